Source: an optimization exercise on an open RTL-to-GDS flow (aim: small area). Production flows keep margins and buffers that such runs may drop.
Where RTL was checked, it was by simulation tests only, not by an equivalence proof against the original.
Order is by start time. A run may have started before the one above it ended, and the first run may already hold edits.
Some runs may be left out. An edit can pass the tests and still lose a function that they never use.
The RTL of run 2 was laid out without a check of its function.
Power figures rest on the tool's default switching activity, not on a simulated workload.

[run.sh]
#!/bin/bash
# synth_recipe.tcl (not shown) runs the flow's synth.tcl, then flattens the netlist and writes it again
# the make line also repeats each setting of config.mk as NAME=value (left out here)
make -C /OpenROAD-flow-scripts/flow DESIGN_CONFIG=/design/flow/config.mk WORK_HOME=/design/flow/orfs CLKGATE_MAP_FILE= SYNTH_SCRIPT=/design/flow/synth_recipe.tcl finish
[config.mk]
export PLATFORM = sky130hd
export DESIGN_NAME = fetch_unit
export DESIGN_NICKNAME = fetch_unit
export VERILOG_FILES = /design/flow/design.v
export SDC_FILE = /design/flow/constraint.sdc
export NUM_CORES = 4
export LEC_CHECK = 0
export CAP_MARGIN = 20
export CORE_MARGIN = 2
export CORE_UTILIZATION = 40
export SLEW_MARGIN = 20
[constraint.sdc]
create_clock -name core_clock -period 10.0 [get_ports {clk}]
set_input_delay 2.0000 -clock core_clock [delete_from_list [all_inputs] [get_ports {clk}]]
set_output_delay 2.0000 -clock core_clock [all_outputs]
set_load 0.01 [all_outputs]
[design.v]
`default_nettype none
`timescale 1ns/1ps
package fetch_pkg;
    localparam int ADDR_W      = 32;
    localparam int OFFSET_W    = 2;
    localparam int SET_W       = 3;
    localparam int SETS        = 8;
    localparam int WAYS        = 2;
    localparam int TAG_W       = ADDR_W - SET_W - OFFSET_W;
    localparam int INSTR_BYTES = 4;
    localparam int CTR_W = 2;
    localparam logic [CTR_W-1:0] CTR_RESET         = 2'b01;
    localparam logic [CTR_W-1:0] CTR_NEW_TAKEN     = 2'b10;
    localparam logic [CTR_W-1:0] CTR_NEW_NOT_TAKEN = 2'b01;
    typedef struct packed {
        logic [TAG_W-1:0]    tag;
        logic [SET_W-1:0]    set;
        logic [OFFSET_W-1:0] offset;
    } btb_addr_fields_t;
    typedef union packed {
        logic [ADDR_W-1:0] raw;
        btb_addr_fields_t  f;
    } btb_addr_u;
endpackage
`default_nettype wire
`timescale 1ns/1ps
`default_nettype none
module btb_array (
    input  logic                                         clk,
    input  logic                                         rst,
    input  logic [fetch_pkg::SET_W-1:0]                  f_set,
    output logic [fetch_pkg::WAYS-1:0]                   f_way_valid,
    output logic [fetch_pkg::WAYS-1:0][fetch_pkg::TAG_W-1:0]  f_way_tag,
    output logic [fetch_pkg::WAYS-1:0][fetch_pkg::ADDR_W-1:0] f_way_target,
    output logic [fetch_pkg::WAYS-1:0][fetch_pkg::CTR_W-1:0]  f_way_ctr,
    output logic                                         f_lru,
    input  logic [fetch_pkg::SET_W-1:0]                  u_set,
    output logic [fetch_pkg::WAYS-1:0]                   u_way_valid,
    output logic [fetch_pkg::WAYS-1:0][fetch_pkg::TAG_W-1:0]  u_way_tag,
    output logic [fetch_pkg::WAYS-1:0][fetch_pkg::ADDR_W-1:0] u_way_target,
    output logic [fetch_pkg::WAYS-1:0][fetch_pkg::CTR_W-1:0]  u_way_ctr,
    output logic                                         u_lru,
    input  logic                                         wr_en,
    input  logic [fetch_pkg::SET_W-1:0]                  wr_set,
    input  logic                                         wr_way,
    input  logic                                         wr_valid,
    input  logic [fetch_pkg::TAG_W-1:0]                  wr_tag,
    input  logic [fetch_pkg::ADDR_W-1:0]                 wr_target,
    input  logic [fetch_pkg::CTR_W-1:0]                  wr_ctr,
    input  logic                                         lru_en,
    input  logic                                         lru_val
);
    logic [fetch_pkg::WAYS-1:0]                          valid_q  [fetch_pkg::SETS];
    logic [fetch_pkg::WAYS-1:0][fetch_pkg::TAG_W-1:0]    tag_q    [fetch_pkg::SETS];
    logic [fetch_pkg::WAYS-1:0][fetch_pkg::ADDR_W-1:0]   target_q [fetch_pkg::SETS];
    logic [fetch_pkg::WAYS-1:0][fetch_pkg::CTR_W-1:0]    ctr_q    [fetch_pkg::SETS];
    logic [fetch_pkg::SETS-1:0]                          lru_q;
    assign f_way_valid  = valid_q[f_set];
    assign f_way_tag    = tag_q[f_set];
    assign f_way_target = target_q[f_set];
    assign f_way_ctr    = ctr_q[f_set];
    assign f_lru        = lru_q[f_set];
    assign u_way_valid  = valid_q[u_set];
    assign u_way_tag    = tag_q[u_set];
    assign u_way_target = target_q[u_set];
    assign u_way_ctr    = ctr_q[u_set];
    assign u_lru        = lru_q[u_set];
    always_ff @(posedge clk or posedge rst) begin
        if (rst) begin
            for (int s = 0; s < fetch_pkg::SETS; s++) begin
                valid_q[s]  <= '0;
                tag_q[s]    <= '0;
                target_q[s] <= '0;
                ctr_q[s]    <= {fetch_pkg::WAYS{fetch_pkg::CTR_RESET}};
            end
            lru_q <= '0;
        end else begin
            if (wr_en) begin
                valid_q[wr_set][wr_way]  <= wr_valid;
                tag_q[wr_set][wr_way]    <= wr_tag;
                target_q[wr_set][wr_way] <= wr_target;
                ctr_q[wr_set][wr_way]    <= wr_ctr;
            end
            if (lru_en) begin
                lru_q[wr_set] <= lru_val;
            end
        end
    end
endmodule
`default_nettype wire
`timescale 1ns/1ps
`default_nettype none
module btb_lookup (
    input  logic [fetch_pkg::ADDR_W-1:0]                      pc,
    output logic [fetch_pkg::SET_W-1:0]                       rd_set,
    input  logic [fetch_pkg::WAYS-1:0]                        rd_way_valid,
    input  logic [fetch_pkg::WAYS-1:0][fetch_pkg::TAG_W-1:0]  rd_way_tag,
    input  logic [fetch_pkg::WAYS-1:0][fetch_pkg::ADDR_W-1:0] rd_way_target,
    input  logic [fetch_pkg::WAYS-1:0][fetch_pkg::CTR_W-1:0]  rd_way_ctr,
    output logic                                              predict_taken,
    output logic [fetch_pkg::ADDR_W-1:0]                      predict_target
);
    fetch_pkg::btb_addr_u         pc_u;
    logic                         hit0;
    logic                         hit1;
    logic [fetch_pkg::CTR_W-1:0]  hit_ctr;
    logic [fetch_pkg::ADDR_W-1:0] hit_target;
    logic [fetch_pkg::ADDR_W-1:0] seq_pc;
    assign pc_u.raw = pc;
    assign rd_set   = pc_u.f.set;
    assign hit0 = rd_way_valid[0] && (rd_way_tag[0] == pc_u.f.tag);
    assign hit1 = rd_way_valid[1] && (rd_way_tag[1] == pc_u.f.tag);
    assign hit_ctr    = hit0 ? rd_way_ctr[0]    : rd_way_ctr[1];
    assign hit_target = hit0 ? rd_way_target[0] : rd_way_target[1];
    assign seq_pc = pc_u.raw + fetch_pkg::ADDR_W'(fetch_pkg::INSTR_BYTES);
    always_comb begin
        if ((hit0 || hit1) && hit_ctr[fetch_pkg::CTR_W-1]) begin
            predict_taken  = 1'b1;
            predict_target = hit_target;
        end else begin
            predict_taken  = 1'b0;
            predict_target = seq_pc;
        end
    end
endmodule
`default_nettype wire
`timescale 1ns/1ps
`default_nettype none
module btb_update (
    input  logic                                              update_en,
    input  logic [fetch_pkg::ADDR_W-1:0]                      update_pc,
    input  logic                                              actual_taken,
    input  logic [fetch_pkg::ADDR_W-1:0]                      update_target,
    output logic [fetch_pkg::SET_W-1:0]                       rd_set,
    input  logic [fetch_pkg::WAYS-1:0]                        rd_way_valid,
    input  logic [fetch_pkg::WAYS-1:0][fetch_pkg::TAG_W-1:0]  rd_way_tag,
    input  logic [fetch_pkg::WAYS-1:0][fetch_pkg::CTR_W-1:0]  rd_way_ctr,
    input  logic                                              rd_lru,
    output logic                                              wr_en,
    output logic [fetch_pkg::SET_W-1:0]                       wr_set,
    output logic                                              wr_way,
    output logic                                              wr_valid,
    output logic [fetch_pkg::TAG_W-1:0]                       wr_tag,
    output logic [fetch_pkg::ADDR_W-1:0]                      wr_target,
    output logic [fetch_pkg::CTR_W-1:0]                       wr_ctr,
    output logic                                              lru_en,
    output logic                                              lru_val
);
    function automatic [1:0] ctr_step(input [1:0] ctr, input taken);
        begin
            ctr_step = ctr;
            if (taken && ctr != 2'b11) begin
                ctr_step = ctr + 2'b01;
            end else if (!taken && ctr != 2'b00) begin
                ctr_step = ctr - 2'b01;
            end
        end
    endfunction
    fetch_pkg::btb_addr_u        upd_u;
    logic                        hit0;
    logic                        hit1;
    logic                        way_sel;
    logic [fetch_pkg::CTR_W-1:0] new_ctr;
    assign upd_u.raw = update_pc;
    assign rd_set    = upd_u.f.set;
    assign hit0 = rd_way_valid[0] && (rd_way_tag[0] == upd_u.f.tag);
    assign hit1 = rd_way_valid[1] && (rd_way_tag[1] == upd_u.f.tag);
    always_comb begin
        if (hit0) begin
            way_sel = 1'b0;
            new_ctr = ctr_step(rd_way_ctr[0], actual_taken);
        end else if (hit1) begin
            way_sel = 1'b1;
            new_ctr = ctr_step(rd_way_ctr[1], actual_taken);
        end else begin
            if (!rd_way_valid[0]) begin
                way_sel = 1'b0;
            end else if (!rd_way_valid[1]) begin
                way_sel = 1'b1;
            end else begin
                way_sel = rd_lru;
            end
            new_ctr = actual_taken ? fetch_pkg::CTR_NEW_TAKEN
                                   : fetch_pkg::CTR_NEW_NOT_TAKEN;
        end
    end
    assign wr_en     = update_en;
    assign wr_set    = upd_u.f.set;
    assign wr_way    = way_sel;
    assign wr_valid  = 1'b1;
    assign wr_tag    = upd_u.f.tag;
    assign wr_target = update_target;
    assign wr_ctr    = new_ctr;
    assign lru_en  = update_en;
    assign lru_val = ~way_sel;
endmodule
`default_nettype wire
`timescale 1ns/1ps
`default_nettype none
module fetch_unit (
    input  logic                         clk,
    input  logic                         rst,
    input  logic                         pc_en,
    input  logic                         modify_pc_ex,
    input  logic [fetch_pkg::ADDR_W-1:0] update_pc_ex,
    input  logic                         update_btb_ex,
    input  logic [fetch_pkg::ADDR_W-1:0] pc_ex,
    input  logic [fetch_pkg::ADDR_W-1:0] jump_addr_ex,
    input  logic                         ex_branch_taken,
    output logic [fetch_pkg::ADDR_W-1:0] pc_if,
    output logic                         predicted_taken_if,
    output logic [fetch_pkg::ADDR_W-1:0] predicted_target_if
);
    logic [fetch_pkg::ADDR_W-1:0] pc_q;
    logic [fetch_pkg::ADDR_W-1:0] pc_next;
    logic [fetch_pkg::SET_W-1:0]                       f_set;
    logic [fetch_pkg::WAYS-1:0]                        f_way_valid;
    logic [fetch_pkg::WAYS-1:0][fetch_pkg::TAG_W-1:0]  f_way_tag;
    logic [fetch_pkg::WAYS-1:0][fetch_pkg::ADDR_W-1:0] f_way_target;
    logic [fetch_pkg::WAYS-1:0][fetch_pkg::CTR_W-1:0]  f_way_ctr;
    logic                                              f_lru;
    logic [fetch_pkg::SET_W-1:0]                       u_set;
    logic [fetch_pkg::WAYS-1:0]                        u_way_valid;
    logic [fetch_pkg::WAYS-1:0][fetch_pkg::TAG_W-1:0]  u_way_tag;
    logic [fetch_pkg::WAYS-1:0][fetch_pkg::ADDR_W-1:0] u_way_target;
    logic [fetch_pkg::WAYS-1:0][fetch_pkg::CTR_W-1:0]  u_way_ctr;
    logic                                              u_lru;
    logic                          wr_en;
    logic [fetch_pkg::SET_W-1:0]   wr_set;
    logic                          wr_way;
    logic                          wr_valid;
    logic [fetch_pkg::TAG_W-1:0]   wr_tag;
    logic [fetch_pkg::ADDR_W-1:0]  wr_target;
    logic [fetch_pkg::CTR_W-1:0]   wr_ctr;
    logic                          lru_en;
    logic                          lru_val;
    always_comb begin
        if (modify_pc_ex) begin
            pc_next = update_pc_ex;
        end else begin
            pc_next = predicted_target_if;
        end
    end
    always_ff @(posedge clk or posedge rst) begin
        if (rst) begin
            pc_q <= '0;
        end else if (pc_en) begin
            pc_q <= pc_next;
        end
    end
    assign pc_if = pc_q;
    btb_lookup u_lookup (
        .pc             (pc_q),
        .rd_set         (f_set),
        .rd_way_valid   (f_way_valid),
        .rd_way_tag     (f_way_tag),
        .rd_way_target  (f_way_target),
        .rd_way_ctr     (f_way_ctr),
        .predict_taken  (predicted_taken_if),
        .predict_target (predicted_target_if)
    );
    btb_update u_update (
        .update_en     (update_btb_ex),
        .update_pc     (pc_ex),
        .actual_taken  (ex_branch_taken),
        .update_target (jump_addr_ex),
        .rd_set        (u_set),
        .rd_way_valid  (u_way_valid),
        .rd_way_tag    (u_way_tag),
        .rd_way_ctr    (u_way_ctr),
        .rd_lru        (u_lru),
        .wr_en         (wr_en),
        .wr_set        (wr_set),
        .wr_way        (wr_way),
        .wr_valid      (wr_valid),
        .wr_tag        (wr_tag),
        .wr_target     (wr_target),
        .wr_ctr        (wr_ctr),
        .lru_en        (lru_en),
        .lru_val       (lru_val)
    );
    btb_array u_array (
        .clk          (clk),
        .rst          (rst),
        .f_set        (f_set),
        .f_way_valid  (f_way_valid),
        .f_way_tag    (f_way_tag),
        .f_way_target (f_way_target),
        .f_way_ctr    (f_way_ctr),
        .f_lru        (f_lru),
        .u_set        (u_set),
        .u_way_valid  (u_way_valid),
        .u_way_tag    (u_way_tag),
        .u_way_target (u_way_target),
        .u_way_ctr    (u_way_ctr),
        .u_lru        (u_lru),
        .wr_en        (wr_en),
        .wr_set       (wr_set),
        .wr_way       (wr_way),
        .wr_valid     (wr_valid),
        .wr_tag       (wr_tag),
        .wr_target    (wr_target),
        .wr_ctr       (wr_ctr),
        .lru_en       (lru_en),
        .lru_val      (lru_val)
    );
endmodule
`default_nettype wire
==> results.cfg, run 1 <==
[run_status]
status = no timing/DRC/antenna violations

[final_layout]
multi_input_area_sq_um = 24700
regArea_sq_um = 25800
final_nets = 4450
drive_above_1_share = 0.274
stdcell_count = 6179
syn_to_final_growth_pct = 13.3
fillers = 12100

[logic_synthesis]
synth_nets = 4505
ys_dominant_reg_cell = dfrtp_1
yosysSeqAreaShare = 0.491
synth.most_common_cell = dfrtp_1
synth_area_leader_cell = dfrtp_1
synth.top_cell.area_share = 0.483
async_flop_share = 1.00
synth.area.top_cells = dfrtp_1, mux2_2, mux2i_1
netlist_area_sq_um = 52700
synthCells = 4386
synth_warnings = 8
synth-seq-cells = 1032
synthTopCellsByCount = dfrtp_1, mux2_2, clkbuf_1, nand2_1, mux2i_1
synth_cell_types = 80
syn_area_per_cell_sq_um = 12.0
synth_edf_count = 0

[global_routing]
grt_pass1_vias = 38900
grt_pass1_wl_um = 270000
grt_max_degree = 167
grt_overflow = 0
track_usage = 0.267
antenna_found_initial = 9

[clock_tree]
hold_buffers = 0
cts_root_buf = clkbuf_16
cts.reportedPaths.clkPinSlew_ns = 0.06
post_cts_resized = 0
clk_latency_ns = 0.74
cts_buffers = 111
cts_tree = done
clock_path_buffers = 3
postCtsSetupBuffers = 0
ctsHtreeMaxLevel = 3
clock_sinks = 1032

[floorplan]
fp.dieH_um = 367
ios = 167
row_count = 133
core_sq_um = 131000
die_area_sq_um = 135000
start_util = 0.402
chipWidth_um = 367

[sta]
rsz0062_at_grt = false
finalCriticalPeriod_ns = 9.40
period_share = 0.940
hold_violations = 0
finClkSkew_ns = 0.0343
setup_viol = 0
tightest_slew_ns = 1.06
timing.hold.ws_ns = 0.479
fmax_mhz = 106
tns_ns = 0
slew_headroom = 0.292
maxSlewViolCount = 0

[power]
p_leak_nw = 23.9
irDropWorstVdd_v = 0.000158
power_per_cell_area_nw_per_um2 = 293

[worst_setup_path]
crit_fanout = 45
cp_slowest_cell = or4_2
arrival_ns = 7.40
required_ns = 8.00
worst-setup-path-type = flip-flop to primary output
worstPathCellList = ha_4, or4_2, or2_4, a31oi_1, xnor2_1, nand2_1, a2111oi_0, and3_4, buf_12, mux2_2, o21ai_0, mux2i_1, clkdlybuf4s50_1
start_kind = flip-flop
end_kind = primary output
cpPeakStageDelay_ns = 0.78

[place]
hpwl_um = 107000
dp_cells = 5972
place_congestion = 0.920
port_buffers = 164

[drt]
postRouteAntennaNets = 0
drt-total-wl_um = 184000
vias = 39200
drt_iter0_drc = 5599
detail_route.wl_per_cell_um = 29.7
post_drt_via_cell_ratio = 6.34
post-route-drc-count = 0
dr.pass1.iters = 10

[job]
drv_cap = 0

[worst_hold_path]
min-delay-path-class = flip-flop to flip-flop
[kinds of logic after synthesis]
| family | Yosys count | synth area share |
|---|---|---|
| fa+ha+maj | 17 | 0.00404 |
| buf+inv | 500 | 0.0445 |
| compound gates | 818 | 0.121 |
| flops | 1032 | 0.491 |
| xor+xnor | 117 | 0.0195 |
| mux | 1207 | 0.254 |
| simple gates | 695 | 0.0668 |
[cell type report]
type	count	area share
timing repair buffer	290	0.0508
antenna	5	0.000210
clock buffer	162	0.0541
tap	1755	0.0368
multi-input combinational	2854	0.414
clock inverter	39	0.00805
sequential	1032	0.433
inverter	42	0.00270
[metrics by stage]
stage               cell area [sq um]   util  worst slack, ns  power (W)
detailed placement              55900  0.427             1.28     0.0132
global route                    59700  0.455            0.395     0.0184
finish                          59700  0.455            0.597     0.0175
floorplan                       52700      -            -6.21     0.0113
global placement                55900  0.427             1.30     0.0130
CTS                             59700  0.455            0.716     0.0174
[routing by layer]
layer / vias to the layer above / global-route usage / part of all wire / routed length, um
li1: 16400 / - / - / -
met1: 20500 / 0.372 / 0.43 / 79200
met2: 1964 / 0.403 / 0.44 / 80600
met3: 373 / 0.0672 / 0.094 / 17300
met4: 8 / 0.0901 / 0.034 / 6290
met5: - / 0.0107 / 0.0014 / 249
[cell usage in the layout (no fill, tap or decap), drive strengths merged, types with 71 or more instances in the layout]
| cell type | netlist | final |
|---|---|---|
| a222oi | 182 | 182 |
| buf | 224 | 129 |
| clkbuf | 234 | 162 |
| clkdlybuf4s50 | 0 | 161 |
| dfrtp | 1016 | 1016 |
| mux2 | 998 | 998 |
| mux2i | 207 | 207 |
| nand2 | 228 | 228 |
| nand3 | 72 | 72 |
| nor2 | 135 | 135 |
| o21ai | 139 | 139 |
| xnor2 | 71 | 71 |
[worst paths after layout]
check                           from                    endpoint  slack (ns)  cells past startpoint
setup / recovery             pc_q[4]     predicted_target_if[28]        0.60                     13
hold / removal             flip-flop                   flip-flop        0.48                      2
setup reg to reg             pc_q[4]                    pc_q[28]        3.80                     12
hold reg to reg            flip-flop                   flip-flop        0.48                      2
max in group asynchronous        rst  asynchronous set/reset pin        6.34                      4
min in group asynchronous        rst  asynchronous set/reset pin        1.68                      2
[report_power, final]
group          internal, W  switching [W]
clock              0.00244        0.00179
combinational      0.00281        0.00284
sequential         0.00624        0.00138
[worst max-delay path, delay by kind of cell, from the launching register on]
kind / cells / cell delay [ns]
buffers and inverters: 2 / 0.83
xor gates and xnor gates: 1 / 0.24
adders and majority gates: 1 / 0.47
and+or+nand+nor: 4 / 1.97
AOI/OAI and AO/OA: 3 / 1.70
muxes: 2 / 0.62
DFF: 1 / 0.75
==> inputs of run 2 (changes only) <==
==> design.v (replaced) <==
`default_nettype none
`timescale 1ns/1ps
package fetch_pkg;
    localparam int ADDR_W      = 32;
    localparam int OFFSET_W    = 2;
    localparam int SET_W       = 3;
    localparam int SETS        = 8;
    localparam int WAYS        = 2;
    localparam int TAG_W       = ADDR_W - SET_W - OFFSET_W;
    localparam int INSTR_BYTES = 4;
    localparam int CTR_W = 2;
    localparam logic [CTR_W-1:0] CTR_RESET         = 2'b01;
    localparam logic [CTR_W-1:0] CTR_NEW_TAKEN     = 2'b10;
    localparam logic [CTR_W-1:0] CTR_NEW_NOT_TAKEN = 2'b01;
    typedef struct packed {
        logic [TAG_W-1:0]    tag;
        logic [SET_W-1:0]    set;
        logic [OFFSET_W-1:0] offset;
    } btb_addr_fields_t;
    typedef union packed {
        logic [ADDR_W-1:0] raw;
        btb_addr_fields_t  f;
    } btb_addr_u;
endpackage
`default_nettype wire
`timescale 1ns/1ps
`timescale 1ns/1ps
`timescale 1ns/1ps
`timescale 1ns/1ps
`default_nettype none
module fetch_unit (
    input  logic                         clk,
    input  logic                         rst,
    input  logic                         pc_en,
    input  logic                         modify_pc_ex,
    input  logic [fetch_pkg::ADDR_W-1:0] update_pc_ex,
    input  logic                         update_btb_ex,
    input  logic [fetch_pkg::ADDR_W-1:0] pc_ex,
    input  logic [fetch_pkg::ADDR_W-1:0] jump_addr_ex,
    input  logic                         ex_branch_taken,
    output logic [fetch_pkg::ADDR_W-1:0] pc_if,
    output logic                         predicted_taken_if,
    output logic [fetch_pkg::ADDR_W-1:0] predicted_target_if
);
    localparam int SETS  = fetch_pkg::SETS;
    localparam int TAG_W = fetch_pkg::TAG_W;
    localparam int AW    = fetch_pkg::ADDR_W;
    logic [1:0]       st_q   [SETS];
    logic [TAG_W-1:0] tag0_q [SETS];
    logic [TAG_W-1:0] tag1_q [SETS];
    logic [AW-1:0]    tgt0_q [SETS];
    logic [AW-1:0]    tgt1_q [SETS];
    logic [1:0]       ctr0_q [SETS];
    logic [1:0]       ctr1_q [SETS];
    logic [AW-1:0]    pc_q;
    logic [SETS-1:0]  f_dec;
    logic [TAG_W-1:0] f_tag0, f_tag1;
    logic [1:0]       f_st;
    logic             f_c0, f_c1;
    logic             f_hit0, f_hit1, f_tk0, f_tk1;
    logic [AW-1:0]    seq_pc;
    logic [AW-1:0]    pred_tgt;
    always_comb begin
        f_dec = '0;
        f_dec[pc_q[4:2]] = 1'b1;
    end
    assign f_tag0 = tag0_q[pc_q[4:2]];
    assign f_tag1 = tag1_q[pc_q[4:2]];
    assign f_st   = st_q[pc_q[4:2]];
    assign f_c0   = ctr0_q[pc_q[4:2]][1];
    assign f_c1   = ctr1_q[pc_q[4:2]][1];
    assign f_hit0 = (|f_st) && (f_tag0 == pc_q[31:5]);
    assign f_hit1 = f_st[1] && (f_tag1 == pc_q[31:5]);
    assign f_tk0  = f_hit0 && f_c0;
    assign f_tk1  = f_hit1 && f_c1 && !f_hit0;
    assign seq_pc = pc_q + AW'(fetch_pkg::INSTR_BYTES);
    assign pred_tgt = f_tk0 ? tgt0_q[pc_q[4:2]] : f_tk1 ? tgt1_q[pc_q[4:2]] : seq_pc;
    assign pc_if               = pc_q;
    assign predicted_taken_if  = f_tk0 || f_tk1;
    assign predicted_target_if = pred_tgt;
    always_ff @(posedge clk or posedge rst) begin
        if (rst) begin
            pc_q <= '0;
        end else if (pc_en) begin
            pc_q <= modify_pc_ex ? update_pc_ex : pred_tgt;
        end
    end
    logic [SETS-1:0]  u_dec;
    logic [TAG_W-1:0] u_tag0, u_tag1;
    logic [1:0]       u_st;
    logic [1:0]       u_c0, u_c1, u_ctr, new_ctr;
    logic             u_hit0, u_hit1, u_way;
    logic [1:0]       new_st;
    always_comb begin
        u_dec = '0;
        u_dec[pc_ex[4:2]] = 1'b1;
    end
    assign u_tag0 = tag0_q[pc_ex[4:2]];
    assign u_tag1 = tag1_q[pc_ex[4:2]];
    assign u_st   = st_q[pc_ex[4:2]];
    assign u_c0   = ctr0_q[pc_ex[4:2]];
    assign u_c1   = ctr1_q[pc_ex[4:2]];
    assign u_hit0 = (|u_st) && (u_tag0 == pc_ex[31:5]);
    assign u_hit1 = u_st[1] && (u_tag1 == pc_ex[31:5]);
    assign u_way  = u_hit0 ? 1'b0 : (u_hit1 ? 1'b1 : u_st[0]);
    assign u_ctr  = u_hit0 ? u_c0 : u_c1;
    assign new_st = {u_st[1] | u_way, !u_way};
    always_comb begin
        if (u_hit0 || u_hit1) begin
            new_ctr = u_ctr;
            if (ex_branch_taken && u_ctr != 2'b11)
                new_ctr = u_ctr + 2'b01;
            else if (!ex_branch_taken && u_ctr != 2'b00)
                new_ctr = u_ctr - 2'b01;
        end else begin
            new_ctr = ex_branch_taken ? fetch_pkg::CTR_NEW_TAKEN
                                      : fetch_pkg::CTR_NEW_NOT_TAKEN;
        end
    end
    always_ff @(posedge clk or posedge rst) begin
        if (rst) begin
            for (int s = 0; s < SETS; s++) st_q[s] <= '0;
        end else begin
            for (int s = 0; s < SETS; s++)
                if (update_btb_ex && u_dec[s]) st_q[s] <= new_st;
        end
    end
    always_ff @(posedge clk) begin
        for (int s = 0; s < SETS; s++) begin
            if (update_btb_ex && u_dec[s] && !u_way) begin
                tag0_q[s] <= pc_ex[31:5];
                tgt0_q[s] <= jump_addr_ex;
                ctr0_q[s] <= new_ctr;
            end
            if (update_btb_ex && u_dec[s] && u_way) begin
                tag1_q[s] <= pc_ex[31:5];
                tgt1_q[s] <= jump_addr_ex;
                ctr1_q[s] <= new_ctr;
            end
        end
    end
endmodule
`default_nettype wire
--- a/config.mk
+++ b/config.mk
@@ -6,6 +6,6 @@
 export NUM_CORES = 4
 export LEC_CHECK = 0
-export CAP_MARGIN = 20
+export CAP_MARGIN = 0
 export CORE_MARGIN = 2
-export CORE_UTILIZATION = 40
-export SLEW_MARGIN = 20
+export CORE_UTILIZATION = 60
+export SLEW_MARGIN = 0
==> results.cfg, run 2 <==
[clock_tree]
post_cts_resized = 0
clock_path_buffers = 3
clock_sinks = 1024
cts_tree = done
postCtsSetupBuffers = 0
cts_root_buf = clkbuf_16
clk_latency_ns = 0.68
hold_buffers = 0
cts.reportedPaths.clkPinSlew_ns = 0.06
cts_buffers = 104
ctsHtreeMaxLevel = 3

[final_layout]
fillers = 4939
final_util = 0.696
final_nets = 3277
top_regs = tgt0_q (256), tgt1_q (256)
layout_common_cells = edfxtp_1, nand2_1, a222oi_1
drive_above_1_share = 0.146
final_common_cell = edfxtp_1
syn_to_final_growth_pct = 14.7

[drt]
vias = 31300
post-route-drc-count = 0
drt_iter0_drc = 6417
postRouteAntennaNets = 0
detail_route.wl_per_cell_um = 35.5
dr.pass1.iters = 8
drt-total-wl_um = 150000
post_drt_via_cell_ratio = 7.42

[sta]
finClkSkew_ns = 0.0270
slew_headroom = 0.158
maxSlewViolCount = 0
tightest_slew_ns = 1.26
tns_ns = 0
hold_violations = 0
period_share = 0.915
rsz0062_at_grt = false
fmax_mhz = 109
timing.hold.ws_ns = 0.521
finalCriticalPeriod_ns = 9.15
setup_viol = 0

[global_routing]
track_usage = 0.391
grt_pass1_wl_um = 211000
grt_pass1_vias = 30200
grt_max_degree = 104
grt_overflow = 0
antenna_found_initial = 8

[floorplan]
row_count = 99
fp.dieH_um = 276
die_area_sq_um = 76000
core_sq_um = 73000
ios = 167
start_util = 0.607
chipWidth_um = 276

[job]
drv_cap = 0

[logic_synthesis]
synth.most_common_cell = edfxtp_1
synth_mux_area_frac = 0.0514
yosysSeqAreaShare = 0.689
synth_nets = 3130
synth_edf_count = 976
synth.area.top_cells = edfxtp_1, mux2_2, a222oi_1
netlist_area_sq_um = 44300
async_flop_share = 0.0469
synth_cell_types = 76
yosys.area_share.simple = 0.0645
synth.top_cell.area_share = 0.662
synth-seq-cells = 1024
syn_area_per_cell_sq_um = 14.7
synth_warnings = 8
synthXorXnorAreaFrac = 0.0229
yosys.area_share.adder = 0.00367
ys_dominant_reg_cell = edfxtp_1
synthCells = 3015
synth-compound-area-share = 0.140
synthTopCellsByCount = edfxtp_1, nand2_1, a222oi_1, mux2_2, nor2_1
synth_comb_area_leader = compound AO/OA/AOI/OAI gates
synth_area_leader_cell = edfxtp_1

[worst_setup_path]
cpLargestDelayFamily = simple AND/OR/NAND/NOR gates
cpPeakStageDelay_ns = 0.95
arrival_ns = 7.15
start_kind = flip-flop
end_kind = primary output
worstPathCellList = inv_1, ha_4, and2_2, a222oi_1, a31oi_1, xnor2_1, nand4_1, nor4_1, nand4_1, buf_4, nor2b_2, buf_4, o211ai_1, o21ai_1, clkdlybuf4s50_1
crit_fanout = 36
critical_path_buf_inv_count = 4
worst-setup-path-type = flip-flop to primary output
cp_slowest_cell = and2_2
required_ns = 8.00

[power]
p_leak_nw = 16.4
power_per_cell_area_nw_per_um2 = 212
irDropWorstVdd_v = 0.000171

[place]
place_congestion = 0.952
port_buffers = 164
hpwl_um = 85800

[run_status]
status = no timing/DRC/antenna violations

[worst_hold_path]
min-delay-path-class = flip-flop to flip-flop
[run 2: cell count changes in the layout (fill, tap and decap cells not counted), sizes merged, moves of 33 or more]
cell / change
edfxtp: +976
nor3: -34
a22oi: +47
mux2: -837
clkbuf: -33
nand3b: -35
o21ai: -45
dfrtp: -968
mux2i: -161
nor4b: -34
[run 2: cell type report]
class / count / area, sq um / area share
Clock buffer: 129 / 2770 / 0.0545
Antenna cell: 9 / 22.5 / 0.000443
Tap cell: 959 / 1200 / 0.0236
Sequential cell: 1024 / 30500 / 0.601
Timing Repair Buffer: 278 / 2780 / 0.0548
Multi-Input combinational cell: 1726 / 12700 / 0.251
Clock inverter: 65 / 649 / 0.0128
Inverter: 28 / 105 / 0.00207
[run 2: metrics by stage]
step           cells  instance area [sq um]  setup WS, ns  total power [W]
6_report        4218                  50800         0.851           0.0107
5_1_grt         4213                  50800         0.834           0.0110
4_1_cts         4209                  50800          1.12           0.0107
3_5_place_dp    4015                  47300          1.16          0.00687
3_3_place_gp    4015                  47300          1.27          0.00685
2_1_floorplan   3015                  44300         0.433          0.00605
[run 2: cell families (layout without fill, tap and decap cells)]
| family | Yosys count | count (layout) |
|---|---|---|
| AOI/OAI and AO/OA | 802 | 802 |
| xor gates and xnor gates | 116 | 116 |
| adders and majority gates | 13 | 13 |
| buffers and inverters | 265 | 500 |
| DFF | 1024 | 1024 |
| muxes | 207 | 207 |
| other | 0 | 9 |
| and+or+nand+nor | 588 | 588 |
[run 2: where the power goes]
group	switching [W]	internal, W	total (W)
logic	0.00124	0.000665	0.00190
clock network	0.00166	0.00223	0.00389
registers	0.000133	0.00482	0.00495
total	0.00303	0.00771	0.0107
[run 2: tightest hold or removal path, delay by kind of cell (launching register included)]
family	cells	cell delay [ns]
and+or+nand+nor	1	0.05
AOI/OAI and AO/OA	1	0.06
DFF	1	0.37
[run 2: final timing paths]
check | from | endpoint | slack, ns | depth (start not counted)
setup / recovery | pc_q[2] | predicted_target_if[8] | 0.85 | 15
hold / removal | st_q[5][1] | st_q[5][1] | 0.52 | 2
setup reg to reg | pc_q[2] | pc_q[8] | 3.87 | 15
hold reg to reg | st_q[5][1] | st_q[5][1] | 0.52 | 2
max in group asynchronous | rst | pc_q[4] | 7.48 | 3
min in group asynchronous | rst | pc_q[1] | 1.88 | 3
[run 2: metal layers]
metal | GRT usage | share of wire | vias to the layer above
li1 | - | - | 12600
met1 | 0.540 | 0.36 | 15600
met2 | 0.597 | 0.45 | 2617
met5 | 0 | 0.00023 | -
met3 | 0.0799 | 0.13 | 493
met4 | 0.196 | 0.054 | 6
==> inputs of run 3 (changes only) <==
--- a/design.v
+++ b/design.v
@@ -25,6 +25,111 @@
 `default_nettype wire
 `timescale 1ns/1ps
-`timescale 1ns/1ps
-`timescale 1ns/1ps
+`default_nettype none
+module btb_dec3 (
+    input  logic [2:0] a,
+    output logic [7:0] y
+);
+    always_comb begin
+        for (int i = 0; i < 8; i++) y[i] = (a == 3'(i));
+    end
+endmodule
+module btb_rd8 #(
+    parameter int W = 1
+) (
+    input  logic [7:0]     sel,
+    input  logic [8*W-1:0] d,
+    output logic [W-1:0]   q
+);
+    for (genvar b = 0; b < W; b++) begin : g_bit
+        logic n0, n1, n2, n3;
+        btb_aoi222 u_a (.a0(sel[0]), .b0(d[0*W+b]), .a1(sel[1]), .b1(d[1*W+b]),
+                        .a2(sel[2]), .b2(d[2*W+b]), .y(n0));
+        btb_aoi222 u_b (.a0(sel[3]), .b0(d[3*W+b]), .a1(sel[4]), .b1(d[4*W+b]),
+                        .a2(sel[5]), .b2(d[5*W+b]), .y(n1));
+        btb_nand2  u_c (.a(sel[6]), .b(d[6*W+b]), .y(n2));
+        btb_nand2  u_d (.a(sel[7]), .b(d[7*W+b]), .y(n3));
+        assign q[b] = !(n0 && n1 && n2 && n3);
+    end
+endmodule
+module btb_aoi222 (
+    input  logic a0, b0, a1, b1, a2, b2,
+    output logic y
+);
+    assign y = !((a0 && b0) || (a1 && b1) || (a2 && b2));
+endmodule
+module btb_nand2 (
+    input  logic a, b,
+    output logic y
+);
+    assign y = !(a && b);
+endmodule
+`default_nettype wire
+`timescale 1ns/1ps
+`default_nettype none
+module btb_cmp (
+    input  logic                         valid,
+    input  logic [fetch_pkg::TAG_W-1:0]  tag,
+    input  logic [fetch_pkg::TAG_W-1:0]  addr_tag,
+    output logic                         hit
+);
+    assign hit = valid && (tag == addr_tag);
+endmodule
+module btb_inc (
+    input  logic [fetch_pkg::ADDR_W-1:0] pc,
+    output logic [fetch_pkg::ADDR_W-1:0] seq
+);
+    logic [fetch_pkg::ADDR_W:3] c;
+    assign seq[1:0] = pc[1:0];
+    assign seq[2]   = !pc[2];
+    assign c[3]     = pc[2];
+    for (genvar i = 3; i < fetch_pkg::ADDR_W; i++) begin : g_ha
+        btb_ha u_ha (.a(pc[i]), .b(c[i]), .s(seq[i]), .c(c[i+1]));
+    end
+endmodule
+module btb_ha (
+    input  logic a, b,
+    output logic s, c
+);
+    assign s = a ^ b;
+    assign c = a & b;
+endmodule
+module btb_ao222 (
+    input  logic a0, b0, a1, b1, a2, b2,
+    output logic y
+);
+    assign y = (a0 && b0) || (a1 && b1) || (a2 && b2);
+endmodule
+`default_nettype wire
+`timescale 1ns/1ps
+`default_nettype none
+module btb_update (
+    input  logic       hit0,
+    input  logic       hit1,
+    input  logic [1:0] st,         
+    input  logic [1:0] ctr0,
+    input  logic [1:0] ctr1,
+    input  logic       taken,
+    output logic       way,        
+    output logic [1:0] new_ctr,
+    output logic [1:0] new_st
+);
+    logic [1:0] ctr;
+    assign way    = hit0 ? 1'b0 : (hit1 ? 1'b1 : st[0]);
+    assign ctr    = hit0 ? ctr0 : ctr1;
+    assign new_st = {st[1] | way, !way};
+    always_comb begin
+        if (hit0 || hit1) begin
+            new_ctr = ctr;
+            if (taken && ctr != 2'b11)
+                new_ctr = ctr + 2'b01;
+            else if (!taken && ctr != 2'b00)
+                new_ctr = ctr - 2'b01;
+        end else begin
+            new_ctr = taken ? fetch_pkg::CTR_NEW_TAKEN
+                            : fetch_pkg::CTR_NEW_NOT_TAKEN;
+        end
+    end
+endmodule
+`default_nettype wire
 `timescale 1ns/1ps
 `default_nettype none
@@ -54,6 +159,21 @@
     logic [1:0]       ctr1_q [SETS];
     logic [AW-1:0]    pc_q;
+    logic [SETS*TAG_W-1:0] tag0_rows, tag1_rows;
+    logic [SETS*AW-1:0]    tgt0_rows, tgt1_rows;
+    logic [SETS*4-1:0]     f_rows;    
+    logic [SETS*6-1:0]     u_rows;    
+    always_comb begin
+        for (int s = 0; s < SETS; s++) begin
+            tag0_rows[s*TAG_W +: TAG_W] = tag0_q[s];
+            tag1_rows[s*TAG_W +: TAG_W] = tag1_q[s];
+            tgt0_rows[s*AW +: AW]       = tgt0_q[s];
+            tgt1_rows[s*AW +: AW]       = tgt1_q[s];
+            f_rows[s*4 +: 4]            = {st_q[s], ctr1_q[s][1], ctr0_q[s][1]};
+            u_rows[s*6 +: 6]            = {st_q[s], ctr1_q[s], ctr0_q[s]};
+        end
+    end
     logic [SETS-1:0]  f_dec;
     logic [TAG_W-1:0] f_tag0, f_tag1;
+    logic [AW-1:0]    f_tgt0, f_tgt1;
     logic [1:0]       f_st;
     logic             f_c0, f_c1;
@@ -61,61 +181,49 @@
     logic [AW-1:0]    seq_pc;
     logic [AW-1:0]    pred_tgt;
-    always_comb begin
-        f_dec = '0;
-        f_dec[pc_q[4:2]] = 1'b1;
-    end
-    assign f_tag0 = tag0_q[pc_q[4:2]];
-    assign f_tag1 = tag1_q[pc_q[4:2]];
-    assign f_st   = st_q[pc_q[4:2]];
-    assign f_c0   = ctr0_q[pc_q[4:2]][1];
-    assign f_c1   = ctr1_q[pc_q[4:2]][1];
-    assign f_hit0 = (|f_st) && (f_tag0 == pc_q[31:5]);
-    assign f_hit1 = f_st[1] && (f_tag1 == pc_q[31:5]);
-    assign f_tk0  = f_hit0 && f_c0;
-    assign f_tk1  = f_hit1 && f_c1 && !f_hit0;
-    assign seq_pc = pc_q + AW'(fetch_pkg::INSTR_BYTES);
-    assign pred_tgt = f_tk0 ? tgt0_q[pc_q[4:2]] : f_tk1 ? tgt1_q[pc_q[4:2]] : seq_pc;
+    btb_dec3 u_fdec (.a(pc_q[4:2]), .y(f_dec));
+    btb_rd8 #(.W(TAG_W)) u_ftag0 (.sel(f_dec), .d(tag0_rows), .q(f_tag0));
+    btb_rd8 #(.W(TAG_W)) u_ftag1 (.sel(f_dec), .d(tag1_rows), .q(f_tag1));
+    btb_rd8 #(.W(AW))    u_ftgt0 (.sel(f_dec), .d(tgt0_rows), .q(f_tgt0));
+    btb_rd8 #(.W(AW))    u_ftgt1 (.sel(f_dec), .d(tgt1_rows), .q(f_tgt1));
+    btb_rd8 #(.W(4))     u_fst   (.sel(f_dec), .d(f_rows),    .q({f_st, f_c1, f_c0}));
+    btb_cmp u_fcmp0 (.valid(f_st[1] | f_st[0]), .tag(f_tag0), .addr_tag(pc_q[31:5]), .hit(f_hit0));
+    btb_cmp u_fcmp1 (.valid(f_st[1]),           .tag(f_tag1), .addr_tag(pc_q[31:5]), .hit(f_hit1));
+    btb_inc u_inc (.pc(pc_q), .seq(seq_pc));
+    logic          f_seq;
+    logic          pc_upd, pc_pred, pc_hold;
+    logic [AW-1:0] pc_d;
+    assign f_tk0 = f_hit0 && f_c0;
+    assign f_tk1 = f_hit1 && f_c1;
+    assign f_seq = !(f_tk0 || f_tk1);
+    assign pc_upd  = pc_en && modify_pc_ex;
+    assign pc_pred = pc_en && !modify_pc_ex;
+    assign pc_hold = !pc_en;
+    for (genvar b = 0; b < AW; b++) begin : g_pc
+        btb_ao222 u_pred (.a0(f_tk0), .b0(f_tgt0[b]), .a1(f_tk1), .b1(f_tgt1[b]),
+                          .a2(f_seq), .b2(seq_pc[b]), .y(pred_tgt[b]));
+        btb_ao222 u_next (.a0(pc_upd), .b0(update_pc_ex[b]), .a1(pc_pred), .b1(pred_tgt[b]),
+                          .a2(pc_hold), .b2(pc_q[b]), .y(pc_d[b]));
+    end
     assign pc_if               = pc_q;
-    assign predicted_taken_if  = f_tk0 || f_tk1;
+    assign predicted_taken_if  = !f_seq;
     assign predicted_target_if = pred_tgt;
     always_ff @(posedge clk or posedge rst) begin
-        if (rst) begin
-            pc_q <= '0;
-        end else if (pc_en) begin
-            pc_q <= modify_pc_ex ? update_pc_ex : pred_tgt;
-        end
+        if (rst) pc_q <= '0;
+        else     pc_q <= pc_d;
     end
     logic [SETS-1:0]  u_dec;
     logic [TAG_W-1:0] u_tag0, u_tag1;
-    logic [1:0]       u_st;
-    logic [1:0]       u_c0, u_c1, u_ctr, new_ctr;
+    logic [1:0]       u_st, u_c0, u_c1, new_ctr, new_st;
     logic             u_hit0, u_hit1, u_way;
-    logic [1:0]       new_st;
-    always_comb begin
-        u_dec = '0;
-        u_dec[pc_ex[4:2]] = 1'b1;
-    end
-    assign u_tag0 = tag0_q[pc_ex[4:2]];
-    assign u_tag1 = tag1_q[pc_ex[4:2]];
-    assign u_st   = st_q[pc_ex[4:2]];
-    assign u_c0   = ctr0_q[pc_ex[4:2]];
-    assign u_c1   = ctr1_q[pc_ex[4:2]];
-    assign u_hit0 = (|u_st) && (u_tag0 == pc_ex[31:5]);
-    assign u_hit1 = u_st[1] && (u_tag1 == pc_ex[31:5]);
-    assign u_way  = u_hit0 ? 1'b0 : (u_hit1 ? 1'b1 : u_st[0]);
-    assign u_ctr  = u_hit0 ? u_c0 : u_c1;
-    assign new_st = {u_st[1] | u_way, !u_way};
-    always_comb begin
-        if (u_hit0 || u_hit1) begin
-            new_ctr = u_ctr;
-            if (ex_branch_taken && u_ctr != 2'b11)
-                new_ctr = u_ctr + 2'b01;
-            else if (!ex_branch_taken && u_ctr != 2'b00)
-                new_ctr = u_ctr - 2'b01;
-        end else begin
-            new_ctr = ex_branch_taken ? fetch_pkg::CTR_NEW_TAKEN
-                                      : fetch_pkg::CTR_NEW_NOT_TAKEN;
-        end
-    end
+    btb_dec3 u_udec (.a(pc_ex[4:2]), .y(u_dec));
+    btb_rd8 #(.W(TAG_W)) u_utag0 (.sel(u_dec), .d(tag0_rows), .q(u_tag0));
+    btb_rd8 #(.W(TAG_W)) u_utag1 (.sel(u_dec), .d(tag1_rows), .q(u_tag1));
+    btb_rd8 #(.W(6))     u_ust   (.sel(u_dec), .d(u_rows),    .q({u_st, u_c1, u_c0}));
+    btb_cmp u_ucmp0 (.valid(u_st[1] | u_st[0]), .tag(u_tag0), .addr_tag(pc_ex[31:5]), .hit(u_hit0));
+    btb_cmp u_ucmp1 (.valid(u_st[1]),           .tag(u_tag1), .addr_tag(pc_ex[31:5]), .hit(u_hit1));
+    btb_update u_upd (
+        .hit0(u_hit0), .hit1(u_hit1), .st(u_st), .ctr0(u_c0), .ctr1(u_c1),
+        .taken(ex_branch_taken), .way(u_way), .new_ctr(new_ctr), .new_st(new_st)
+    );
     always_ff @(posedge clk or posedge rst) begin
         if (rst) begin
--- a/config.mk
+++ b/config.mk
@@ -10,2 +10,3 @@
 export CORE_UTILIZATION = 60
 export SLEW_MARGIN = 0
+export SYNTH_HIERARCHICAL = 1
==> results.cfg, run 3 <==
[logic_synthesis]
yosysSeqAreaShare = 0.766
synthTopCellsByCount = edfxtp_1, a222oi_1, nand2_1, nand4_1, xnor2_1
synth.top_cell.area_share = 0.736
synth_cell_types = 33
ys_dominant_reg_cell = edfxtp_1
synthCells = 2327
async_flop_share = 0.0469
synth_nets = 2460
synth_area_leader_cell = edfxtp_1
synth.area.top_cells = edfxtp_1, a222oi_1, nand2_1
synth-seq-cells = 1024
netlist_area_sq_um = 39800
synth_edf_count = 976
synth_warnings = 16
synth.most_common_cell = edfxtp_1
syn_area_per_cell_sq_um = 17.1

[place]
placed_area_sq_um = 43500
hpwl_um = 63800
dp_cells = 3422
place_congestion = 0.821
port_buffers = 164

[global_routing]
grt_pass1_wl_um = 173000
grt_max_degree = 91
antenna_found_initial = 4
grt_overflow = 0
grt_pass1_vias = 25900
track_usage = 0.355

[sta]
fmax_mhz = 102
finalCriticalPeriod_ns = 9.77
tns_ns = 0
slew_headroom = 0.206
maxSlewViolCount = 0
hold_violations = 0
rsz0062_at_grt = false
tightest_slew_ns = 1.19
finClkSkew_ns = 0.0277
period_share = 0.977
setup_viol = 0

[final_layout]
fillers = 4196
drive_above_1_share = 0.0999
final_common_cell = edfxtp_1
stdcell_count = 3611
top_regs = tgt0_q (256), tgt1_q (256)
syn_to_final_growth_pct = 17.4
layout_common_cells = edfxtp_1, a222oi_1, nand2_1
final_nets = 2794
final_area_sq_um = 46800

[drt]
post_drt_via_cell_ratio = 7.39
dr.pass1.iters = 10
post-route-drc-count = 0
postRouteAntennaNets = 0
detail_route.wl_per_cell_um = 34.0
vias = 26700
drt-total-wl_um = 123000
drt_iter0_drc = 5566

[worst_setup_path]
start_kind = flip-flop
cp_slowest_cell = clkdlybuf4s50_1
cp_num_cells = 31
end_kind = primary output
crit_fanout = 2
arrival_ns = 7.77
worst-setup-path-type = flip-flop to primary output
critical_path_buf_inv_count = 2
required_ns = 8.00
cpPeakStageDelay_ns = 0.49
cpLargestDelayFamily = adder cells
crit_top_cell = ha_1
reg2reg_depth = 33

[worst_hold_path]
min-delay-path-class = flip-flop to flip-flop
whs_path_depth = 1

[job]
drv_cap = 0

[clock_tree]
cts.reportedPaths.clkPinSlew_ns = 0.06
cts_root_buf = clkbuf_16
clock_path_buffers = 3
clk_latency_ns = 0.67
hold_buffers = 0
clock_sinks = 1024
cts_tree = done
ctsHtreeMaxLevel = 3
cts_buffers = 101

[floorplan]
ios = 167
fp.dieH_um = 262
row_count = 94
die_area_sq_um = 68400
chipWidth_um = 262
start_util = 0.606
core_sq_um = 65700

[power]
irDropWorstVdd_v = 0.000184
p_leak_nw = 15.0
total_power_w = 0.0100
power_per_cell_area_nw_per_um2 = 215

[run_status]
status = no timing/DRC/antenna violations
==> run 3: cell count changes in the layout (fill, tap and decap cells not counted), moves of 44 or more <==
cell      change
a21oi_1      -83
a221o_1      -48
a222oi_1    +252
a22oi_1      -99
a31oi_1      -65
buf_4        -45
inv_1        +44
mux2_2      -145
mux2i_1      -44
nand2_1     +169
nand4_1     +161
nor2_1      -131
o21ai_0      -76
xor2_1       -48
==> run 3: metal layers <==
metal  up-vias  track usage  routed length (um)
li1      11000            -                   -
met1     13300        0.493               44400
met2      2133        0.571               58900
met3       305       0.0654               15100
met4         2        0.130                4500
met5         -            0                  10
==> run 3: worst paths after layout <==
path / to / slack, ns / from
setup / recovery: predicted_target_if[30] / 0.23 / pc_q[3]
hold / removal: st_q[6][1] / 0.54 / st_q[6][1]
setup reg to reg: pc_q[31] / 2.80 / pc_q[3]
hold reg to reg: st_q[6][1] / 0.54 / st_q[6][1]
max in group asynchronous: pc_q[4] / 7.37 / rst
min in group asynchronous: st_q[6][1] / 1.91 / rst
==> run 3: layout make-up <==
type | count | area (sq um) | share of cell area
inverters | 70 | 263 | 0.00562
multi-input cells | 1230 | 9200 | 0.197
well taps | 864 | 1080 | 0.0231
diodes | 3 | 7.51 | 0.000161
clock buffers | 148 | 2820 | 0.0602
repair buffers | 234 | 2460 | 0.0526
flip-flops and latches | 1024 | 30500 | 0.652
clock inverters | 38 | 430 | 0.00920
==> run 3: timing repair <==
item                       4_1_cts  5_1_grt
setup endpoints to repair        1        1
resized for setup                1        1
setup buffers                    0        0
==> run 3: kinds of logic after synthesis <==
| logic type | Yosys count | synth area share |
|---|---|---|
| flops | 1024 | 0.766 |
| xor+xnor | 109 | 0.0240 |
| buf+inv | 73 | 0.00726 |
| fa+ha+maj | 31 | 0.00974 |
| mux | 18 | 0.00550 |
| simple gates | 639 | 0.0789 |
| compound gates | 433 | 0.108 |
==> run 3: worst register-to-register path: cells and delay by family (launching register included) <==
kind / cells / cell delay, ns
compound gates: 2 / 0.50
fa+ha+maj: 29 / 6.04
buf+inv: 2 / 0.16
flops: 1 / 0.38
==> run 3: modules after synthesis, one instance, submodules excluded, excerpt <==
module / flops+latches / cells / area, sq um
btb_aoi222: 0 / 1 / 10.0
btb_dec3: 0 / 8 / 65.1
fetch_unit: 1024 / 1076 / 30900
btb_ha: 0 / 1 / 12.5
btb_nand2: 0 / 1 / 3.75
btb_inc: 0 / 3 / 18.8
btb_ao222: 0 / 2 / 13.8
btb_update: 0 / 21 / 148
btb_cmp: 0 / 36 / 300
==> run 3: per-stage QoR <==
stage	hold slack (ns)	setup WS, ns	utilization
after floorplan	0.500	0.714	-
after global placement	0.511	0.697	0.662
after detailed placement	0.523	0.685	0.662
after CTS	0.538	0.0567	0.711
after global routing	0.557	0.0826	0.711
final	0.540	0.227	0.711
==> run 3: power by group <==
group | internal [W] | total [W] | switching [W]
combinational | 0.000516 | 0.00136 | 0.000840
clock | 0.00213 | 0.00371 | 0.00158
sequential | 0.00486 | 0.00497 | 0.000117
total | 0.00751 | 0.0100 | 0.00254
==> inputs of run 4 (changes only) <==
==> flow/run.sh (new file) <==
#!/bin/bash
# Standard ORFS layout (standard.sh, synthesis included) with two changes:
# one-drive buffers on the ports, and a clock tree of clkbuf_8 leaf
# clusters without dummy loads.
set -uo pipefail
export BUFFER_PORTS_ARGS="-buffer_cell sky130_fd_sc_hd__buf_1"
export CTS_ARGS="-sink_clustering_enable -repair_clock_nets -dont_use_dummy_load -buf_list sky130_fd_sc_hd__clkbuf_8 -sink_clustering_size 16 -sink_clustering_max_diameter 60"
bash standard.sh finish > flow_make.log 2>&1
==> standard.sh (new file) <==
#!/bin/bash
# synth_recipe.tcl (not shown) runs the flow's synth.tcl, then flattens the netlist and writes it again
# the make line also repeats each setting of config.mk as NAME=value (left out here)
make -C /OpenROAD-flow-scripts/flow DESIGN_CONFIG=/design/flow/config.mk WORK_HOME=/design/flow/orfs CLKGATE_MAP_FILE= SYNTH_SCRIPT=/design/flow/synth_recipe.tcl "${@:-finish}"
removed: run.sh
==> results.cfg, run 4 <==
[run_status]
status = no timing/DRC/antenna violations

[worst_setup_path]
r2r-start = pc_q[3]
cp_slowest_cell = dfrtp_2
end_kind = primary output
arrival_ns = 7.85
startpoint = pc_q[3]
crit_top_cell = ha_1
reg2reg_to = pc_q[31]
reg2reg_depth = 33
required_ns = 8.00
reg2reg_slack_ns = 2.59
crit_fanout = 11
cpPeakStageDelay_ns = 0.52
start_kind = flip-flop
worst-setup-path-type = flip-flop to primary output

[power]
intPower_w = 0.00597
irDropWorstVdd_v = 0.000127
p_seq_frac = 0.608
total_power_w = 0.00818
combPwrFrac = 0.156
power.switching_w = 0.00222
p_leak_nw = 13.5
clkPwrFrac = 0.236
switching_share = 0.271
power_per_cell_area_nw_per_um2 = 188

[drt]
drt-total-wl_um = 123000
postRouteAntennaNets = 0
vias = 26400
post_drt_via_cell_ratio = 7.56
post-route-drc-count = 0
drt_iter0_drc = 5704
detail_route.wl_per_cell_um = 35.3
dr.pass1.iters = 9

[sta]
setup_viol = 0
finalCriticalPeriod_ns = 9.85
rsz0062_at_grt = false
maxSlewViolCount = 0
timing.hold.ws_ns = 0.548
fmax_mhz = 102
finClkSkew_ns = 0.0611
tightest_slew_ns = 1.21
tns_ns = 0
hold_violations = 0
period_share = 0.985
slew_headroom = 0.190

[logic_synthesis]
synth-seq-cells = 1024
synth_edf_count = 976
synthTopCellsByCount = edfxtp_1, a222oi_1, nand2_1, nand4_1, xnor2_1
yosysSeqAreaShare = 0.766
synth.top_cell.area_share = 0.736
synth_warnings = 16
async_flop_share = 0.0469
synth.most_common_cell = edfxtp_1
synth_area_leader_cell = edfxtp_1
synth_cell_types = 33
netlist_area_sq_um = 39800
syn_area_per_cell_sq_um = 17.1
synthCells = 2327
ys_dominant_reg_cell = edfxtp_1
synth.area.top_cells = edfxtp_1, a222oi_1, nand2_1
synth_nets = 2460

[floorplan]
chipWidth_um = 262
start_util = 0.606
die_area_sq_um = 68400
fp.dieH_um = 262
ios = 167
core_sq_um = 65700
row_count = 94

[clock_tree]
clk_latency_ns = 0.71
cts.reportedPaths.clkPinSlew_ns = 0.10
ctsHtreeMaxLevel = 3
clock_path_buffers = 3
clock_sinks = 1024
postCtsSetupBuffers = 0
cts_tree = done
cts_buffers = 75
hold_buffers = 0
cts_root_buf = clkbuf_8

[place]
place_congestion = 0.818
dp_cells = 3416
placed_area_sq_um = 42400
hpwl_um = 64500
port_buffers = 164

[final_layout]
final_common_cell = edfxtp_1
stdcell_count = 3496
syn_to_final_growth_pct = 9.04
drive_above_1_share = 0.0788
fillers = 4588
final_nets = 2762
final_area_sq_um = 43400
layout_common_cells = edfxtp_1, a222oi_1, nand2_1
top_regs = tgt0_q (256), tgt1_q (256)

[global_routing]
grt_pass1_vias = 26100
grt_max_degree = 93
grt_overflow = 0
track_usage = 0.358
antenna_found_initial = 8
grt_pass1_wl_um = 174000

[worst_hold_path]
min_to = st_q[6][0]
min-delay-path-class = flip-flop to flip-flop
holdCritStartpoint = st_q[6][0]
whs_path_depth = 1

[job]
drv_cap = 0
## run 4: cell counts after synthesis
Identical to the previous run, type by type.
## run 4: metal layers
metal	vias up	GRT usage	wire, um
li1	10800	-	-
met3	296	0.0680	15000
met2	2078	0.571	58900
met1	13300	0.489	44600
met4	6	0.156	4930
met5	-	0	39
## run 4: repair_timing
item / in CTS / in global routing
resized for setup: 0 / 2
hold endpoints to repair: 0 / 0
setup endpoints to repair: 0 / 1
## run 4: Yosys stat by module, one instance, submodules excluded, a selection
| module | flops+latches | times used |
|---|---|---|
| btb_ao222 | 0 | 64 |
| fetch_unit | 1024 | 1 |
| btb_aoi222 | 0 | 364 |
| btb_nand2 | 0 | 364 |
| btb_update | 0 | 1 |
| btb_inc | 0 | 1 |
| btb_ha | 0 | 29 |
| btb_cmp | 0 | 4 |
## run 4: area by class of cell
| cell class | count | area, sq um | share of cell area |
|---|---|---|---|
| multi-input cells | 1230 | 9200 | 0.212 |
| repair buffers | 228 | 1320 | 0.0304 |
| clock buffers | 75 | 1030 | 0.0238 |
| well taps | 864 | 1080 | 0.0249 |
| diodes | 5 | 12.5 | 0.000288 |
| flip-flops and latches | 1024 | 30500 | 0.703 |
| inverters | 70 | 263 | 0.00605 |
## run 4: logic make-up after synthesis
group	synth area share
XOR/XNOR	0.0240
buffers and inverters	0.00726
flip-flops	0.766
adder cells (fa/ha/maj)	0.00974
AO/OA/AOI/OAI	0.108
AND/OR/NAND/NOR	0.0789
multiplexers	0.00550
## run 4: worst max path at each step
stage | end | slack, ns | cells after the start
finish | predicted_target_if[31] | 0.15 | 32
global route | predicted_target_if[31] | 0.03 | 32
CTS | predicted_target_if[31] | 0.06 | 32
detailed placement | predicted_target_if[31] | 0.84 | 32
global placement | predicted_target_if[31] | 0.93 | 32
floorplan | predicted_target_if[0] | 0.71 | 11
## run 4: power groups by stage
stage | clock (W) | combinational [W] | sequential (W)
floorplan | 0 | 0.000735 | 0.00502
global placement | 0 | 0.00123 | 0.00506
detailed placement | 0 | 0.00125 | 0.00507
CTS | 0.00194 | 0.00126 | 0.00497
global route | 0.00208 | 0.00135 | 0.00499
finish | 0.00193 | 0.00128 | 0.00497
## run 4: worst max-delay path, delay by kind of cell (launching register included)
kind	cells	cell delay, ns
DFF	1	0.52
adders and majority gates	29	6.09
AOI/OAI and AO/OA	1	0.30
buffers and inverters	2	0.24
## run 4: through the flow
step / worst slack [ns] / util
final: 0.154 / 0.660
after detailed placement: 0.838 / 0.644
after global routing: 0.0291 / 0.660
after global placement: 0.932 / 0.644
after floorplan: 0.714 / -
after CTS: 0.0622 / 0.660
==> inputs of run 5 (changes only) <==
--- a/design.v
+++ b/design.v
@@ -83,14 +83,51 @@
     assign seq[2]   = !pc[2];
     assign c[3]     = pc[2];
-    for (genvar i = 3; i < fetch_pkg::ADDR_W; i++) begin : g_ha
-        btb_ha u_ha (.a(pc[i]), .b(c[i]), .s(seq[i]), .c(c[i+1]));
-    end
-endmodule
-module btb_ha (
-    input  logic a, b,
+    for (genvar i = 3; i < fetch_pkg::ADDR_W; i++) begin : g_bit
+        if (i % 2 == 1) begin : g_p
+            btb_inc_p u_st (.a(pc[i]), .c(c[i]), .s(seq[i]), .c_n(c[i+1]));
+        end else begin : g_n
+            btb_inc_n u_st (.a(pc[i]), .c_n(c[i]), .s(seq[i]), .c(c[i+1]));
+        end
+    end
+endmodule
+module btb_inc_p (
+    input  logic a, c,
+    output logic s, c_n
+);
+    btb_xor2  u_s (.a(a), .b(c), .y(s));
+    btb_nand2 u_c (.a(a), .b(c), .y(c_n));
+endmodule
+module btb_inc_n (
+    input  logic a, c_n,
     output logic s, c
 );
-    assign s = a ^ b;
-    assign c = a & b;
+    logic a_n;
+    btb_xnor2 u_s (.a(a), .b(c_n), .y(s));
+    btb_inv   u_i (.a(a), .y(a_n));
+    btb_nor2  u_c (.a(c_n), .b(a_n), .y(c));
+endmodule
+module btb_xor2 (
+    input  logic a, b,
+    output logic y
+);
+    assign y = a ^ b;
+endmodule
+module btb_xnor2 (
+    input  logic a, b,
+    output logic y
+);
+    assign y = !(a ^ b);
+endmodule
+module btb_nor2 (
+    input  logic a, b,
+    output logic y
+);
+    assign y = !(a || b);
+endmodule
+module btb_inv (
+    input  logic a,
+    output logic y
+);
+    assign y = !a;
 endmodule
 module btb_ao222 (
==> results.cfg, run 5 <==
[floorplan]
chipWidth_um = 262
die_area_sq_um = 68500
fp.dieH_um = 262
start_util = 0.606
ios = 167
core_sq_um = 65700
row_count = 94

[final_layout]
multi_input_area_sq_um = 9190
syn_to_final_growth_pct = 9.15
drive_above_1_share = 0.0806
fillers = 4578
top_regs = tgt0_q (256), tgt1_q (256)
layout_common_cells = edfxtp_1, a222oi_1, nand2_1
regArea_sq_um = 30500
final_util = 0.662
final_common_cell = edfxtp_1
final_nets = 2786

[logic_synthesis]
netlist_area_sq_um = 39900
synth_warnings = 16
synthCells = 2369
syn_area_per_cell_sq_um = 16.8
synth_nets = 2473

[sta]
hold_violations = 0
setup_viol = 0
rsz0062_at_grt = false
fmax_mhz = 108
finClkSkew_ns = 0.0769
slew_headroom = 0.202
maxSlewViolCount = 0
tightest_slew_ns = 1.19
tns_ns = 0
period_share = 0.924
finalCriticalPeriod_ns = 9.24

[global_routing]
grtUsageMet3 = 0.0701
antenna_found_initial = 10
top_usage_layer = met2
track_usage = 0.358
grt_max_degree = 64
grt_overflow = 0
use_met2 = 0.570
grt_pass1_vias = 25800
grt_pass1_wl_um = 174000
use_met1 = 0.497

[clock_tree]
hold_buffers = 0
post_cts_resized = 0
clock_path_buffers = 3
ctsHtreeMaxLevel = 3
cts_buffers = 77
clock_sinks = 1024
cts.reportedPaths.clkPinSlew_ns = 0.09
clk_latency_ns = 0.74
cts_tree = done
postCtsSetupBuffers = 0
cts_root_buf = clkbuf_8

[worst_setup_path]
end_kind = primary output
arrival_ns = 7.24
crit_fanout = 13
cpPeakStageDelay_ns = 0.84
worst-setup-path-type = flip-flop to primary output
required_ns = 8.00
cp_slowest_cell = dfrtp_1
start_kind = flip-flop

[drt]
drt-total-wl_um = 125000
drt_iter0_drc = 5600
postRouteAntennaNets = 0
detail_route.wl_per_cell_um = 35.2
vias = 26600
dr.pass1.iters = 14
post-route-drc-count = 0
post_drt_via_cell_ratio = 7.50

[place]
place_congestion = 0.832
hpwl_um = 64300
port_buffers = 164

[power]
p_leak_nw = 13.5
irDropWorstVdd_v = 0.000125
power_per_cell_area_nw_per_um2 = 189

[run_status]
status = no timing/DRC/antenna violations

[job]
drv_cap = 0

[worst_hold_path]
min-delay-path-class = flip-flop to flip-flop
==> run 5: where the power goes <==
group          switching (W)  total [W]  internal (W)
clock                0.00127    0.00196      0.000692
combinational       0.000849    0.00129      0.000443
sequential          0.000124    0.00497       0.00485
total                0.00224    0.00823       0.00598
==> run 5: area by class of cell <==
type / count / share of cell area
Multi-Input combinational cell: 1258 / 0.211
Timing Repair Buffer: 237 / 0.0308
Inverter: 84 / 0.00725
Antenna cell: 7 / 0.000403
Clock buffer: 77 / 0.0244
Tap cell: 864 / 0.0248
Sequential cell: 1024 / 0.701
==> run 5: final timing paths <==
kind                                           endpoint  cells past startpoint       start  slack, ns
worst max-delay path            predicted_target_if[31]                     32     pc_q[2]       0.76
worst min-delay path                         st_q[1][0]                      1  st_q[1][0]       0.54
worst max register to register                 pc_q[31]                     33     pc_q[2]       3.24
worst min register to register               st_q[1][0]                      1  st_q[1][0]       0.54
max in group asynchronous                       pc_q[0]                      3         rst       7.84
min in group asynchronous                      pc_q[30]                      3         rst       1.51
==> run 5: per-stage QoR <==
step | worst slack, ns | std cells | area (sq um) | total power [W] | hold WS, ns
6_report | 0.760 | 3551 | 43500 | 0.00823 | 0.537
5_1_grt | 0.115 | 3548 | 43500 | 0.00843 | 0.561
4_1_cts | 0.765 | 3544 | 43500 | 0.00821 | 0.533
3_5_place_dp | 1.58 | 3467 | 42400 | 0.00633 | 0.517
3_3_place_gp | 1.62 | 3467 | 42400 | 0.00630 | 0.514
2_1_floorplan | 0.695 | 2369 | 39900 | 0.00577 | 0.500
==> run 5: metal layers <==
| metal | wire (um) | up-vias |
|---|---|---|
| met1 | 45700 | 13400 |
| met3 | 15900 | 291 |
| met2 | 58800 | 2087 |
| li1 | - | 10900 |
| met5 | 51 | - |
| met4 | 4370 | 8 |
==> run 5: worst max-delay path: cells and delay by family, from the launching register on <==
family          cells  cell delay (ns)
flops               1             0.84
buf+inv             2             0.24
compound gates      1             0.30
simple gates       28             5.05
xor+xnor            1             0.08
==> inputs of run 6 (changes only) <==
--- a/design.v
+++ b/design.v
@@ -42,12 +42,11 @@
 );
     for (genvar b = 0; b < W; b++) begin : g_bit
-        logic n0, n1, n2, n3;
+        logic n0, n1;
         btb_aoi222 u_a (.a0(sel[0]), .b0(d[0*W+b]), .a1(sel[1]), .b1(d[1*W+b]),
                         .a2(sel[2]), .b2(d[2*W+b]), .y(n0));
         btb_aoi222 u_b (.a0(sel[3]), .b0(d[3*W+b]), .a1(sel[4]), .b1(d[4*W+b]),
                         .a2(sel[5]), .b2(d[5*W+b]), .y(n1));
-        btb_nand2  u_c (.a(sel[6]), .b(d[6*W+b]), .y(n2));
-        btb_nand2  u_d (.a(sel[7]), .b(d[7*W+b]), .y(n3));
-        assign q[b] = !(n0 && n1 && n2 && n3);
+        btb_rd_tail u_t (.n0(n0), .n1(n1), .a0(sel[6]), .b0(d[6*W+b]),
+                         .a1(sel[7]), .b1(d[7*W+b]), .y(q[b]));
     end
 endmodule
@@ -57,4 +56,10 @@
 );
     assign y = !((a0 && b0) || (a1 && b1) || (a2 && b2));
+endmodule
+module btb_rd_tail (
+    input  logic n0, n1, a0, b0, a1, b1,
+    output logic y
+);
+    assign y = !(n0 && n1 && !(a0 && b0) && !(a1 && b1));
 endmodule
 module btb_nand2 (
==> results.cfg, run 6 <==
[run_status]
status = no timing/DRC/antenna violations

[worst_setup_path]
r2r-start = pc_q[2]
reg2reg_slack_ns = 2.97
start_kind = flip-flop
startpoint = pc_q[2]
reg2reg_to = pc_q[31]
reg2reg_depth = 33
arrival_ns = 7.42
cp_num_cells = 32
cpPeakStageDelay_ns = 0.73
critical_path_buf_inv_count = 2
cpLargestDelayFamily = simple AND/OR/NAND/NOR gates
end_kind = primary output
worst-setup-path-type = flip-flop to primary output
cp_slowest_cell = dfrtp_1
endpoint = predicted_target_if[31]
crit_fanout = 13
required_ns = 8.00

[logic_synthesis]
synthCells = 2187
synth_nets = 2291
netlist_area_sq_um = 39600
syn_area_per_cell_sq_um = 18.1
synth_warnings = 16

[power]
total_power_w = 0.00822
power_per_cell_area_nw_per_um2 = 190
power.switching_w = 0.00222
p_seq_frac = 0.606
p_leak_nw = 13.5
combPwrFrac = 0.158
clkPwrFrac = 0.237
switching_share = 0.271
intPower_w = 0.00600
irDropWorstVdd_v = 0.000153

[final_layout]
multi_input_area_sq_um = 8960
layout_common_cells = edfxtp_1, a222oi_1, a22oi_1, nand3_1, buf_1
syn_to_final_growth_pct = 9.28
regArea_sq_um = 30500
fillers = 4645
final_util = 0.660
drive_above_1_share = 0.0897
top_regs = tgt0_q (256), tgt1_q (256)
final_common_cell = edfxtp_1
final_nets = 2613

[drt]
drt-total-wl_um = 123000
route.met3.wl_um = 15300
dr.pass1.iters = 12
post_drt_via_cell_ratio = 7.73
postRouteAntennaNets = 0
vias = 26100
met1Wirelength_um = 45300
top_layer_used = met5
post-route-drc-count = 0
dr_wl_met2_um = 58000
drt_iter0_drc = 5868
detail_route.wl_per_cell_um = 36.5

[job]
drv_cap = 0

[sta]
setup_viol = 0
hold_violations = 0
final.setup.worst_slack_ns = 0.584
tns_ns = 0
finClkSkew_ns = 0.0882
rsz0062_at_grt = false
finalCriticalPeriod_ns = 9.42
maxSlewViolCount = 0
slew_headroom = 0.232
period_share = 0.942
timing.hold.ws_ns = 0.539
tightest_slew_ns = 1.15
fmax_mhz = 106

[floorplan]
die_area_sq_um = 68100
start_util = 0.604
core_sq_um = 65600
ios = 167
row_count = 94
fp.dieH_um = 261
chipWidth_um = 261

[global_routing]
grt_overflow = 0
grt_pass1_vias = 25500
grt_max_degree = 101
grt_pass1_wl_um = 173000
antenna_found_initial = 9
track_usage = 0.356

[clock_tree]
clk_latency_ns = 0.73
clock_sinks = 1024
cts_tree = done
hold_buffers = 0
post_cts_resized = 0
postCtsSetupBuffers = 0
cts_buffers = 77
clock_path_buffers = 3
cts_root_buf = clkbuf_8
cts.reportedPaths.clkPinSlew_ns = 0.09
ctsHtreeMaxLevel = 3

[place]
port_buffers = 164
hpwl_um = 65400
place_congestion = 0.800
preCtsSetupSlack_ns = 1.50

[worst_hold_path]
min-delay-path-class = flip-flop to flip-flop
-- run 6: worst reg2reg max path, delay by kind of cell, from the launching register on --
family	cells	cell delay (ns)
AO/OA/AOI/OAI	2	0.53
XOR/XNOR	1	0.10
buffers and inverters	2	0.19
flip-flops	1	0.73
AND/OR/NAND/NOR	28	5.36
-- run 6: area by class of cell --
cell class / count / share of cell area
timing repair buffer: 246 / 0.0319
antenna: 3 / 0.000173
multi-input combinational: 1076 / 0.207
clock buffer: 77 / 0.0245
tap: 864 / 0.0250
inverter: 84 / 0.00728
sequential: 1024 / 0.704
-- run 6: worst min-delay path by stage --
stage / slack, ns / end / cells past startpoint / start
after floorplan: 0.50 / st_q[0][0] / 1 / st_q[0][0]
after global placement: 0.51 / st_q[0][1] / 1 / st_q[0][1]
after detailed placement: 0.52 / st_q[3][1] / 1 / st_q[3][1]
after CTS: 0.54 / st_q[6][1] / 1 / st_q[6][1]
after global routing: 0.56 / st_q[4][1] / 1 / st_q[4][1]
final: 0.54 / st_q[4][1] / 1 / st_q[4][1]
-- run 6: power groups by stage --
stage | logic, W | registers [W] | clock network, W
2_1_floorplan | 0.000752 | 0.00503 | 0
3_3_place_gp | 0.00125 | 0.00506 | 0
3_5_place_dp | 0.00127 | 0.00507 | 0
4_1_cts | 0.00127 | 0.00497 | 0.00196
5_1_grt | 0.00136 | 0.00499 | 0.00208
6_report | 0.00130 | 0.00498 | 0.00195
-- run 6: metrics by stage --
| stage | instances | area (sq um) |
|---|---|---|
| final | 3374 | 43300 |
| after global routing | 3372 | 43300 |
| after CTS | 3371 | 43300 |
| after detailed placement | 3294 | 42300 |
| after global placement | 3294 | 42300 |
| after floorplan | 2187 | 39700 |
-- run 6: per-layer routing --
metal	up-vias	GRT usage
met1	13300	0.502
li1	10500	-
met3	271	0.0689
met4	12	0.129
met5	-	0
met2	2003	0.564
==> inputs of run 7 (changes only) <==
==> flow/run.sh (replaced) <==
#!/bin/bash
# Standard ORFS layout (standard.sh, synthesis included) with two changes:
# one-drive buffers on the ports, and a clock tree of clkbuf_8 leaf
# clusters without dummy loads.
set -uo pipefail
export BUFFER_PORTS_ARGS="-buffer_cell sky130_fd_sc_hd__buf_1"
export CTS_ARGS="-sink_clustering_enable -repair_clock_nets -dont_use_dummy_load -buf_list sky130_fd_sc_hd__clkbuf_8 -sink_clustering_size 18 -sink_clustering_max_diameter 60"
bash standard.sh finish > flow_make.log 2>&1
==> results.cfg, run 7 <==
[clock_tree]
cts_root_buf = clkbuf_8
clk_latency_ns = 0.74
cts_tree = done
ctsHtreeMaxLevel = 3
cts_buffers = 71
clock_sinks = 1024
cts.reportedPaths.clkPinSlew_ns = 0.10
post_cts_resized = 0
postCtsSetupBuffers = 0
clock_path_buffers = 3
hold_buffers = 0

[sta]
hold_violations = 0
finClkSkew_ns = 0.0842
rsz0062_at_grt = false
slew_headroom = 0.237
tns_ns = 0
setup_viol = 0
tightest_slew_ns = 1.14
final.setup.worst_slack_ns = 0.459
period_share = 0.954
finalCriticalPeriod_ns = 9.54
fmax_mhz = 105
maxSlewViolCount = 0

[global_routing]
use_met2 = 0.559
top_usage_layer = met2
grt_pass1_wl_um = 173000
use_met1 = 0.501
grt_overflow = 0
grtUsageMet3 = 0.0711
antenna_found_initial = 10
track_usage = 0.356
grt_max_degree = 101
grt_pass1_vias = 25400

[logic_synthesis]
netlist_area_sq_um = 39600
syn_area_per_cell_sq_um = 18.1
synth_nets = 2291
synth_warnings = 16
synthCells = 2187

[worst_setup_path]
critical_path_buf_inv_count = 2
start_kind = flip-flop
cp_slowest_cell = dfrtp_1
arrival_ns = 7.54
worst-setup-path-type = flip-flop to primary output
cpPeakStageDelay_ns = 0.73
reg2reg_depth = 33
reg2reg_to = pc_q[31]
required_ns = 8.00
reg2reg_slack_ns = 2.87
r2r-start = pc_q[2]
cpLargestDelayFamily = simple AND/OR/NAND/NOR gates
end_kind = primary output
crit_fanout = 13

[worst_hold_path]
min-delay-path-class = flip-flop to flip-flop
whs_path_depth = 1
min_to = st_q[4][1]
holdCritStartpoint = st_q[4][1]

[final_layout]
fillers = 4650
final_nets = 2607
drive_above_1_share = 0.0876
layout_common_cells = edfxtp_1, a222oi_1, a22oi_1, nand3_1, buf_1
final_common_cell = edfxtp_1
top_regs = tgt0_q (256), tgt1_q (256)
syn_to_final_growth_pct = 9.08

[job]
drv_cap = 0

[drt]
postRouteAntennaNets = 0
drt_iter0_drc = 5739
detail_route.wl_per_cell_um = 36.4
dr.pass1.iters = 8
post-route-drc-count = 0
vias = 25900
drt-total-wl_um = 123000
post_drt_via_cell_ratio = 7.68

[floorplan]
ios = 167
die_area_sq_um = 68100
fp.dieH_um = 261
core_sq_um = 65600
start_util = 0.604
row_count = 94
chipWidth_um = 261

[place]
hpwl_um = 65400
port_buffers = 164
preCtsSetupSlack_ns = 1.50
place_congestion = 0.800

[run_status]
status = no timing/DRC/antenna violations

[power]
power_per_cell_area_nw_per_um2 = 189
irDropWorstVdd_v = 0.000145
p_leak_nw = 13.5
[run 7: worst max path at each step]
stage,startpoint,endpoint,slack [ns],cells after the start
finish,pc_q[2],predicted_target_if[31],0.46,32
global route,pc_q[2],predicted_target_if[31],0.11,32
CTS,pc_q[2],predicted_target_if[31],0.68,32
detailed placement,pc_q[2],predicted_target_if[31],1.50,32
global placement,pc_q[2],predicted_target_if[31],1.49,32
floorplan,pc_q[4],predicted_target_if[0],0.71,11
[run 7: area by class of cell]
type	instances	area, sq um	share of cell area
antenna	4	10.0	0.000231
sequential	1024	30500	0.706
clock buffer	71	977	0.0226
multi-input combinational	1076	8960	0.207
inverter	84	315	0.00729
timing repair buffer	246	1380	0.0319
tap	864	1080	0.0250
[run 7: metal layers]
layer / up-vias / routed length, um
li1: 10500 / -
met1: 13100 / 44700
met2: 1913 / 57400
met3: 306 / 15500
met4: 14 / 4850
met5: - / 90
[run 7: stage by stage]
step                      total power, W   util  instance area (sq um)  hold slack [ns]  std cells
after floorplan                  0.00578      -                  39700            0.500       2187
after global placement           0.00632  0.644                  42300            0.515       3294
after detailed placement         0.00634  0.644                  42300            0.522       3294
after CTS                        0.00814  0.659                  43200            0.541       3365
after global routing             0.00837  0.659                  43200            0.561       3367
final                            0.00815  0.659                  43200            0.541       3369
[run 7: where the power goes]
part	switching [W]	internal (W)	total [W]
clock	0.00124	0.000641	0.00188
sequential	0.000131	0.00485	0.00498
combinational	0.000839	0.000456	0.00129
total	0.00221	0.00595	0.00815
==> inputs of run 8 (changes only) <==
--- a/design.v
+++ b/design.v
@@ -153,11 +153,9 @@
     input  logic       taken,
     output logic       way,        
-    output logic [1:0] new_ctr,
-    output logic [1:0] new_st
+    output logic [1:0] new_ctr
 );
     logic [1:0] ctr;
     assign way    = hit0 ? 1'b0 : (hit1 ? 1'b1 : st[0]);
     assign ctr    = hit0 ? ctr0 : ctr1;
-    assign new_st = {st[1] | way, !way};
     always_comb begin
         if (hit0 || hit1) begin
@@ -256,5 +254,6 @@
     logic [SETS-1:0]  u_dec;
     logic [TAG_W-1:0] u_tag0, u_tag1;
-    logic [1:0]       u_st, u_c0, u_c1, new_ctr, new_st;
+    logic [1:0]       u_st, u_c0, u_c1, new_ctr;
+    logic [SETS-1:0]  we0, we1;
     logic             u_hit0, u_hit1, u_way;
     btb_dec3 u_udec (.a(pc_ex[4:2]), .y(u_dec));
@@ -266,6 +265,12 @@
     btb_update u_upd (
         .hit0(u_hit0), .hit1(u_hit1), .st(u_st), .ctr0(u_c0), .ctr1(u_c1),
-        .taken(ex_branch_taken), .way(u_way), .new_ctr(new_ctr), .new_st(new_st)
+        .taken(ex_branch_taken), .way(u_way), .new_ctr(new_ctr)
     );
+    always_comb begin
+        for (int s = 0; s < SETS; s++) begin
+            we0[s] = update_btb_ex && u_dec[s] && !u_way;
+            we1[s] = update_btb_ex && u_dec[s] && u_way;
+        end
+    end
     always_ff @(posedge clk or posedge rst) begin
         if (rst) begin
@@ -273,15 +278,15 @@
         end else begin
             for (int s = 0; s < SETS; s++)
-                if (update_btb_ex && u_dec[s]) st_q[s] <= new_st;
+                st_q[s] <= {st_q[s][1] || we1[s], we0[s] || (st_q[s][0] && !we1[s])};
         end
     end
     always_ff @(posedge clk) begin
         for (int s = 0; s < SETS; s++) begin
-            if (update_btb_ex && u_dec[s] && !u_way) begin
+            if (we0[s]) begin
                 tag0_q[s] <= pc_ex[31:5];
                 tgt0_q[s] <= jump_addr_ex;
                 ctr0_q[s] <= new_ctr;
             end
-            if (update_btb_ex && u_dec[s] && u_way) begin
+            if (we1[s]) begin
                 tag1_q[s] <= pc_ex[31:5];
                 tgt1_q[s] <= jump_addr_ex;
--- a/config.mk
+++ b/config.mk
@@ -9,4 +9,5 @@
 export CORE_MARGIN = 2
 export CORE_UTILIZATION = 60
+export GPL_TIMING_DRIVEN = 0
 export SLEW_MARGIN = 0
 export SYNTH_HIERARCHICAL = 1
==> results.cfg, run 8 <==
[sta]
rsz0062_at_grt = false
tightest_slew_ns = 1.05
fmax_mhz = 104
finalCriticalPeriod_ns = 9.65
finClkSkew_ns = 0.0584
setup_viol = 0
slew_headroom = 0.300
period_share = 0.965
maxSlewViolCount = 0
hold_violations = 0

[run_status]
status = no timing/DRC/antenna violations

[drt]
post_drt_via_cell_ratio = 7.75
post-route-drc-count = 0
dr.pass1.iters = 10
postRouteAntennaNets = 0
vias = 26200
drt-total-wl_um = 123000
drt_iter0_drc = 5332
detail_route.wl_per_cell_um = 36.4

[floorplan]
start_util = 0.604
core_sq_um = 65500
die_area_sq_um = 68000
chipWidth_um = 261
fp.dieH_um = 261
ios = 167
row_count = 94

[clock_tree]
cts_buffers = 68
clock_path_buffers = 3
clk_latency_ns = 0.70
cts.reportedPaths.clkPinSlew_ns = 0.10
cts_root_buf = clkbuf_8
ctsHtreeMaxLevel = 3
hold_buffers = 0
clock_sinks = 1024
cts_tree = done

[worst_setup_path]
worst-setup-path-type = flip-flop to primary output
arrival_ns = 7.65
cp_slowest_cell = dfrtp_1
crit_fanout = 12
crit_top_cell = nor2_1
required_ns = 8.00
cpPeakStageDelay_ns = 0.72
start_kind = flip-flop
end_kind = primary output

[global_routing]
grt_pass1_wl_um = 173000
grt_pass1_vias = 25200
antenna_found_initial = 6
grt_max_degree = 52
track_usage = 0.360
grt_overflow = 0

[power]
total_power_w = 0.00814
p_leak_nw = 13.9
power_per_cell_area_nw_per_um2 = 183
irDropWorstVdd_v = 0.000165

[final_layout]
final_nets = 2619
fillers = 4366
layout_common_cells = edfxtp_1, a222oi_1, a22oi_1, nand3_1, buf_1
top_regs = tgt0_q (256), tgt1_q (256)
stdcell_count = 3379
drive_above_1_share = 0.0879
final_common_cell = edfxtp_1
syn_to_final_growth_pct = 12.5

[logic_synthesis]
synth_nets = 2291
synthCells = 2187
syn_area_per_cell_sq_um = 18.1
netlist_area_sq_um = 39600
synth_warnings = 16

[place]
hpwl_um = 71000
dp_cells = 3309
place_congestion = 0.777
port_buffers = 164

[job]
drv_cap = 0

[worst_hold_path]
min-delay-path-class = flip-flop to flip-flop
-- run 8: cell count changes in the layout (fill, tap and decap cells not counted), sizes merged --
cell / delta
buf: +16
nand2b: -1
mux2: -16
diode: -2
nor2: +3
or2: +7
a21o: +5
a22o: +3
inv: -1
and3b: +5
and2: -7
clkbuf: -2
-- run 8: worst max-delay path, delay by kind of cell, from the launching register on --
kind / cells / cell delay, ns
simple gates: 27 / 5.45
flops: 1 / 0.72
buf+inv: 3 / 0.38
compound gates: 1 / 0.35
xor+xnor: 1 / 0.09
-- run 8: final cells by class --
cell class              count  area [sq um]  share of cell area
diodes                      2          5.00            0.000112
plain buffers               5          36.3            0.000815
clock buffers              68           936              0.0210
inverters                  83           312             0.00700
multi-input cells        1075          8900               0.200
flip-flops and latches   1024         30500               0.686
well taps                 864          1080              0.0243
repair buffers            258          2730              0.0612
-- run 8: what timing repair did --
action | CTS | global route
gates resized for setup | 0 | 2
setup buffers | 0 | 0
endpoints found under the setup margin | 0 | 2
-- run 8: per-stage QoR --
step,area (sq um),utilization,setup TNS [ns],hold WS [ns],setup slack (ns)
after global routing,44500,0.679,0,0.532,0.0196
final,44500,0.679,0,0.519,0.352
after CTS,44500,0.679,0,0.511,0.282
after detailed placement,43600,0.665,0,0.487,1.09
after global placement,41300,0.630,-3814.18,0.467,-9.32
after floorplan,39600,-,0,0.454,0.706
-- run 8: final timing paths --
check / from / to / slack (ns) / depth (start not counted)
worst max-delay path: pc_q[4] / predicted_target_if[31] / 0.35 / 32
worst min-delay path: st_q[4][1] / st_q[4][1] / 0.52 / 1
worst max register to register: pc_q[4] / pc_q[31] / 2.77 / 33
worst min register to register: st_q[4][1] / st_q[4][1] / 0.52 / 1
max in group asynchronous: rst / pc_q[20] / 7.97 / 3
min in group asynchronous: rst / pc_q[25] / 1.37 / 2
-- run 8: power breakdown --
| group | internal (W) | switching [W] | total, W |
|---|---|---|---|
| Combinational | 0.000539 | 0.000829 | 0.00137 |
| Sequential | 0.00482 | 0.000122 | 0.00494 |
| Clock | 0.000616 | 0.00122 | 0.00183 |
-- run 8: metal layers --
layer	vias up	routed length [um]	global-route usage
met5	-	57	0
met4	8	4350	0.138
met3	291	15200	0.0673
met2	2044	58000	0.564
met1	13300	45400	0.508
li1	10500	-	-
==> inputs of run 9 (changes only) <==
--- a/config.mk
+++ b/config.mk
@@ -9,5 +9,4 @@
 export CORE_MARGIN = 2
 export CORE_UTILIZATION = 60
-export GPL_TIMING_DRIVEN = 0
 export SLEW_MARGIN = 0
 export SYNTH_HIERARCHICAL = 1
==> results.cfg, run 9 <==
[clock_tree]
cts_tree = done
cts_buffers = 70
clock_path_buffers = 3
clock_sinks = 1024
ctsHtreeMaxLevel = 3
clk_latency_ns = 0.71
cts_root_buf = clkbuf_8
cts.reportedPaths.clkPinSlew_ns = 0.10
postCtsSetupBuffers = 0

[drt]
drt-total-wl_um = 123000
post_drt_via_cell_ratio = 7.73
dr.pass1.iters = 13
postRouteAntennaNets = 0
detail_route.wl_per_cell_um = 36.4
drt_iter0_drc = 5835
post-route-drc-count = 0
vias = 26000

[power]
irDropWorstVdd_v = 0.000164
power.switching_w = 0.00214
combPwrFrac = 0.153
power_per_cell_area_nw_per_um2 = 186
p_seq_frac = 0.616
clkPwrFrac = 0.231
p_leak_nw = 13.4
switching_share = 0.267
intPower_w = 0.00588

[sta]
hold_violations = 0
period_share = 0.944
timing.hold.ws_ns = 0.509
finClkSkew_ns = 0.0565
finalCriticalPeriod_ns = 9.44
fmax_mhz = 106
final.setup.worst_slack_ns = 0.565
setup_viol = 0
slew_headroom = 0.142
maxSlewViolCount = 0
tns_ns = 0
tightest_slew_ns = 1.29
rsz0062_at_grt = false

[worst_setup_path]
start_kind = flip-flop
required_ns = 8.00
reg2reg_depth = 33
end_kind = primary output
reg2reg_slack_ns = 2.97
cpLargestDelayFamily = simple AND/OR/NAND/NOR gates
cp_slowest_cell = dfrtp_2
critical_path_buf_inv_count = 2
arrival_ns = 7.44
worst-setup-path-type = flip-flop to primary output
crit_fanout = 13
cpPeakStageDelay_ns = 0.65
r2r-start = pc_q[2]
reg2reg_to = pc_q[31]

[global_routing]
use_met1 = 0.502
top_usage_layer = met2
antenna_found_initial = 9
grtUsageMet3 = 0.0693
track_usage = 0.358
grt_pass1_wl_um = 173000
use_met2 = 0.566
grt_overflow = 0
grt_pass1_vias = 25500
grt_max_degree = 69

[final_layout]
layout_common_cells = edfxtp_1, a222oi_1, a22oi_1, nand3_1, buf_1
multi_input_area_sq_um = 8880
fillers = 4612
final_area_sq_um = 43100
top_regs = tgt0_q (256), tgt1_q (256)
final_nets = 2607
final_common_cell = edfxtp_1
regArea_sq_um = 30500
syn_to_final_growth_pct = 8.91
stdcell_count = 3368
drive_above_1_share = 0.0832

[logic_synthesis]
synthCells = 2187
synth_nets = 2291
synth_warnings = 16
syn_area_per_cell_sq_um = 18.1
netlist_area_sq_um = 39600

[place]
dp_cells = 3295
hpwl_um = 65700
placed_area_sq_um = 42100
preCtsSetupSlack_ns = 1.33
place_congestion = 0.858
port_buffers = 164

[worst_hold_path]
min-delay-path-class = flip-flop to flip-flop
holdCritStartpoint = st_q[6][1]
min_to = st_q[6][1]
whs_path_depth = 1

[floorplan]
start_util = 0.604
row_count = 94
ios = 167
fp.dieH_um = 261
chipWidth_um = 261
core_sq_um = 65500
die_area_sq_um = 68000

[run_status]
status = no timing/DRC/antenna violations

[job]
drv_cap = 0
-- run 9: worst max path at each step --
stage,startpoint,to,slack [ns],depth (start not counted)
after floorplan,pc_q[4],predicted_target_if[0],0.71,11
after global placement,pc_q[3],predicted_target_if[31],1.42,32
after detailed placement,pc_q[3],predicted_target_if[31],1.33,32
after CTS,pc_q[3],predicted_target_if[31],0.52,32
after global routing,pc_q[2],predicted_target_if[31],0.08,32
final,pc_q[2],predicted_target_if[31],0.56,32
-- run 9: per-layer routing --
metal	vias to the layer above	routed length (um)
li1	10500	-
met1	13100	44700
met2	2141	57200
met3	308	16200
met4	14	4530
met5	-	92
-- run 9: per-stage QoR --
step	power [W]	util
final	0.00803	0.658
after CTS	0.00803	0.657
after detailed placement	0.00624	0.643
after global routing	0.00826	0.657
after global placement	0.00622	0.643
after floorplan	0.00571	-
-- run 9: power groups by stage --
| stage | logic, W | registers [W] | clock network [W] |
|---|---|---|---|
| 3_3_place_gp | 0.00119 | 0.00503 | 0 |
| 6_report | 0.00123 | 0.00494 | 0.00185 |
| 3_5_place_dp | 0.00121 | 0.00504 | 0 |
| 4_1_cts | 0.00121 | 0.00494 | 0.00189 |
| 5_1_grt | 0.00130 | 0.00495 | 0.00201 |
| 2_1_floorplan | 0.000716 | 0.00499 | 0 |
-- run 9: timing repair --
action | in CTS | in global routing
resized for setup | 0 | 3
hold buffers | 0 | 0
setup endpoints to repair | 0 | 2
hold endpoints to repair | 0 | 0
-- run 9: worst register-to-register path: cells and delay by family, from the launching register on --
kind                   cells  cell delay, ns
XOR/XNOR                   1            0.09
buffers and inverters      2            0.17
AO/OA/AOI/OAI              2            0.55
flip-flops                 1            0.65
AND/OR/NAND/NOR           28            5.40
-- run 9: final cells by class --
cell class | instances | area share
clock buffers | 70 | 0.0224
flip-flops and latches | 1024 | 0.708
inverters | 83 | 0.00723
well taps | 864 | 0.0251
multi-input cells | 1075 | 0.206
diodes | 3 | 0.000174
repair buffers | 249 | 0.0306
==> inputs of run 10 (changes only) <==
--- a/design.v
+++ b/design.v
@@ -69,4 +69,38 @@
     assign y = !(a && b);
 endmodule
+module btb_rd16s #(
+    parameter int W = 1
+) (
+    input  logic [7:0]     sel0,
+    input  logic [7:0]     sel1,
+    input  logic           sel_seq,
+    input  logic [8*W-1:0] d0,
+    input  logic [8*W-1:0] d1,
+    input  logic [W-1:0]   seq,
+    output logic [W-1:0]   q
+);
+    for (genvar b = 0; b < W; b++) begin : g_bit
+        logic n0, n1, n2, n3, n4;
+        btb_aoi222 u_a (.a0(sel0[0]), .b0(d0[0*W+b]), .a1(sel0[1]), .b1(d0[1*W+b]),
+                        .a2(sel0[2]), .b2(d0[2*W+b]), .y(n0));
+        btb_aoi222 u_b (.a0(sel0[3]), .b0(d0[3*W+b]), .a1(sel0[4]), .b1(d0[4*W+b]),
+                        .a2(sel0[5]), .b2(d0[5*W+b]), .y(n1));
+        btb_aoi222 u_c (.a0(sel0[6]), .b0(d0[6*W+b]), .a1(sel0[7]), .b1(d0[7*W+b]),
+                        .a2(sel1[0]), .b2(d1[0*W+b]), .y(n2));
+        btb_aoi222 u_d (.a0(sel1[1]), .b0(d1[1*W+b]), .a1(sel1[2]), .b1(d1[2*W+b]),
+                        .a2(sel1[3]), .b2(d1[3*W+b]), .y(n3));
+        btb_aoi222 u_e (.a0(sel1[4]), .b0(d1[4*W+b]), .a1(sel1[5]), .b1(d1[5*W+b]),
+                        .a2(sel1[6]), .b2(d1[6*W+b]), .y(n4));
+        btb_rd16_tail u_f (.n({n4, n3, n2, n1, n0}), .a0(sel1[7]), .b0(d1[7*W+b]),
+                           .a1(sel_seq), .b1(seq[b]), .y(q[b]));
+    end
+endmodule
+module btb_rd16_tail (
+    input  logic [4:0] n,
+    input  logic       a0, b0, a1, b1,
+    output logic       y
+);
+    assign y = !((&n) && !(a0 && b0) && !(a1 && b1));
+endmodule
 `default_nettype wire
 `timescale 1ns/1ps
@@ -215,5 +249,4 @@
     logic [SETS-1:0]  f_dec;
     logic [TAG_W-1:0] f_tag0, f_tag1;
-    logic [AW-1:0]    f_tgt0, f_tgt1;
     logic [1:0]       f_st;
     logic             f_c0, f_c1;
@@ -224,6 +257,4 @@
     btb_rd8 #(.W(TAG_W)) u_ftag0 (.sel(f_dec), .d(tag0_rows), .q(f_tag0));
     btb_rd8 #(.W(TAG_W)) u_ftag1 (.sel(f_dec), .d(tag1_rows), .q(f_tag1));
-    btb_rd8 #(.W(AW))    u_ftgt0 (.sel(f_dec), .d(tgt0_rows), .q(f_tgt0));
-    btb_rd8 #(.W(AW))    u_ftgt1 (.sel(f_dec), .d(tgt1_rows), .q(f_tgt1));
     btb_rd8 #(.W(4))     u_fst   (.sel(f_dec), .d(f_rows),    .q({f_st, f_c1, f_c0}));
     btb_cmp u_fcmp0 (.valid(f_st[1] | f_st[0]), .tag(f_tag0), .addr_tag(pc_q[31:5]), .hit(f_hit0));
@@ -239,7 +270,9 @@
     assign pc_pred = pc_en && !modify_pc_ex;
     assign pc_hold = !pc_en;
+    btb_rd16s #(.W(AW)) u_ftgt (
+        .sel0(f_dec & {SETS{f_tk0}}), .sel1(f_dec & {SETS{f_tk1}}), .sel_seq(f_seq),
+        .d0(tgt0_rows), .d1(tgt1_rows), .seq(seq_pc), .q(pred_tgt)
+    );
     for (genvar b = 0; b < AW; b++) begin : g_pc
-        btb_ao222 u_pred (.a0(f_tk0), .b0(f_tgt0[b]), .a1(f_tk1), .b1(f_tgt1[b]),
-                          .a2(f_seq), .b2(seq_pc[b]), .y(pred_tgt[b]));
         btb_ao222 u_next (.a0(pc_upd), .b0(update_pc_ex[b]), .a1(pc_pred), .b1(pred_tgt[b]),
                           .a2(pc_hold), .b2(pc_q[b]), .y(pc_d[b]));
==> results.cfg, run 10 <==
[global_routing]
grt_pass1_vias = 25000
grt_overflow = 0
track_usage = 0.358
grt_max_degree = 61
grt_pass1_wl_um = 172000
antenna_found_initial = 10

[place]
port_buffers = 164
hpwl_um = 66000
place_congestion = 0.849

[drt]
dr.pass1.iters = 14
drt_iter0_drc = 5802
detail_route.wl_per_cell_um = 36.7
post_drt_via_cell_ratio = 7.81
vias = 26200
post-route-drc-count = 0
drt-total-wl_um = 123000
postRouteAntennaNets = 0

[floorplan]
start_util = 0.604
fp.dieH_um = 260
ios = 167
row_count = 94
die_area_sq_um = 67800
chipWidth_um = 260
core_sq_um = 65400

[sta]
tns_ns = 0
finalCriticalPeriod_ns = 9.57
maxSlewViolCount = 0
hold_violations = 0
setup_viol = 0
rsz0062_at_grt = false
tightest_slew_ns = 1.27
slew_headroom = 0.148
period_share = 0.957
fmax_mhz = 104
finClkSkew_ns = 0.0789

[worst_setup_path]
cpPeakStageDelay_ns = 0.72
end_kind = primary output
required_ns = 8.00
crit_top_cell = nor2_1
cp_slowest_cell = dfrtp_1
reg2reg_slack_ns = 2.85
reg2reg_depth = 33
start_kind = flip-flop
crit_fanout = 12
reg2reg_to = pc_q[31]
arrival_ns = 7.57
r2r-start = pc_q[4]
worst-setup-path-type = flip-flop to primary output

[power]
irDropWorstVdd_v = 0.000143
power_per_cell_area_nw_per_um2 = 180
p_leak_nw = 13.7

[clock_tree]
cts_root_buf = clkbuf_8
ctsHtreeMaxLevel = 3
clock_sinks = 1024
cts_buffers = 70
cts.reportedPaths.clkPinSlew_ns = 0.11
postCtsSetupBuffers = 0
hold_buffers = 0
clock_path_buffers = 3
cts_tree = done
clk_latency_ns = 0.71

[worst_hold_path]
min-delay-path-class = flip-flop to flip-flop
min_to = st_q[5][1]
holdCritStartpoint = st_q[5][1]
whs_path_depth = 1

[final_layout]
drive_above_1_share = 0.0894
top_regs = tgt0_q (256), tgt1_q (256)
final_util = 0.658
layout_common_cells = edfxtp_1, a222oi_1, buf_1
fillers = 4608
syn_to_final_growth_pct = 9.09
regArea_sq_um = 30500
multi_input_area_sq_um = 8910
final_common_cell = edfxtp_1
final_nets = 2588

[logic_synthesis]
synthCells = 2169
synth_nets = 2273
syn_area_per_cell_sq_um = 18.2
synth_warnings = 16
netlist_area_sq_um = 39500

[job]
drv_cap = 0

[run_status]
status = no timing/DRC/antenna violations
==> run 10: where the power goes <==
part	internal, W	switching, W
Sequential	0.00482	0.000109
Combinational	0.000340	0.000629
Clock	0.000633	0.00124
Total	0.00580	0.00197
==> run 10: final cells by class <==
type                            instances  share of cell area
Sequential cell                      1024               0.709
Antenna cell                            4            0.000232
Multi-Input combinational cell       1088               0.207
Tap cell                              864              0.0251
Inverter                               52             0.00453
Timing Repair Buffer                  248              0.0321
Clock buffer                           70              0.0224
==> run 10: how the worst max path moves through the flow <==
| stage | cells past startpoint | endpoint | slack, ns | start |
|---|---|---|---|---|
| after floorplan | 10 | ctr0_q[2][0] | 1.13 | pc_ex[4] |
| after global placement | 32 | predicted_target_if[31] | 1.31 | pc_q[2] |
| after detailed placement | 32 | predicted_target_if[31] | 1.26 | pc_q[2] |
| after CTS | 32 | predicted_target_if[31] | 0.47 | pc_q[2] |
| after global routing | 32 | predicted_target_if[31] | 0.12 | pc_q[4] |
| final | 32 | predicted_target_if[31] | 0.43 | pc_q[4] |
==> run 10: through the flow <==
| stage | total power [W] | setup WS, ns | instances | area (sq um) | hold WS (ns) |
|---|---|---|---|---|---|
| finish | 0.00777 | 0.425 | 3350 | 43100 | 0.514 |
| global route | 0.00799 | 0.121 | 3348 | 43100 | 0.534 |
| CTS | 0.00776 | 0.470 | 3346 | 43000 | 0.506 |
| detailed placement | 0.00597 | 1.26 | 3276 | 42100 | 0.481 |
| global placement | 0.00594 | 1.31 | 3276 | 42100 | 0.474 |
| floorplan | 0.00553 | 1.13 | 2169 | 39500 | 0.454 |
==> run 10: what timing repair did <==
item | 4_1_cts | 5_1_grt
resized for setup | 0 | 2
endpoints found under the setup margin | 0 | 1
endpoints found under the hold margin | 0 | 0
==> run 10: worst max-delay path, delay by kind of cell (launching register included) <==
| kind | cells | cell delay [ns] |
|---|---|---|
| compound gates | 1 | 0.19 |
| xor+xnor | 1 | 0.08 |
| buf+inv | 2 | 0.22 |
| flops | 1 | 0.72 |
| simple gates | 28 | 5.64 |
==> run 10: metal layers <==
metal / part of all wire / GRT usage / routed length, um
met1: 0.36 / 0.499 / 44400
met2: 0.47 / 0.559 / 57200
met3: 0.14 / 0.0812 / 16800
met4: 0.036 / 0.136 / 4480
met5: 0.00069 / 0 / 85

-- afterwards: timing with drivers on the ports --
The results above use ideal ports. As a check the final layouts listed here were re-extracted and re-timed, cells and wires unchanged. Step 1 sets driving cells, clkbuf_16 on the clock port and buf_2 on the other inputs (assumed; they add their load-dependent delay and slew). Step 2 moves the port delays by t, midway between the first and last clock arrival at a register: inputs arrive t later, outputs are due t later. That takes back most of the time a late clock gives input paths. Three values: ideal, step 1, step 2; two values: the first two.
run | t, ns | setup WS [ns] | worst setup path at the end | latest minus earliest clock arrival (ns)
run 1 | 0.801 | 0.597 / 0.516 / 1.159 | input to register | 0.035 / 0.035
run 2 | 0.740 | 0.851 / 0.781 / 1.022 | input to register | 0.027 / 0.027
run 3 | 0.721 | 0.227 / 0.163 / 0.884 | register to output | 0.028 / 0.028
run 4 | 0.742 | 0.154 / 0.088 / 0.830 | register to output | 0.061 / 0.061
run 5 | 0.768 | 0.760 / 0.694 / 1.462 | register to output | 0.077 / 0.077
run 6 | 0.750 | 0.584 / 0.517 / 1.267 | register to output | 0.088 / 0.088
run 7 | 0.767 | 0.459 / 0.391 / 1.158 | register to output | 0.084 / 0.084
run 8 | 0.736 | 0.352 / 0.289 / 1.026 | register to output | 0.064 / 0.063
run 9 | 0.739 | 0.565 / 0.504 / 1.243 | register to output | 0.056 / 0.056
run 10 | 0.738 | 0.425 / 0.360 / 1.097 | register to output | 0.079 / 0.079
After both steps setup and hold are still met in every run listed.
